From an optimization exercise on the open Yosys and OpenROAD flow, aimed at small area; shortcuts taken in it are not production practice. RTL that was checked went through simulation tests only; none was proved equivalent to the original. Order is by start time. A run may have started before the one above it ended, and the first run may already hold edits. Not every run is shown, and edits may drop behaviour that the tests do not exercise. Function not checked in runs 8 to 10: the RTL went through the layout flow alone. No driver is modelled on the clock port, so clocking that relies on it looks cheaper here than on a real chip.

--- flow/run.sh ---
#!/bin/bash
# synth_recipe.tcl (not shown) runs the flow's synth.tcl, then flattens the netlist and writes it again
# the make line also repeats each setting of config.mk as NAME=value (left out here)
make -C /OpenROAD-flow-scripts/flow DESIGN_CONFIG=/design/flow/config.mk WORK_HOME=/design/flow/orfs CLKGATE_MAP_FILE= SYNTH_SCRIPT=/design/flow/synth_recipe.tcl finish
--- flow/config.mk ---
export PLATFORM = sky130hd
export DESIGN_NAME = speckle_sensor_controller
export DESIGN_NICKNAME = speckle_sensor_controller
export VERILOG_FILES = /design/flow/design.v
export SDC_FILE = /design/flow/constraint.sdc
export NUM_CORES = 4
export LEC_CHECK = 0
export CAP_MARGIN = 20
export CORE_MARGIN = 2
export CORE_UTILIZATION = 45
export SLEW_MARGIN = 20
export SYNTH_MEMORY_MAX_BITS = 8192
--- flow/constraint.sdc ---
create_clock -name core_clock -period 10.0 [get_ports {clk}]
set_input_delay 2.0000 -clock core_clock [delete_from_list [all_inputs] [get_ports {clk}]]
set_output_delay 2.0000 -clock core_clock [all_outputs]
set_load 0.01 [all_outputs]
--- flow/design.v ---
package speckle_pkg;
    localparam int ROWS    = 24;
    localparam int COLS    = 24;
    localparam int NB_DATA = 12;                    
    localparam int DEPTH   = ROWS * COLS;
    localparam int NB_DIV  = 24;                    
    typedef logic [NB_DATA-1:0]       pixel_t;
    typedef logic [$clog2(ROWS)-1:0]  row_t;
    typedef logic [$clog2(COLS)-1:0]  col_t;
    typedef logic [$clog2(DEPTH)-1:0] addr_t;       
    typedef logic [NB_DIV-1:0]        div_t;        
    typedef enum logic {
        MODE_SCAN   = 1'b0,
        MODE_CONFIG = 1'b1
    } mode_e;
    typedef enum logic [2:0] {
        IDLE      = 3'd0,
        SCAN_TRIG = 3'd1,
        SCAN_WAIT = 3'd2,
        CFG_READ  = 3'd3,
        CFG_SEND  = 3'd4,
        CFG_KEY   = 3'd5,
        FINISH    = 3'd6
    } seq_state_e;
    typedef struct packed {
        logic   done;                               
        pixel_t value;
    } adc_rsp_t;
    typedef struct packed {
        logic sclk;
        logic sdata;
        logic key_wr;
    } chip_pins_t;
    typedef struct packed {
        logic valid;
        logic data;                                 
        logic key;                                  
    } shift_req_t;
endpackage
module pixel_counter (
    input  logic               clk,
    input  logic               i_rst_n,
    input  logic               i_clear,
    input  logic               i_step,
    output speckle_pkg::addr_t o_addr,
    output logic               o_last
);
    speckle_pkg::row_t row;
    speckle_pkg::col_t col;
    logic              row_wrap;
    assign row_wrap = (row == speckle_pkg::row_t'(speckle_pkg::ROWS - 1));
    assign o_last   = row_wrap && (col == speckle_pkg::col_t'(speckle_pkg::COLS - 1));
    assign o_addr = speckle_pkg::addr_t'(col) * speckle_pkg::addr_t'(speckle_pkg::ROWS)
                  + speckle_pkg::addr_t'(row);
    always_ff @(posedge clk) begin
        if (!i_rst_n || i_clear) begin
            row <= '0;
            col <= '0;
        end else if (i_step) begin
            if (row_wrap) begin
                row <= '0;
                if (o_last) begin
                    col <= '0;
                end else begin
                    col <= col + 1'b1;
                end
            end else begin
                row <= row + 1'b1;
            end
        end
    end
endmodule
module pixel_ram (
    input  logic                clk,
    input  speckle_pkg::addr_t  i_addr,
    input  logic                i_we,
    input  speckle_pkg::pixel_t i_wdata,
    output speckle_pkg::pixel_t o_rdata
);
    speckle_pkg::pixel_t mem [speckle_pkg::DEPTH];
    always_ff @(posedge clk) begin
        if (i_we) begin
            mem[i_addr] <= i_wdata;
        end
        o_rdata <= mem[i_addr];                     
    end
endmodule
module chip_shifter (
    input  logic                    clk,
    input  logic                    i_rst_n,
    input  speckle_pkg::div_t       i_clk_div,
    input  speckle_pkg::shift_req_t i_req,
    output logic                    o_ready,
    output speckle_pkg::chip_pins_t o_chip
);
    logic              active;                      
    logic              second_half;
    speckle_pkg::div_t phase_cnt;
    logic              half_done;
    assign o_ready   = !active;
    assign half_done = (phase_cnt == i_clk_div);
    always_ff @(posedge clk) begin
        if (!i_rst_n) begin
            active      <= 1'b0;
            second_half <= 1'b0;
            phase_cnt   <= '0;
            o_chip      <= '0;
        end else if (!active) begin
            if (i_req.valid) begin
                active      <= 1'b1;
                second_half <= 1'b0;
                phase_cnt   <= speckle_pkg::div_t'(1);
                if (i_req.key) begin
                    o_chip.key_wr <= 1'b1;          
                end else begin
                    o_chip.sdata <= i_req.data;     
                end
            end
        end else if (half_done) begin
            phase_cnt <= speckle_pkg::div_t'(1);
            if (!second_half) begin
                second_half <= 1'b1;
                o_chip.sclk <= !o_chip.key_wr;      
            end else begin
                active        <= 1'b0;
                o_chip.sclk   <= 1'b0;
                o_chip.key_wr <= 1'b0;
            end
        end else begin
            phase_cnt <= phase_cnt + 1'b1;
        end
    end
endmodule
module mode_sequencer (
    input  logic                    clk,
    input  logic                    i_rst_n,
    input  logic                    i_start,
    input  speckle_pkg::mode_e      i_mode,
    input  speckle_pkg::pixel_t     i_threshold,
    input  speckle_pkg::adc_rsp_t   i_adc,
    input  logic                    i_last,
    input  speckle_pkg::pixel_t     i_ram_rdata,
    input  logic                    i_shift_ready,
    output logic                    o_adc_trigger,
    output logic                    o_cnt_clear,
    output logic                    o_cnt_step,
    output logic                    o_ram_we,
    output speckle_pkg::pixel_t     o_ram_wdata,
    output speckle_pkg::shift_req_t o_shift,
    output logic                    o_busy,
    output logic                    o_done
);
    speckle_pkg::seq_state_e state;
    speckle_pkg::seq_state_e state_next;
    logic                    key_sent;              
    logic                    shift_take;
    assign shift_take  = o_shift.valid && i_shift_ready;
    assign o_busy      = (state != speckle_pkg::IDLE);
    assign o_ram_wdata = i_adc.value;               
    always_comb begin
        state_next  = state;
        o_cnt_clear = 1'b0;
        o_cnt_step  = 1'b0;
        o_ram_we    = 1'b0;
        o_shift     = '0;
        case (state)
            speckle_pkg::IDLE: begin
                if (i_start) begin
                    o_cnt_clear = 1'b1;             
                    if (i_mode == speckle_pkg::MODE_SCAN) begin
                        state_next = speckle_pkg::SCAN_TRIG;
                    end else begin
                        state_next = speckle_pkg::CFG_READ;
                    end
                end
            end
            speckle_pkg::SCAN_TRIG: begin
                state_next = speckle_pkg::SCAN_WAIT;
            end
            speckle_pkg::SCAN_WAIT: begin
                if (i_adc.done) begin
                    o_ram_we   = 1'b1;
                    o_cnt_step = 1'b1;
                    if (i_last) begin
                        state_next = speckle_pkg::FINISH;
                    end else begin
                        state_next = speckle_pkg::SCAN_TRIG;
                    end
                end
            end
            speckle_pkg::CFG_READ: begin
                state_next = speckle_pkg::CFG_SEND;  
            end
            speckle_pkg::CFG_SEND: begin
                o_shift.valid = 1'b1;
                o_shift.data  = (i_ram_rdata > i_threshold);
                if (i_shift_ready) begin
                    o_cnt_step = 1'b1;
                    if (i_last) begin
                        state_next = speckle_pkg::CFG_KEY;
                    end else begin
                        state_next = speckle_pkg::CFG_READ;
                    end
                end
            end
            speckle_pkg::CFG_KEY: begin
                o_shift.valid = !key_sent;
                o_shift.key   = 1'b1;
                if (key_sent && i_shift_ready) begin
                    state_next = speckle_pkg::FINISH;
                end
            end
            speckle_pkg::FINISH: begin
                state_next = speckle_pkg::IDLE;
            end
            default: begin
                state_next = speckle_pkg::IDLE;
            end
        endcase
    end
    always_ff @(posedge clk) begin
        if (!i_rst_n) begin
            state         <= speckle_pkg::IDLE;
            o_adc_trigger <= 1'b0;
            o_done        <= 1'b0;
            key_sent      <= 1'b0;
        end else begin
            state         <= state_next;
            o_adc_trigger <= (state_next == speckle_pkg::SCAN_TRIG);  
            o_done        <= (state == speckle_pkg::FINISH);         
            if (state != speckle_pkg::CFG_KEY) begin
                key_sent <= 1'b0;
            end else if (shift_take) begin
                key_sent <= 1'b1;
            end
        end
    end
endmodule
module speckle_sensor_controller (
    input  logic                    clk,
    input  logic                    i_rst_n,
    input  logic                    i_start,
    input  speckle_pkg::mode_e      i_mode,
    input  speckle_pkg::pixel_t     i_threshold,
    input  speckle_pkg::div_t       i_clk_div,
    input  speckle_pkg::adc_rsp_t   i_adc,
    output logic                    o_adc_trigger,
    output speckle_pkg::chip_pins_t o_chip,
    output logic                    o_busy,
    output logic                    o_done
);
    logic                    cnt_clear;
    logic                    cnt_step;
    logic                    cnt_last;
    speckle_pkg::addr_t      ram_addr;
    logic                    ram_we;
    speckle_pkg::pixel_t     ram_wdata;
    speckle_pkg::pixel_t     ram_rdata;
    speckle_pkg::shift_req_t shift_req;
    logic                    shift_ready;
    mode_sequencer u_mode_sequencer (
        .clk           ( clk           ),
        .i_rst_n       ( i_rst_n       ),
        .i_start       ( i_start       ),
        .i_mode        ( i_mode        ),
        .i_threshold   ( i_threshold   ),
        .i_adc         ( i_adc         ),
        .i_last        ( cnt_last      ),
        .i_ram_rdata   ( ram_rdata     ),
        .i_shift_ready ( shift_ready   ),
        .o_adc_trigger ( o_adc_trigger ),
        .o_cnt_clear   ( cnt_clear     ),
        .o_cnt_step    ( cnt_step      ),
        .o_ram_we      ( ram_we        ),
        .o_ram_wdata   ( ram_wdata     ),
        .o_shift       ( shift_req     ),
        .o_busy        ( o_busy        ),
        .o_done        ( o_done        )
    );
    pixel_counter u_pixel_counter (
        .clk     ( clk       ),
        .i_rst_n ( i_rst_n   ),
        .i_clear ( cnt_clear ),
        .i_step  ( cnt_step  ),
        .o_addr  ( ram_addr  ),
        .o_last  ( cnt_last  )
    );
    pixel_ram u_pixel_ram (
        .clk     ( clk       ),
        .i_addr  ( ram_addr  ),
        .i_we    ( ram_we    ),
        .i_wdata ( ram_wdata ),
        .o_rdata ( ram_rdata )
    );
    chip_shifter u_chip_shifter (
        .clk       ( clk         ),
        .i_rst_n   ( i_rst_n     ),
        .i_clk_div ( i_clk_div   ),
        .i_req     ( shift_req   ),
        .o_ready   ( shift_ready ),
        .o_chip    ( o_chip      )
    );
endmodule
==> qor.yml, run 1 <==
sta:
  period_share_pct: 68.89
  min_period_ps: 6889
  clock_skew_ps: 115.6
  slew_violations: 0
  fmaxAchievable_mhz: 145.2
  max-slew-margin-rel_pct: 16.63
  max_slew.worst_pin.slew_ps: 1251
  setup_viol_count_final: 0
  hold_viol_final: 0
  rsz0062_at_grt: "false"
  finalSetupTns_ps: 0
yosys:
  synth.yosys.seq_area_share_pct: 77.71
  yosys.area.top_type: "edfxtp_1"
  synthArstFlopShare_pct: 0
  synth_area_um2: 268600
  yosys.area.top_type_share_pct: 77.29
  syn_nets: 14120
  synth-main-ff-cell: "edfxtp_1"
  ys_ff_latch: 6969
  ys_types: 83
  synth_edf_count: 6912
  ys_top_cells_by_count: "6912 x edfxtp_1, 2441 x mux2i_1, 1204 x o22ai_1"
  synthCells: 14040
  yosysWarnings: 4
  yosysMostFrequentCell: "edfxtp_1"
  avgSynthCellArea_um2: 19.13
  synth_area_leaders: "edfxtp_1 77%, mux2i_1 9.1%, mux4_2 4.4%"
grt:
  grt-ovfl-total: 0
  grt_pass1_wl_um: 1186000
  grt_use_total_pct: 28.48
  grt_max_degree: 148
  grt_pass1_vias: 137800
  antenna_found_initial: 61
setup_path:
  cp_top_family: "compound AO/OA/AOI/OAI gates"
  slowest_stage: "fa_4"
  cpMostUsedCell: "buf_4"
  cp_num_buf_inv: 3
  cp_cell_sequence: "ha_1, fa_4, buf_4, nand4bb_4, buf_12, buf_4, o22ai_1, a211oi_1, o2111ai_1, a21oi_1, a311oi_1, o21ai_1, nand4_1"
  crit_path_end_kind: "flip-flop"
  slowest_delay_ps: 1040
  start_kind: "flip-flop"
  startpoint: "u_pixel_counter.col[0]"
  crit_fanout: 69
  worst-setup-path-type: "reg2reg"
  cp.required_ps: 10930
  worstPathArrival_ps: 7810
  rr_startpoint: "u_pixel_counter.col[0]"
clock_tree:
  clock_sink_count: 6969
  clock-root-buffer: "clkbuf_16"
  htree_num_levels: 6
  cts_tree: "built"
  ctsHoldBuffers: 0
  cts.clk_slew.worst_paths_ps: 60
  post-cts-setup-buffers: 0
  cts_inserted_buffers: 708
  clock_latency_ps: 1180
  cts_buffer_depth: 4
  ctsResizeCount: 0
cells_and_area:
  drive_above_1_share_pct: 15.57
  utilization_pct: 50.88
  fill_cells: 47260
  area_delta_synth_final_pct: 12.56
  final_nets: 14480
floorplan:
  core_area_um2: 594200
  die_w_um: 776.5
  dieHeight_um: 776.5
  die-area_um2: 603000
  num_rows: 283
  start_util_pct: 45.20
  io_pins: 59
route:
  postRouteWirelength_um: 885400
  wl_per_cell_um: 38.76
  final_antenna_net_count: 0
  drc: 0
  first_pass_iters: 8
  num_vias: 148100
  drtIter0Drc: 24620
  routed_via_density: 6.484
placed_design:
  globalplace.congestion: 0.9105
  io_buffers: 58
  dp_hpwl_um: 536600
outcome:
  status: "timing/DRC/antenna clean"
min_path:
  hold_class: "reg2reg"
  worst_hold_startpoint: "u_chip_shifter.second_half"
run:
  maxCapViolCount: 0
cell usage in the layout (no fill, tap or decap), types with 115 or more instances in the layout:
cell       instances
edfxtp_1        6912
mux2i_1         2438
o22ai_1         1204
clkbuf_16        711
mux4_2           525
nor2_1           353
buf_4            338
nor2_2           299
nor4_1           251
clkbuf_1         208
nand2_1          161
clkinv_1         155
a22oi_1          115
metal layers:
metal,track usage [%],wire length [um],part of all wire [%],vias up
li1,-,-,-,58290
met4,11.77,42440,4.8,34
met3,7.162,108700,12,1804
met5,0,275,0.031,-
met2,42.62,396200,45,10750
met1,40.08,337800,38,77250
registers in the layout, summed over array words and instances, names as in the netlist, 3 cells and up:
register,count
u_pixel_ram.mem,6912
u_mode_sequencer.state,3
u_chip_shifter.phase_cnt,24
u_pixel_counter.col,5
u_chip_shifter.o_chip,3
u_pixel_ram.o_rdata,12
u_pixel_counter.row,5
logic make-up after synthesis:
kind of cell	synth area share, %
flip-flops	77.71
multiplexers	13.56
AO/OA/AOI/OAI	4.046
AND/OR/NAND/NOR	2.598
buffers and inverters	1.809
XOR/XNOR	0.1402
adder cells (fa/ha/maj)	0.1407
final timing paths:
| check | depth (start not counted) | to | slack (ps) |
|---|---|---|---|
| worst max register to register | 13 | u_pixel_ram.o_rdata[4] | 3110 |
| worst min register to register | 2 | u_chip_shifter.second_half | 470 |
| worst min-delay path | 2 | u_chip_shifter.second_half | 470 |
| worst max-delay path | 13 | u_pixel_ram.o_rdata[4] | 3110 |
final cells by class:
class	instances	area (um^2)	area share [%]
timing repair buffer	497	5076	1.679
sequential	6969	208700	69.04
antenna	41	102.6	0.03394
inverter	26	102.6	0.03394
clock buffer	928	18700	6.185
tap	7837	9806	3.244
clock inverter	348	3253	1.076
multi-input combinational	6200	56540	18.70
per-stage QoR:
stage | setup slack, ps | hold WS (ps) | instance area, um^2 | cells
4_1_cts | 3398 | 475.1 | 301600 | 22780
3_3_place_gp | 3388 | 458.6 | 278800 | 21470
6_report | 3111 | 469.1 | 302300 | 22850
3_5_place_dp | 3433 | 466.2 | 279600 | 21510
2_1_floorplan | 5914 | 445.4 | 268600 | 14040
5_1_grt | 3227 | 494.6 | 302200 | 22810
tightest hold or removal path, cell delays in order (launching register included):
cell     delay (ps)
dfxtp_1         310
nand2_1          50
a21oi_1          50
Power of run 1 is not shown: the default activity estimate is doubtful for this run.
==> inputs of run 2 (changes only) <==
--- a/flow/design.v
+++ b/flow/design.v
@@ -42,47 +42,32 @@
     input  logic               i_rst_n,
     input  logic               i_clear,
     input  logic               i_step,
-    output speckle_pkg::addr_t o_addr,
     output logic               o_last
 );
-    speckle_pkg::row_t row;
-    speckle_pkg::col_t col;
-    logic              row_wrap;
-    assign row_wrap = (row == speckle_pkg::row_t'(speckle_pkg::ROWS - 1));
-    assign o_last   = row_wrap && (col == speckle_pkg::col_t'(speckle_pkg::COLS - 1));
-    assign o_addr = speckle_pkg::addr_t'(col) * speckle_pkg::addr_t'(speckle_pkg::ROWS)
-                  + speckle_pkg::addr_t'(row);
+    speckle_pkg::addr_t cnt;
+    assign o_last = (cnt == speckle_pkg::addr_t'(speckle_pkg::DEPTH - 1));
     always_ff @(posedge clk) begin
         if (!i_rst_n || i_clear) begin
-            row <= '0;
-            col <= '0;
+            cnt <= '0;
         end else if (i_step) begin
-            if (row_wrap) begin
-                row <= '0;
-                if (o_last) begin
-                    col <= '0;
-                end else begin
-                    col <= col + 1'b1;
-                end
-            end else begin
-                row <= row + 1'b1;
-            end
+            cnt <= o_last ? '0 : cnt + 1'b1;
         end
     end
 endmodule
 module pixel_ram (
     input  logic                clk,
-    input  speckle_pkg::addr_t  i_addr,
-    input  logic                i_we,
+    input  logic                i_shift,
+    input  logic                i_load,
     input  speckle_pkg::pixel_t i_wdata,
-    output speckle_pkg::pixel_t o_rdata
-);
-    speckle_pkg::pixel_t mem [speckle_pkg::DEPTH];
-    always_ff @(posedge clk) begin
-        if (i_we) begin
-            mem[i_addr] <= i_wdata;
-        end
-        o_rdata <= mem[i_addr];                     
+    output speckle_pkg::pixel_t o_head
+);
+    localparam int NB = speckle_pkg::DEPTH * speckle_pkg::NB_DATA;
+    logic [NB-1:0] frame;
+    assign o_head = frame[speckle_pkg::NB_DATA-1:0];
+    always_ff @(posedge clk) begin
+        if (i_shift) begin
+            frame <= {(i_load ? i_wdata : o_head), frame[NB-1:speckle_pkg::NB_DATA]};
+        end
     end
 endmodule
 module chip_shifter (
@@ -252,12 +237,13 @@
     logic                    cnt_clear;
     logic                    cnt_step;
     logic                    cnt_last;
-    speckle_pkg::addr_t      ram_addr;
     logic                    ram_we;
     speckle_pkg::pixel_t     ram_wdata;
     speckle_pkg::pixel_t     ram_rdata;
     speckle_pkg::shift_req_t shift_req;
     logic                    shift_ready;
+    logic                    cfg_take;
+    assign cfg_take = shift_req.valid && !shift_req.key && shift_ready;
     mode_sequencer u_mode_sequencer (
         .clk           ( clk           ),
         .i_rst_n       ( i_rst_n       ),
@@ -282,15 +268,14 @@
         .i_rst_n ( i_rst_n   ),
         .i_clear ( cnt_clear ),
         .i_step  ( cnt_step  ),
-        .o_addr  ( ram_addr  ),
         .o_last  ( cnt_last  )
     );
     pixel_ram u_pixel_ram (
-        .clk     ( clk       ),
-        .i_addr  ( ram_addr  ),
-        .i_we    ( ram_we    ),
-        .i_wdata ( ram_wdata ),
-        .o_rdata ( ram_rdata )
+        .clk     ( clk                   ),
+        .i_shift ( ram_we || cfg_take    ),
+        .i_load  ( ram_we                ),
+        .i_wdata ( ram_wdata             ),
+        .o_head  ( ram_rdata             )
     );
     chip_shifter u_chip_shifter (
         .clk       ( clk         ),
==> qor.yml, run 2 <==
floorplan:
  core_area_um2: 466700
  io_pins: 59
  die_w_um: 687.9
  num_rows: 251
  start_util_pct: 45.10
  dieHeight_um: 687.9
  die-area_um2: 473200
sta:
  clock_skew_ps: 38.68
  max_slew.worst_pin.slew_ps: 1152
  finalSetupTns_ps: 0
  rsz0062_at_grt: "false"
  slew_violations: 0
  hold_viol_final: 0
  fmaxAchievable_mhz: 204.7
  period_share_pct: 48.86
  setup_viol_count_final: 0
  min_period_ps: 4886
  max-slew-margin-rel_pct: 23.18
setup_path:
  r2r-end: "u_pixel_ram.frame[4638]"
  cp_num_buf_inv: 5
  cp_cell_sequence: "clkdlybuf4s50_1, nor4bb_4, buf_4, nand2b_4, buf_16, buf_12, buf_4"
  slowest_delay_ps: 610
  worstPathArrival_ps: 5560
  crit_path_end_kind: "flip-flop"
  cpMostUsedCell: "buf_4"
  rr_startpoint: "u_chip_shifter.active"
  crit_fanout: 183
  r2r_slack_ps: 5640
  r2r_cells: 5
  cp.required_ps: 10670
  worst-setup-path-type: "in2reg"
  start_kind: "primary input"
  slowest_stage: "buf_4"
  cp_top_family: "buffers and inverters"
yosys:
  synth_edf_count: 6912
  yosysWarnings: 4
  ys_ff_latch: 6957
  synthArstFlopShare_pct: 0
  avgSynthCellArea_um2: 28.97
  synth_area_leaders: "edfxtp_1 99%, dfxtp_1 0.43%, xnor2_1 0.12%"
  yosysMostFrequentCell: "edfxtp_1"
  synth_area_um2: 210500
  synth-main-ff-cell: "edfxtp_1"
  ys_types: 51
  yosys.area.top_type: "edfxtp_1"
  synthCells: 7266
  synth.yosys.seq_area_share_pct: 99.05
  syn_nets: 7333
  yosys.area.top_type_share_pct: 98.62
  ys_top_cells_by_count: "6912 x edfxtp_1, 45 x dfxtp_1, 32 x nor2_1"
clock_tree:
  clock_latency_ps: 1050
  cts.clk_slew.worst_paths_ps: 60
  cts_buffer_depth: 4
  cts_tree: "built"
  ctsResizeCount: 0
  ctsHoldBuffers: 0
  htree_num_levels: 6
  clock-root-buffer: "clkbuf_16"
  clock_sink_count: 6957
  post-cts-setup-buffers: 0
  cts_inserted_buffers: 668
route:
  first_pass_iters: 7
  wl_per_cell_um: 16.89
  final_antenna_net_count: 0
  num_vias: 69430
  postRouteWirelength_um: 250200
  routed_via_density: 4.689
  drc: 0
  drtIter0Drc: 7348
cells_and_area:
  largest_register_ffs: 6912
  final_cell_mix: "6912 x edfxtp_1, 678 x clkbuf_16, 165 x clkinv_1"
  drive_above_1_share_pct: 11.74
  reg_top3: "u_pixel_ram.frame (6912), u_chip_shifter.phase_cnt (24), u_pixel_counter.cnt (10)"
  final_nets: 8129
  top_register: "u_pixel_ram.frame"
  final_common_cell: "edfxtp_1"
  area_delta_synth_final_pct: 14.56
  fill_cells: 35060
grt:
  antenna_found_initial: 13
  grt-ovfl-total: 0
  grt_max_degree: 210
  grt_pass1_wl_um: 389800
  grt_pass1_vias: 67860
  grt_use_total_pct: 10.09
min_path:
  worst_hold_startpoint: "u_pixel_ram.frame[80]"
  hold_path_depth: 0
  min_to: "u_pixel_ram.frame[68]"
  hold_class: "reg2reg"
run:
  maxCapViolCount: 0
placed_design:
  io_buffers: 58
  dp_hpwl_um: 98880
  globalplace.congestion: 0.7231
outcome:
  status: "timing/DRC/antenna clean"
run 2: cell count changes in the layout (fill, tap and decap cells not counted), moves of 62 or more:
cell      before  now
nor2_1       353   32
clkbuf_1     208  146
mux2i_1     2438    0
mux4_2       525    0
buf_4        338   46
a21oi_1       97   18
nor4_1       251    0
nand3_1      107    8
o22ai_1     1204    0
nor2_2       299    0
a22oi_1      115    2
nand2_1      161   31
run 2: worst max path at each step:
stage | start | cells after the start | end
after floorplan | i_adc[12] | 7 | u_pixel_counter.cnt[5]
after global placement | i_adc[12] | 6 | u_pixel_ram.frame[2490]
after detailed placement | i_adc[12] | 7 | u_pixel_ram.frame[2562]
after CTS | i_adc[12] | 7 | u_pixel_ram.frame[2454]
after global routing | i_adc[12] | 7 | u_pixel_ram.frame[4638]
final | i_adc[12] | 7 | u_pixel_ram.frame[4638]
run 2: worst reg2reg max path, stage by stage (launching register included):
cell	delay, ps
dfxtp_1	520
or4b_1	1000
nand2b_4	650
buf_16	330
buf_12	660
buf_4	850
run 2: cells by family after synthesis:
| group | after synthesis | synth area share (%) |
|---|---|---|
| DFF | 6957 | 99.05 |
| adders and majority gates | 14 | 0.08323 |
| xor gates and xnor gates | 39 | 0.1623 |
| AOI/OAI and AO/OA | 74 | 0.2259 |
| muxes | 11 | 0.05886 |
| and+or+nand+nor | 137 | 0.3597 |
| buffers and inverters | 34 | 0.06301 |
run 2: cell type report:
type	count	area (um^2)	share of cell area (%)
Tap cell	6198	7755	3.216
Inverter	18	67.56	0.02802
Multi-Input combinational cell	275	1896	0.7862
Sequential cell	6957	208500	86.46
Timing Repair Buffer	142	1685	0.6990
Clock inverter	388	3650	1.514
Antenna cell	1	2.502	0.001038
Clock buffer	830	17600	7.298
run 2: metal layers:
layer	up-vias	track usage [%]	part of all wire, %
met1	36300	17.03	53
met4	0	3.851	3.2
met3	586	2.198	4.5
li1	31320	-	-
met2	1230	12.60	39
met5	-	0	0
run 2: through the flow:
step	utilization (%)	setup WS, ps	std cells	hold WS (ps)	instance area, um^2
2_1_floorplan	-	-11650	7266	400.3	210500
3_3_place_gp	47.11	3847	13590	400.4	219800
3_5_place_dp	47.11	3992	13590	404.5	219900
4_1_cts	51.66	5213	14810	375.9	241100
5_1_grt	51.67	5005	14810	389.9	241100
6_report	51.67	5114	14810	388.0	241100
Power of run 2 is not shown: the default activity estimate is doubtful for this run.
==> inputs of run 3 (changes only) <==
--- a/flow/config.mk
+++ b/flow/config.mk
@@ -7,6 +7,8 @@
 export LEC_CHECK = 0
 export CAP_MARGIN = 20
 export CORE_MARGIN = 2
-export CORE_UTILIZATION = 45
+export CORE_UTILIZATION = 70
+export CTS_BUF_LIST = sky130_fd_sc_hd__clkbuf_4 sky130_fd_sc_hd__clkbuf_8
+export CTS_CLUSTER_SIZE = 30
 export SLEW_MARGIN = 20
 export SYNTH_MEMORY_MAX_BITS = 8192
==> qor.yml, run 3 <==
outcome:
  status: "timing/DRC/antenna clean"
sta:
  max-slew-margin-rel_pct: 23.69
  finalSetupTns_ps: 0
  period_share_pct: 45.28
  slew_violations: 0
  setup_viol_count_final: 0
  fmaxAchievable_mhz: 220.8
  min_period_ps: 4528
  max_slew.worst_pin.slew_ps: 1145
  rsz0062_at_grt: "false"
  clock_skew_ps: 89.42
  hold_viol_final: 0
grt:
  antenna_found_initial: 20
  grt_max_degree: 213
  grt-ovfl-total: 0
  grt_pass1_vias: 69810
  grt_use_total_pct: 16.74
  grt_pass1_wl_um: 388400
yosys:
  yosys.area.top_type_share_pct: 98.62
  synth_adder_area_share_pct: 0.08323
  synth_mux_area_share_pct: 0.05885
  synth-xor-area-share_pct: 0.1623
  yosysMostFrequentCell: "edfxtp_1"
  syn_nets: 7333
  ys_top_cells_by_count: "6912 x edfxtp_1, 45 x dfxtp_1, 32 x nor2_1"
  ys_ff_latch: 6957
  avgSynthCellArea_um2: 28.97
  synth_edf_count: 6912
  yosys.area.top_type: "edfxtp_1"
  synthArstFlopShare_pct: 0
  yosysWarnings: 4
  yosys.area_share.simple_pct: 0.3597
  synthCells: 7266
  synth_area_um2: 210500
  synth_area_leaders: "edfxtp_1 99%, dfxtp_1 0.43%, xnor2_1 0.12%"
  synth_comb_area_leader: "simple AND/OR/NAND/NOR gates"
  ys_types: 51
  synth.yosys.seq_area_share_pct: 99.05
  synth_compound_area_share_pct: 0.2259
  synth-main-ff-cell: "edfxtp_1"
route:
  wl_per_cell_um: 19.40
  drc: 0
  postRouteWirelength_um: 254500
  drtIter0Drc: 7434
  routed.top_layer: "met5"
  num_vias: 71160
  final_antenna_net_count: 0
  routed_via_density: 5.425
  route.met3.wl_um: 13450
  wl_met1_um: 131700
  wl_met2_um: 102000
  first_pass_iters: 6
clock_tree:
  cts.clk_slew.worst_paths_ps: 60
  cts_tree: "built"
  ctsResizeCount: 0
  clock_sink_count: 6957
  clock-root-buffer: "clkbuf_8"
  post-cts-setup-buffers: 0
  ctsHoldBuffers: 0
  clock_latency_ps: 1220
  cts_buffer_depth: 5
  htree_num_levels: 7
  cts_inserted_buffers: 1098
setup_path:
  r2r-end: "u_pixel_ram.frame[1578]"
  worst-setup-path-type: "reg2out"
  rr_startpoint: "u_chip_shifter.active"
  crit_path_end_kind: "primary output"
  crit_end: "o_busy"
  r2r_slack_ps: 5980
  start_kind: "flip-flop"
  crit_fanout: 12
  worstPathArrival_ps: 2530
  startpoint: "u_mode_sequencer.state[1]"
  cp.required_ps: 8000
  r2r_cells: 6
cells_and_area:
  finalNonFillerCells: 13120
  fill_cells: 14030
  final_cell_mix: "6912 x edfxtp_1, 1110 x clkbuf_8, 334 x clkbuf_4"
  drive_above_1_share_pct: 18.01
  area_delta_synth_final_pct: 12.31
  top_register: "u_pixel_ram.frame"
  final_common_cell: "edfxtp_1"
  final_nets: 8551
  largest_register_ffs: 6912
  post-route-cell-area_um2: 236400
  reg_top3: "u_pixel_ram.frame (6912), u_chip_shifter.phase_cnt (24), u_pixel_counter.cnt (10)"
floorplan:
  dieHeight_um: 552.3
  num_rows: 201
  core_area_um2: 299500
  die-area_um2: 305100
  die_w_um: 552.3
  start_util_pct: 70.27
  io_pins: 59
min_path:
  hold_class: "reg2reg"
placed_design:
  placed_cells: 11340
  dp_hpwl_um: 108800
  globalplace.congestion: 0.7718
  io_buffers: 58
  place_area_um2: 216900
run:
  maxCapViolCount: 0
run 3: cell counts after synthesis:
No cell type changed its count.
run 3: cell type report:
cell class                      instances  area [um^2]  area share [%]
Tap cell                             3958         4952           2.095
Antenna cell                            2        5.005        0.002117
Clock inverter                        329         1649          0.6976
Sequential cell                      6957       208500           88.19
Multi-Input combinational cell        275         1887          0.7982
Clock buffer                         1444        17780           7.524
Timing Repair Buffer                  134         1579          0.6680
Inverter                               18        67.56         0.02858
run 3: worst max-delay path, stage by stage, from the launching register on:
cell and delay, ps:
dfxtp_1 410, or3_1 430, clkdlybuf4s50_1 520
run 3: logic make-up after synthesis:
kind of cell	Yosys count
and+or+nand+nor	137
xor gates and xnor gates	39
muxes	11
buffers and inverters	34
adders and majority gates	14
AOI/OAI and AO/OA	74
DFF	6957
run 3: layer usage:
metal  global-route usage, %  vias up
met3                   4.179      644
met4                   8.854        2
met2                   19.87     1791
met5                       0        -
met1                   28.90    36540
li1                        -    32180
run 3: metrics by stage:
step | hold WS [ps] | util [%] | worst slack [ps]
final | 361.6 | 78.92 | 5472
after global routing | 368.3 | 78.92 | 5294
after CTS | 354.5 | 78.91 | 5277
after detailed placement | 404.5 | 72.42 | 4200
after global placement | 400.1 | 72.42 | 4329
after floorplan | 400.3 | - | -11650
run 3: how the worst min path moves through the flow:
| stage | startpoint | end | slack [ps] | depth (start not counted) |
|---|---|---|---|---|
| final | u_pixel_ram.frame[2206] | u_pixel_ram.frame[2194] | 360 | 0 |
| after global routing | u_pixel_ram.frame[2108] | u_pixel_ram.frame[2096] | 370 | 0 |
| after CTS | u_pixel_ram.frame[2206] | u_pixel_ram.frame[2194] | 350 | 0 |
| after detailed placement | u_pixel_ram.frame[1027] | u_pixel_ram.frame[1015] | 400 | 0 |
| after global placement | u_pixel_ram.frame[946] | u_pixel_ram.frame[934] | 400 | 0 |
| after floorplan | u_pixel_ram.frame[12] | u_pixel_ram.frame[0] | 400 | 0 |
Power of run 3 is not shown: the default activity estimate is doubtful for this run.
==> inputs of run 4 (changes only) <==
--- a/flow/config.mk
+++ b/flow/config.mk
@@ -8,7 +8,8 @@
 export CAP_MARGIN = 20
 export CORE_MARGIN = 2
 export CORE_UTILIZATION = 70
-export CTS_BUF_LIST = sky130_fd_sc_hd__clkbuf_4 sky130_fd_sc_hd__clkbuf_8
-export CTS_CLUSTER_SIZE = 30
+export CTS_BUF_LIST = sky130_fd_sc_hd__clkbuf_16
+export CTS_CLUSTER_DIAMETER = 50
+export CTS_CLUSTER_SIZE = 24
 export SLEW_MARGIN = 20
 export SYNTH_MEMORY_MAX_BITS = 8192
==> qor.yml, run 4 <==
outcome:
  status: "timing/DRC/antenna clean"
setup_path:
  r2r-end: "u_pixel_ram.frame[1630]"
  rr_startpoint: "u_chip_shifter.active"
  r2r_slack_ps: 6020
  worstPathArrival_ps: 5250
  worst-setup-path-type: "in2reg"
  start_kind: "primary input"
  crit_fanout: 118
  cp.required_ps: 10640
  startpoint: "i_adc[12]"
  r2r_cells: 6
  crit_path_end_kind: "flip-flop"
clock_tree:
  cts_tree: "built"
  post-cts-setup-buffers: 0
  ctsHoldBuffers: 0
  cts.clk_slew.worst_paths_ps: 70
  clock-root-buffer: "clkbuf_16"
  htree_num_levels: 6
  clock_sink_count: 6957
  cts_buffer_depth: 4
  ctsResizeCount: 0
  cts_inserted_buffers: 529
  clock_latency_ps: 980
grt:
  grt_use_total_pct: 15.93
  grt-ovfl-total: 0
  antenna_found_initial: 19
  grt_max_degree: 213
  grt_pass1_vias: 65040
  grt_pass1_wl_um: 376800
route:
  drtIter0Drc: 7528
  routed_via_density: 5.544
  first_pass_iters: 5
  final_antenna_net_count: 0
  drc: 0
  wl_per_cell_um: 20.20
  postRouteWirelength_um: 248700
  num_vias: 68260
sta:
  fmaxAchievable_mhz: 217.1
  worst_slack_ps: 5394
  rsz0062_at_grt: "false"
  slew_violations: 0
  min_period_ps: 4606
  max-slew-margin-rel_pct: 22.30
  max_slew.worst_pin.slew_ps: 1165
  clock_skew_ps: 34.24
  finalSetupTns_ps: 0
  period_share_pct: 46.06
  setup_viol_count_final: 0
  hold_viol_final: 0
run:
  maxCapViolCount: 0
cells_and_area:
  final_cell_mix: "6912 x edfxtp_1, 543 x clkbuf_16, 82 x inv_6"
  utilization_pct: 78.50
  fill_cells: 14210
  top_register: "u_pixel_ram.frame"
  largest_register_ffs: 6912
  ff_latch_area_um2: 208500
  final_nets: 7982
  multiInputGateArea_um2: 1887
  reg_top3: "u_pixel_ram.frame (6912), u_chip_shifter.phase_cnt (24), u_pixel_counter.cnt (10)"
  final_common_cell: "edfxtp_1"
  drive_above_1_share_pct: 12.08
  area_delta_synth_final_pct: 11.71
yosys:
  synth_area_leaders: "edfxtp_1 99%, dfxtp_1 0.43%, xnor2_1 0.12%"
  synthArstFlopShare_pct: 0
  synth.yosys.seq_area_share_pct: 99.05
  ys_types: 51
  yosys.area.top_type_share_pct: 98.62
  synthCells: 7266
  ys_top_cells_by_count: "6912 x edfxtp_1, 45 x dfxtp_1, 32 x nor2_1"
  yosys.area.top_type: "edfxtp_1"
  synth_edf_count: 6912
  synth_area_um2: 210500
  yosysWarnings: 4
  synth-main-ff-cell: "edfxtp_1"
  yosysMostFrequentCell: "edfxtp_1"
  ys_ff_latch: 6957
  syn_nets: 7333
  avgSynthCellArea_um2: 28.97
placed_design:
  globalplace.congestion: 0.7718
  dp_slack_ps: 4200
  io_buffers: 58
  dp_hpwl_um: 108800
min_path:
  hold_path_depth: 0
  min_to: "u_pixel_ram.frame[1657]"
  hold_class: "reg2reg"
  worst_hold_startpoint: "u_pixel_ram.frame[1669]"
floorplan:
  dieHeight_um: 552.3
  die-area_um2: 305100
  start_util_pct: 70.27
  io_pins: 59
  core_area_um2: 299500
  die_w_um: 552.3
  num_rows: 201
-- run 4: changes by cell type in the layout (fill, tap and decap cells not counted), moves of 4 or more --
cell	previous run	this run
clkinv_8	3	58
clkbuf_8	1110	0
bufinv_16	4	33
inv_12	0	5
clkbuf_16	0	543
clkinv_1	220	28
clkbuf_4	334	0
clkinv_2	51	55
inv_16	0	7
inv_6	10	82
inv_8	1	47
inv_1	18	45
clkinv_4	0	40
-- run 4: layer usage --
layer | GRT usage (%) | wire [um] | up-vias
li1 | - | - | 30950
met1 | 28.68 | 129300 | 35510
met2 | 20.36 | 102100 | 1344
met3 | 2.782 | 11590 | 451
met4 | 4.645 | 5651 | 0
met5 | 0 | 0 | -
-- run 4: metrics by stage --
stage	std cells	area [um^2]	hold WS, ps
after global placement	11340	216900	400.1
after floorplan	7266	210500	400.3
final	12310	235100	391.5
after CTS	12310	235100	393.5
after detailed placement	11340	216900	404.5
after global routing	12310	235100	392.6
-- run 4: worst max-delay path by stage --
stage,to
after floorplan,u_pixel_counter.cnt[5]
final,u_pixel_ram.frame[1630]
after detailed placement,u_pixel_ram.frame[1581]
after global placement,u_pixel_ram.frame[1590]
after global routing,u_pixel_ram.frame[1618]
after CTS,u_pixel_ram.frame[1618]
-- run 4: layout make-up --
| type | instances | area share [%] |
|---|---|---|
| Tap cell | 3958 | 2.106 |
| Inverter | 18 | 0.02874 |
| Multi-Input combinational cell | 275 | 0.8025 |
| Clock buffer | 543 | 5.779 |
| Timing Repair Buffer | 134 | 0.6716 |
| Sequential cell | 6957 | 88.66 |
| Clock inverter | 425 | 1.948 |
| Antenna cell | 2 | 0.002129 |
-- run 4: kinds of logic (layout without fill, tap and decap cells) --
family,after synthesis,in the layout,synth area share (%)
other,0,2,0
AO/OA/AOI/OAI,74,74,0.2259
flip-flops,6957,6957,99.05
AND/OR/NAND/NOR,137,137,0.3597
buffers and inverters,34,1120,0.06301
adder cells (fa/ha/maj),14,14,0.08323
XOR/XNOR,39,39,0.1623
multiplexers,11,11,0.05886
-- run 4: critical path: stages --
cell	delay, ps
clkdlybuf4s50_1	500
nor4bb_2	260
nand2b_4	450
buf_16	300
buf_12	390
buf_12	490
buf_4	520
Power of run 4 is not shown: the default activity estimate is doubtful for this run.
==> inputs of run 5 (changes only) <==
--- a/flow/config.mk
+++ b/flow/config.mk
@@ -9,7 +9,7 @@
 export CORE_MARGIN = 2
 export CORE_UTILIZATION = 70
 export CTS_BUF_LIST = sky130_fd_sc_hd__clkbuf_16
-export CTS_CLUSTER_DIAMETER = 50
-export CTS_CLUSTER_SIZE = 24
+export CTS_CLUSTER_DIAMETER = 40
+export CTS_CLUSTER_SIZE = 32
 export SLEW_MARGIN = 20
 export SYNTH_MEMORY_MAX_BITS = 8192
==> qor.yml, run 5 <==
floorplan:
  io_pins: 59
  dieHeight_um: 552.3
  die_w_um: 552.3
  die-area_um2: 305100
  core_area_um2: 299500
  start_util_pct: 70.27
  num_rows: 201
placed_design:
  globalplace.congestion: 0.7718
  dp_hpwl_um: 108800
  place_area_um2: 216900
  io_buffers: 58
clock_tree:
  clock_latency_ps: 1020
  clock_sink_count: 6957
  cts_inserted_buffers: 596
  ctsHoldBuffers: 0
  ctsResizeCount: 0
  cts_tree: "built"
  htree_num_levels: 6
  cts_buffer_depth: 4
  clock-root-buffer: "clkbuf_16"
  post-cts-setup-buffers: 0
  cts.clk_slew.worst_paths_ps: 70
yosys:
  syn_nets: 7333
  yosys.area.top_type_share_pct: 98.62
  yosysMostFrequentCell: "edfxtp_1"
  ys_top_cells_by_count: "6912 x edfxtp_1, 45 x dfxtp_1, 32 x nor2_1"
  synth-main-ff-cell: "edfxtp_1"
  synthArstFlopShare_pct: 0
  synth_edf_count: 6912
  avgSynthCellArea_um2: 28.97
  yosysWarnings: 4
  yosys.area.top_type: "edfxtp_1"
  ys_ff_latch: 6957
  synth_area_um2: 210500
  synth.yosys.seq_area_share_pct: 99.05
  ys_types: 51
  synthCells: 7266
  synth_area_leaders: "edfxtp_1 99%, dfxtp_1 0.43%, xnor2_1 0.12%"
setup_path:
  slowest_delay_ps: 520
  worst-setup-path-type: "in2reg"
  cpMostUsedCell: "buf_12"
  cp_cell_sequence: "clkdlybuf4s50_1, nor4bb_2, nand2b_4, buf_16, buf_12, buf_12, buf_4"
  crit_path_end_kind: "flip-flop"
  worstPathArrival_ps: 5270
  crit_fanout: 118
  cp.required_ps: 10640
  start_kind: "primary input"
  slowest_stage: "buf_4"
cells_and_area:
  final_cell_mix: "6912 x edfxtp_1, 610 x clkbuf_16, 112 x inv_6"
  largest_register_ffs: 6912
  final_common_cell: "edfxtp_1"
  area_delta_synth_final_pct: 13.09
  drive_above_1_share_pct: 13.33
  post-route-cell-area_um2: 238000
  final_nets: 8049
  top_register: "u_pixel_ram.frame"
  reg_top3: "u_pixel_ram.frame (6912), u_chip_shifter.phase_cnt (24), u_pixel_counter.cnt (10)"
sta:
  min_period_ps: 4630
  setup_viol_count_final: 0
  max_slew.worst_pin.slew_ps: 1125
  hold_viol_final: 0
  period_share_pct: 46.30
  rsz0062_at_grt: "false"
  fmaxAchievable_mhz: 216.0
  slew_violations: 0
  clock_skew_ps: 50.06
  finalSetupTns_ps: 0
  max-slew-margin-rel_pct: 25.01
route:
  wl_per_cell_um: 20.54
  drc: 0
  drtIter0Drc: 7467
  routed_via_density: 5.517
  first_pass_iters: 7
  final_antenna_net_count: 0
  num_vias: 68690
  postRouteWirelength_um: 255700
min_path:
  hold_class: "reg2reg"
run:
  maxCapViolCount: 0
grt:
  antenna_found_initial: 16
  grt_use_total_pct: 16.44
  grt_pass1_wl_um: 386900
  grt_pass1_vias: 66520
  grt-ovfl-total: 0
  grt_max_degree: 213
outcome:
  status: "timing/DRC/antenna clean"
-- run 5: cells by family (layout without fill, tap and decap cells) --
group / Yosys count / after routing / synth area share, %
buf+inv: 34 / 1259 / 0.06301
other cells: 0 / 2 / 0
simple gates: 137 / 137 / 0.3597
xor+xnor: 39 / 39 / 0.1623
fa+ha+maj: 14 / 14 / 0.08323
flops: 6957 / 6957 / 99.05
compound gates: 74 / 74 / 0.2259
mux: 11 / 11 / 0.05886
-- run 5: final timing paths --
check                          start                 endpoint  slack, ps  depth (start not counted)
max reg2reg    u_chip_shifter.active  u_pixel_ram.frame[1578]       6000                          6
max                        i_adc[12]  u_pixel_ram.frame[1578]       5370                          7
min          u_pixel_ram.frame[3826]  u_pixel_ram.frame[3814]        400                          0
min reg2reg  u_pixel_ram.frame[3826]  u_pixel_ram.frame[3814]        400                          0
-- run 5: metrics by stage --
step	hold WS, ps	setup WS, ps	utilization [%]	instances
global placement	400.1	4329	72.42	11340
global route	400.5	5226	79.46	12450
CTS	396.5	5344	79.45	12450
detailed placement	404.5	4200	72.42	11340
finish	399.3	5370	79.46	12450
floorplan	400.3	-11650	-	7266
-- run 5: final cells by class --
type                            instances  area, um^2
Multi-Input combinational cell        275        1887
Inverter                               18       67.56
Sequential cell                      6957      208500
Fill cell                           13780       61510
Timing Repair Buffer                  134        1579
Clock buffer                          610       15260
Antenna cell                            2       5.005
Clock inverter                        497        5797
Tap cell                             3958        4952
-- run 5: routing by layer --
metal  up-vias  part of all wire [%]  GRT usage [%]
li1      31170                     -              -
met4         0                   2.3          4.993
met5         -                     0              0
met1     35540                    51          28.77
met2      1476                    42          21.50
met3       504                   5.3          3.161
-- run 5: critical path, delay by kind of cell --
| kind | cells | cell delay (ps) |
|---|---|---|
| simple gates | 2 | 720 |
| buf+inv | 5 | 2220 |
Power of run 5 is not shown: the default activity estimate is doubtful for this run.
==> inputs of run 6 (changes only) <==
==> flow/flow/run.sh (new file) <==
#!/bin/bash
# Standard layout, with the clock tree built from strong buffers driving larger
# sink clusters and without dummy loads.
set -euo pipefail
export CTS_ARGS="-sink_clustering_enable -repair_clock_nets -sink_clustering_size 30 -sink_clustering_max_diameter 80 -buf_list sky130_fd_sc_hd__clkbuf_16 -dont_use_dummy_load"
bash standard.sh > standard.log 2>&1
==> flow/standard.sh (new file) <==
#!/bin/bash
# synth_recipe.tcl (not shown) runs the flow's synth.tcl, then flattens the netlist and writes it again
# the make line also repeats each setting of config.mk as NAME=value (left out here)
make -C /OpenROAD-flow-scripts/flow DESIGN_CONFIG=/design/flow/config.mk WORK_HOME=/design/flow/orfs CLKGATE_MAP_FILE= SYNTH_SCRIPT=/design/flow/synth_recipe.tcl "${@:-finish}"
--- a/flow/config.mk
+++ b/flow/config.mk
@@ -8,8 +8,5 @@
 export CAP_MARGIN = 20
 export CORE_MARGIN = 2
 export CORE_UTILIZATION = 70
-export CTS_BUF_LIST = sky130_fd_sc_hd__clkbuf_16
-export CTS_CLUSTER_DIAMETER = 40
-export CTS_CLUSTER_SIZE = 32
 export SLEW_MARGIN = 20
 export SYNTH_MEMORY_MAX_BITS = 8192
removed: flow/run.sh
==> qor.yml, run 6 <==
sta:
  slew_violations: 0
  rsz0062_at_grt: "false"
  min_period_ps: 4687
  finalSetupTns_ps: 0
  max_slew.worst_pin.slew_ps: 1187
  fmaxAchievable_mhz: 213.4
  hold_viol_final: 0
  clock_skew_ps: 53.68
  max-slew-margin-rel_pct: 20.90
  period_share_pct: 46.87
  setup_viol_count_final: 0
route:
  routed_via_density: 5.661
  wl_per_cell_um: 20.27
  final_antenna_net_count: 0
  num_vias: 65750
  drtIter0Drc: 7679
  postRouteWirelength_um: 235400
  first_pass_iters: 7
  drc: 0
cells_and_area:
  final_common_cell: "edfxtp_1"
  reg_top3: "u_pixel_ram.frame (6912), u_chip_shifter.phase_cnt (24), u_pixel_counter.cnt (10)"
  final_nets: 7723
  final_cell_mix: "6912 x edfxtp_1, 270 x clkbuf_16, 58 x clkdlybuf4s50_1"
  area_delta_synth_final_pct: 6.291
  drive_above_1_share_pct: 4.782
  finalNonFillerCells: 11610
  top_register: "u_pixel_ram.frame"
  largest_register_ffs: 6912
clock_tree:
  ctsHoldBuffers: 0
  clock-root-buffer: "clkbuf_16"
  clock_sink_count: 6957
  cts.clk_slew.worst_paths_ps: 110
  cts_buffer_depth: 4
  cts_inserted_buffers: 270
  htree_num_levels: 5
  ctsResizeCount: 0
  post-cts-setup-buffers: 0
  clock_latency_ps: 900
  cts_tree: "built"
outcome:
  status: "timing/DRC/antenna clean"
grt:
  grt_max_degree: 213
  antenna_found_initial: 18
  grt_pass1_vias: 60510
  grt_pass1_wl_um: 354600
  grt_use_total_pct: 14.95
  grt-ovfl-total: 0
yosys:
  synth.yosys.seq_area_share_pct: 99.05
  synth_area_um2: 210500
  yosysMostFrequentCell: "edfxtp_1"
  ys_top_cells_by_count: "6912 x edfxtp_1, 45 x dfxtp_1, 32 x nor2_1"
  yosysWarnings: 4
  ys_ff_latch: 6957
  yosys.area.top_type_share_pct: 98.62
  synth_edf_count: 6912
  avgSynthCellArea_um2: 28.97
  yosys.area.top_type: "edfxtp_1"
  synthArstFlopShare_pct: 0
  synth-main-ff-cell: "edfxtp_1"
  ys_types: 51
  synth_area_leaders: "edfxtp_1 99%, dfxtp_1 0.43%, xnor2_1 0.12%"
  synthCells: 7266
  syn_nets: 7333
setup_path:
  cpMostUsedCell: "buf_12"
  startpoint: "i_adc[12]"
  crit_fanout: 118
  rr_startpoint: "u_chip_shifter.active"
  start_kind: "primary input"
  cp.required_ps: 10540
  cp_cell_sequence: "clkdlybuf4s50_1, nor4bb_2, nand2b_4, buf_16, buf_12, buf_12, buf_4"
  r2r-end: "u_pixel_ram.frame[5407]"
  worst-setup-path-type: "in2reg"
  worstPathArrival_ps: 5230
  slowest_delay_ps: 520
  slowest_stage: "buf_12"
  crit_path_end_kind: "flip-flop"
  r2r_slack_ps: 6040
  r2r_cells: 6
  crit_end: "u_pixel_ram.frame[5407]"
floorplan:
  num_rows: 201
  dieHeight_um: 552.3
  core_area_um2: 299500
  start_util_pct: 70.27
  die_w_um: 552.3
  die-area_um2: 305100
  io_pins: 59
placed_design:
  dp_hpwl_um: 108800
  globalplace.congestion: 0.7718
  placed_cells: 11340
  io_buffers: 58
run:
  maxCapViolCount: 0
min_path:
  hold_class: "reg2reg"
-- run 6: changes by cell type in the layout (fill, tap and decap cells not counted), moves of 46 or more --
| cell | change |
|---|---|
| clkinvlp_4 | -48 |
| inv_8 | -58 |
| inv_6 | -112 |
| bufinv_16 | -67 |
| clkinv_2 | -46 |
| clkbuf_16 | -340 |
-- run 6: cell type report --
class                      instances  area (um^2)
fill                           15470        75820
tap                             3958         4952
antenna                            2        5.005
multi-input combinational        275         1887
inverter                          18        67.56
clock buffer                     270         6756
timing repair buffer             134         1579
sequential                      6957       208500
-- run 6: per-stage QoR --
stage	hold slack, ps	setup slack (ps)	area, um^2	utilization (%)
2_1_floorplan	400.3	-11650	210500	-
3_3_place_gp	400.1	4329	216900	72.42
3_5_place_dp	404.5	4200	216900	72.42
4_1_cts	383.6	5231	223700	74.67
5_1_grt	389.3	5142	223700	74.69
6_report	380.4	5313	223700	74.69
-- run 6: cell families (layout without fill, tap and decap cells) --
logic type	Yosys count	after routing	synth area share, %
XOR/XNOR	39	39	0.1623
buffers and inverters	34	422	0.06301
flip-flops	6957	6957	99.05
AO/OA/AOI/OAI	74	74	0.2259
other	0	2	0
AND/OR/NAND/NOR	137	137	0.3597
multiplexers	11	11	0.05886
adder cells (fa/ha/maj)	14	14	0.08323
-- run 6: per-layer routing --
metal	vias up	share of wire, %	wire length (um)	global-route usage, %
met1	34540	54	126100	27.72
met3	344	4.0	9338	1.986
met5	-	0	0	0
li1	29850	-	-	-
met2	1013	40	94580	19.04
met4	0	2.3	5443	3.885
-- run 6: how the worst min path moves through the flow --
stage                                  startpoint                      end  slack (ps)  depth (start not counted)
after CTS                  u_pixel_ram.frame[817]   u_pixel_ram.frame[805]         380                          0
after floorplan             u_pixel_ram.frame[12]     u_pixel_ram.frame[0]         400                          0
after detailed placement  u_pixel_ram.frame[1027]  u_pixel_ram.frame[1015]         400                          0
final                      u_pixel_ram.frame[869]   u_pixel_ram.frame[857]         380                          0
after global routing      u_pixel_ram.frame[6768]  u_pixel_ram.frame[6756]         390                          0
after global placement     u_pixel_ram.frame[946]   u_pixel_ram.frame[934]         400                          0
-- run 6: critical path: cells and delay by family --
kind / cells / cell delay, ps
buffers and inverters: 5 / 2220
AND/OR/NAND/NOR: 2 / 700
Power of run 6 is not shown: the default activity estimate is doubtful for this run.
==> inputs of run 7 (changes only) <==
==> flow/flow/run.sh (replaced) <==
#!/bin/bash
# Standard layout, with the clock tree built from strong buffers driving larger
# sink clusters and without dummy loads, and the smallest buffer on the ports.
set -euo pipefail
export CTS_ARGS="-sink_clustering_enable -repair_clock_nets -sink_clustering_size 36 -sink_clustering_max_diameter 80 -buf_list sky130_fd_sc_hd__clkbuf_16 -dont_use_dummy_load"
export BUFFER_PORTS_ARGS="-buffer_cell sky130_fd_sc_hd__buf_1"
bash standard.sh > standard.log 2>&1
--- a/flow/config.mk
+++ b/flow/config.mk
@@ -7,6 +7,7 @@
 export LEC_CHECK = 0
 export CAP_MARGIN = 20
 export CORE_MARGIN = 2
-export CORE_UTILIZATION = 70
+export CORE_UTILIZATION = 80
+export PLACE_DENSITY = 0.9
 export SLEW_MARGIN = 20
 export SYNTH_MEMORY_MAX_BITS = 8192
==> qor.yml, run 7 <==
outcome:
  status: "aborted with a tool error"
  lastStage: "detailed placement"
  toolErrorMsg: "[ERROR DPL-0033] detailed placement checks failed during check placement."
yosys:
  yosysWarnings: 4
  synth.yosys.seq_area_share_pct: 99.05
  ys_types: 51
  yosysMostFrequentCell: "edfxtp_1"
  ys_ff_latch: 6957
  synth_area_um2: 210500
  avgSynthCellArea_um2: 28.97
  synthCells: 7266
  ys_top_cells_by_count: "6912 x edfxtp_1, 45 x dfxtp_1, 32 x nor2_1"
  synth_area_leaders: "edfxtp_1 99%, dfxtp_1 0.43%, xnor2_1 0.12%"
  synth-main-ff-cell: "edfxtp_1"
  synth_edf_count: 6912
  syn_nets: 7333
  yosys.area.top_type_share_pct: 98.62
  synthArstFlopShare_pct: 0
  yosys.area.top_type: "edfxtp_1"
floorplan:
  io_pins: 59
  num_rows: 188
  die_w_um: 516.9
  dieHeight_um: 516.9
  start_util_pct: 80.32
placed_design:
  io_buffers: 58
  globalplace.congestion: 0.7860
  dp_hpwl_um: 193700
run 7: cell families after synthesis:
kind of cell / synth area share [%]
DFF: 99.05
and+or+nand+nor: 0.3597
AOI/OAI and AO/OA: 0.2259
xor gates and xnor gates: 0.1623
buffers and inverters: 0.06301
adders and majority gates: 0.08323
muxes: 0.05886
run 7: stage by stage:
| stage | setup WS [ps] | hold WS, ps |
|---|---|---|
| after floorplan | -11650 | 400.3 |
| after global placement | 4676 | 400.1 |
run 7: worst min-delay path by stage:
stage | from | to
after floorplan | u_pixel_ram.frame[12] | u_pixel_ram.frame[0]
after global placement | u_pixel_ram.frame[5648] | u_pixel_ram.frame[5636]
==> inputs of run 8 (changes only) <==
==> flow/design.v (replaced) <==
package speckle_pkg;
    localparam int ROWS    = 24;
    localparam int COLS    = 24;
    localparam int NB_DATA = 12;                    
    localparam int DEPTH   = ROWS * COLS;
    localparam int NB_DIV  = 24;                    
    localparam int NB_CNT  = 10;                    
    typedef logic [NB_DATA-1:0] pixel_t;
    typedef logic [NB_CNT-1:0]  cnt_t;              
    typedef logic [NB_DIV-1:0]  div_t;              
    typedef enum logic {
        MODE_SCAN   = 1'b0,
        MODE_CONFIG = 1'b1
    } mode_e;
    typedef enum logic [2:0] {
        IDLE      = 3'b000,
        DONE      = 3'b001,
        SCAN_TRIG = 3'b010,
        SCAN_WAIT = 3'b011,
        CFG_READ  = 3'b100,
        CFG_SEND  = 3'b101,
        CFG_KEY   = 3'b110,
        FINISH    = 3'b111
    } seq_state_e;
    typedef struct packed {
        logic   done;                               
        pixel_t value;
    } adc_rsp_t;
    typedef struct packed {
        logic sclk;
        logic sdata;
        logic key_wr;
    } chip_pins_t;
    typedef struct packed {
        logic valid;
        logic data;                                 
        logic key;                                  
    } shift_req_t;
    function automatic cnt_t cnt_next(input cnt_t c);
        cnt_next = {c[NB_CNT-2:0], ~(c[9] ^ c[6])};
    endfunction
    function automatic cnt_t cnt_at(input int n);
        cnt_t c;
        c = '0;
        for (int i = 0; i < n; i++) begin
            c = cnt_next(c);
        end
        cnt_at = c;
    endfunction
    localparam cnt_t CNT_LAST = cnt_at(DEPTH - 1);
endpackage
module pixel_counter (
    input  logic clk,
    input  logic i_rst_n,
    input  logic i_step,
    output logic o_last
);
    speckle_pkg::cnt_t cnt;
    assign o_last = (cnt == speckle_pkg::CNT_LAST);
    always_ff @(posedge clk) begin
        if (!i_rst_n) begin
            cnt <= '0;
        end else if (i_step) begin
            cnt <= o_last ? '0 : speckle_pkg::cnt_next(cnt);
        end
    end
endmodule
module pixel_ram (
    input  logic                clk,
    input  logic                i_shift,
    input  logic                i_load,
    input  speckle_pkg::pixel_t i_wdata,
    output speckle_pkg::pixel_t o_head
);
    localparam int NB = speckle_pkg::DEPTH * speckle_pkg::NB_DATA;
    logic [NB-1:0] frame;
    assign o_head = frame[speckle_pkg::NB_DATA-1:0];
    always_ff @(posedge clk) begin
        if (i_shift) begin
            frame <= {(i_load ? i_wdata : o_head), frame[NB-1:speckle_pkg::NB_DATA]};
        end
    end
endmodule
module chip_shifter (
    input  logic                    clk,
    input  logic                    i_rst_n,
    input  speckle_pkg::div_t       i_clk_div,
    input  speckle_pkg::shift_req_t i_req,
    output logic                    o_ready,
    output speckle_pkg::chip_pins_t o_chip
);
    logic              active;                      
    logic              second_half;
    logic              sdata;
    logic              key_wr;
    speckle_pkg::div_t phase_cnt;
    logic              half_done;
    assign o_ready   = !active;
    assign half_done = (phase_cnt == i_clk_div);
    assign o_chip.sclk   = active && second_half && !key_wr;
    assign o_chip.sdata  = sdata;
    assign o_chip.key_wr = key_wr;
    always_ff @(posedge clk) begin
        if (!i_rst_n) begin
            active      <= 1'b0;
            second_half <= 1'b0;
            phase_cnt   <= '0;
            sdata       <= 1'b0;
            key_wr      <= 1'b0;
        end else if (!active) begin
            if (i_req.valid) begin
                active      <= 1'b1;
                second_half <= 1'b0;
                phase_cnt   <= speckle_pkg::div_t'(1);
                if (i_req.key) begin
                    key_wr <= 1'b1;                 
                end else begin
                    sdata <= i_req.data;            
                end
            end
        end else if (half_done) begin
            phase_cnt <= speckle_pkg::div_t'(1);
            if (!second_half) begin
                second_half <= 1'b1;
            end else begin
                active <= 1'b0;
                key_wr <= 1'b0;
            end
        end else begin
            phase_cnt <= phase_cnt + 1'b1;
        end
    end
endmodule
module mode_sequencer (
    input  logic                    clk,
    input  logic                    i_rst_n,
    input  logic                    i_start,
    input  speckle_pkg::mode_e      i_mode,
    input  speckle_pkg::pixel_t     i_threshold,
    input  logic                    i_adc_done,
    input  logic                    i_last,
    input  speckle_pkg::pixel_t     i_ram_rdata,
    input  logic                    i_shift_ready,
    output logic                    o_adc_trigger,
    output logic                    o_step,
    output logic                    o_load,
    output speckle_pkg::shift_req_t o_shift,
    output logic                    o_busy,
    output logic                    o_done
);
    speckle_pkg::seq_state_e state;
    speckle_pkg::seq_state_e state_next;
    logic                    key_sent;              
    assign o_busy        = (state != speckle_pkg::IDLE) && (state != speckle_pkg::DONE);
    assign o_done        = (state == speckle_pkg::DONE);
    assign o_adc_trigger = (state == speckle_pkg::SCAN_TRIG);
    assign o_load        = (state == speckle_pkg::SCAN_WAIT);
    always_comb begin
        state_next = state;
        o_step     = 1'b0;
        o_shift    = '0;
        case (state)
            speckle_pkg::IDLE, speckle_pkg::DONE: begin
                if (i_start) begin
                    if (i_mode == speckle_pkg::MODE_SCAN) begin
                        state_next = speckle_pkg::SCAN_TRIG;
                    end else begin
                        state_next = speckle_pkg::CFG_READ;
                    end
                end else begin
                    state_next = speckle_pkg::IDLE;
                end
            end
            speckle_pkg::SCAN_TRIG: begin
                state_next = speckle_pkg::SCAN_WAIT;
            end
            speckle_pkg::SCAN_WAIT: begin
                if (i_adc_done) begin
                    o_step = 1'b1;
                    if (i_last) begin
                        state_next = speckle_pkg::FINISH;
                    end else begin
                        state_next = speckle_pkg::SCAN_TRIG;
                    end
                end
            end
            speckle_pkg::CFG_READ: begin
                state_next = speckle_pkg::CFG_SEND;
            end
            speckle_pkg::CFG_SEND: begin
                o_shift.valid = 1'b1;
                o_shift.data  = (i_ram_rdata > i_threshold);
                if (i_shift_ready) begin
                    o_step = 1'b1;
                    if (i_last) begin
                        state_next = speckle_pkg::CFG_KEY;
                    end else begin
                        state_next = speckle_pkg::CFG_READ;
                    end
                end
            end
            speckle_pkg::CFG_KEY: begin
                o_shift.valid = !key_sent;
                o_shift.key   = 1'b1;
                if (key_sent && i_shift_ready) begin
                    state_next = speckle_pkg::FINISH;
                end
            end
            default: begin                          
                state_next = speckle_pkg::DONE;
            end
        endcase
    end
    always_ff @(posedge clk) begin
        if (!i_rst_n) begin
            state    <= speckle_pkg::IDLE;
            key_sent <= 1'b0;
        end else begin
            state    <= state_next;
            key_sent <= (state == speckle_pkg::CFG_KEY) && (key_sent || i_shift_ready);
        end
    end
endmodule
module speckle_sensor_controller (
    input  logic                    clk,
    input  logic                    i_rst_n,
    input  logic                    i_start,
    input  speckle_pkg::mode_e      i_mode,
    input  speckle_pkg::pixel_t     i_threshold,
    input  speckle_pkg::div_t       i_clk_div,
    input  speckle_pkg::adc_rsp_t   i_adc,
    output logic                    o_adc_trigger,
    output speckle_pkg::chip_pins_t o_chip,
    output logic                    o_busy,
    output logic                    o_done
);
    logic                    step;
    logic                    load;
    logic                    cnt_last;
    speckle_pkg::pixel_t     ram_rdata;
    speckle_pkg::shift_req_t shift_req;
    logic                    shift_ready;
    mode_sequencer u_mode_sequencer (
        .clk           ( clk           ),
        .i_rst_n       ( i_rst_n       ),
        .i_start       ( i_start       ),
        .i_mode        ( i_mode        ),
        .i_threshold   ( i_threshold   ),
        .i_adc_done    ( i_adc.done    ),
        .i_last        ( cnt_last      ),
        .i_ram_rdata   ( ram_rdata     ),
        .i_shift_ready ( shift_ready   ),
        .o_adc_trigger ( o_adc_trigger ),
        .o_step        ( step          ),
        .o_load        ( load          ),
        .o_shift       ( shift_req     ),
        .o_busy        ( o_busy        ),
        .o_done        ( o_done        )
    );
    pixel_counter u_pixel_counter (
        .clk     ( clk      ),
        .i_rst_n ( i_rst_n  ),
        .i_step  ( step     ),
        .o_last  ( cnt_last )
    );
    pixel_ram u_pixel_ram (
        .clk     ( clk         ),
        .i_shift ( step        ),
        .i_load  ( load        ),
        .i_wdata ( i_adc.value ),
        .o_head  ( ram_rdata   )
    );
    chip_shifter u_chip_shifter (
        .clk       ( clk         ),
        .i_rst_n   ( i_rst_n     ),
        .i_clk_div ( i_clk_div   ),
        .i_req     ( shift_req   ),
        .o_ready   ( shift_ready ),
        .o_chip    ( o_chip      )
    );
endmodule
==> flow/flow/run.sh (replaced) <==
#!/bin/bash
# Standard layout, with the clock tree built from strong buffers driving larger
# sink clusters and without dummy loads, and the smallest buffer on the ports.
set -euo pipefail
export CTS_ARGS="-sink_clustering_enable -repair_clock_nets -sink_clustering_size 30 -sink_clustering_max_diameter 80 -buf_list sky130_fd_sc_hd__clkbuf_16 -dont_use_dummy_load"
export BUFFER_PORTS_ARGS="-buffer_cell sky130_fd_sc_hd__buf_1"
bash standard.sh > standard.log 2>&1
==> flow/config.mk (replaced) <==
export PLATFORM = sky130hd
export DESIGN_NAME = speckle_sensor_controller
export DESIGN_NICKNAME = speckle_sensor_controller
export VERILOG_FILES = /design/flow/design.v
export SDC_FILE = /design/flow/constraint.sdc
export NUM_CORES = 4
export LEC_CHECK = 0
export CAP_MARGIN = 0
export CORE_MARGIN = 2
export CORE_UTILIZATION = 70
export SLEW_MARGIN = 0
export SYNTH_MEMORY_MAX_BITS = 8192
==> qor.yml, run 8 <==
outcome:
  status: "timing/DRC/antenna clean"
route:
  first_pass_iters: 7
  postRouteWirelength_um: 229100
  num_vias: 65220
  wl_per_cell_um: 19.72
  final_antenna_net_count: 0
  drtIter0Drc: 6817
  drc: 0
  routed_via_density: 5.612
setup_path:
  start_kind: "primary input"
  rr_startpoint: "u_chip_shifter.active"
  crit_fanout: 159
  r2r_slack_ps: 4960
  worstPathArrival_ps: 5630
  r2r-end: "u_pixel_ram.frame[1015]"
  cp.required_ps: 10530
  crit_path_end_kind: "flip-flop"
  worst-setup-path-type: "in2reg"
  r2r_cells: 7
yosys:
  synth_area_leaders: "edfxtp_1 99%, dfxtp_1 0.40%, xnor2_1 0.12%"
  synth_area_um2: 210200
  avgSynthCellArea_um2: 28.97
  yosys.area.top_type: "edfxtp_1"
  yosysWarnings: 4
  synthArstFlopShare_pct: 0
  synthCells: 7256
  ys_ff_latch: 6954
  yosys.area.top_type_share_pct: 98.73
  syn_nets: 7322
  yosysMostFrequentCell: "edfxtp_1"
  synth_edf_count: 6912
  synth-main-ff-cell: "edfxtp_1"
  synth.yosys.seq_area_share_pct: 99.13
  ys_types: 48
  ys_top_cells_by_count: "6912 x edfxtp_1, 62 x nand2_1, 45 x nor2_1"
clock_tree:
  cts_tree: "built"
  cts_buffer_depth: 4
  post-cts-setup-buffers: 0
  clock-root-buffer: "clkbuf_16"
  cts_inserted_buffers: 270
  htree_num_levels: 5
  clock_latency_ps: 910
  ctsHoldBuffers: 0
  ctsResizeCount: 0
  clock_sink_count: 6954
  cts.clk_slew.worst_paths_ps: 100
grt:
  grt.met2_usage_pct: 18.32
  grt_use_met1_pct: 26.80
  top_usage_layer: "met1"
  grt_max_degree: 213
  grt_use_total_pct: 14.50
  grt_pass1_vias: 60360
  antenna_found_initial: 9
  grt_pass1_wl_um: 347700
  grt-ovfl-total: 0
  use_met3_pct: 1.842
placed_design:
  globalplace.congestion: 0.7867
  io_buffers: 58
  dp_slack_ps: 3950
  dp_hpwl_um: 101700
  placed_cells: 11340
sta:
  period_share_pct: 51.02
  finalSetupTns_ps: 0
  slew_violations: 0
  fmaxAchievable_mhz: 196.0
  hold_viol_final: 0
  max_slew.worst_pin.slew_ps: 1126
  worst_slack_ps: 4898
  rsz0062_at_grt: "false"
  setup_viol_count_final: 0
  min_period_ps: 5102
  max-slew-margin-rel_pct: 24.78
  clock_skew_ps: 58.05
cells_and_area:
  final_nets: 7716
  ff_latch_area_um2: 208400
  reg_top3: "u_pixel_ram.frame (6912), u_chip_shifter.phase_cnt (24), u_pixel_counter.cnt (10)"
  final_cell_mix: "6912 x edfxtp_1, 270 x clkbuf_16, 62 x nand2_1"
  top_register: "u_pixel_ram.frame"
  largest_register_ffs: 6912
  multiInputGateArea_um2: 1689
  drive_above_1_share_pct: 4.720
  area_delta_synth_final_pct: 6.102
  fill_cells: 15640
  final_common_cell: "edfxtp_1"
  finalNonFillerCells: 11620
floorplan:
  die-area_um2: 304700
  num_rows: 201
  die_w_um: 552.0
  io_pins: 59
  core_area_um2: 299300
  dieHeight_um: 552.0
  start_util_pct: 70.25
min_path:
  min_to: "u_pixel_ram.frame[6734]"
  hold_class: "reg2reg"
  hold_path_depth: 0
  worst_hold_startpoint: "u_pixel_ram.frame[6746]"
run:
  maxCapViolCount: 0
==> run 8: changes by cell type after synthesis, moves of 4 or more <==
cell      before  now
a21o_1         8    4
a21boi_0       4    0
nand4_1       18   13
o21ai_0       19   10
nor2b_1        8    2
mux2i_1        0    7
mux2_2        11    0
nor2_1        32   45
nand2_1       31   62
and3_1        10    3
nand3_1        8   15
or3_1          4    0
clkbuf_1      14    4
a21oi_1       18   14
==> run 8: critical path: stages <==
cell and delay (ps):
buf_1 110, a21oi_2 630, clkinvlp_4 1150, buf_12 640
buf_12 350, buf_12 390
==> run 8: metal layers <==
| layer | wire length (um) | share of wire [%] |
|---|---|---|
| met1 | 124100 | 54 |
| met5 | 0 | 0 |
| met2 | 90710 | 40 |
| met3 | 7725 | 3.4 |
| met4 | 6564 | 2.9 |
==> run 8: through the flow <==
step           utilization [%]  instance area (um^2)  hold slack [ps]
2_1_floorplan                -                210200            400.3
3_3_place_gp             72.26                216300            400.2
3_5_place_dp             72.26                216300            404.5
4_1_cts                  74.52                223000            390.9
5_1_grt                  74.53                223100            399.8
6_report                 74.53                223100            393.1
==> run 8: area by class of cell <==
| type | count | area share [%] |
|---|---|---|
| antenna | 14 | 0.01571 |
| clock buffer | 270 | 3.029 |
| tap | 3958 | 2.220 |
| inverter | 17 | 0.03029 |
| multi-input combinational | 272 | 0.7573 |
| sequential | 6954 | 93.43 |
| timing repair buffer | 135 | 0.5194 |
==> run 8: worst max path at each step <==
stage	from	endpoint	depth (start not counted)
after floorplan	i_adc[12]	u_pixel_ram.frame[0]	3
after global placement	i_adc[12]	u_pixel_ram.frame[4648]	6
after detailed placement	i_adc[12]	u_pixel_ram.frame[2914]	6
after CTS	i_adc[12]	u_pixel_ram.frame[3070]	6
after global routing	u_chip_shifter.active	u_pixel_ram.frame[4066]	7
final	i_adc[12]	u_pixel_ram.frame[1015]	6
==> run 8: cell families (layout without fill, tap and decap cells) <==
kind of cell / Yosys count / after routing / share of synthesized area, %
fa+ha+maj: 13 / 13 / 0.07737
buf+inv: 30 / 422 / 0.07141
flops: 6954 / 6954 / 99.13
simple gates: 164 / 164 / 0.3732
compound gates: 46 / 46 / 0.1405
mux: 7 / 7 / 0.03333
other cells: 0 / 14 / 0
xor+xnor: 42 / 42 / 0.1750
Power of run 8 is not shown: the default activity estimate is doubtful for this run.
==> inputs of run 9 (changes only) <==
==> flow/flow/run.sh (replaced) <==
#!/bin/bash
# Standard layout, with the clock tree built from strong buffers driving larger
# sink clusters and without dummy loads, and the smallest buffer on the ports.
set -euo pipefail
export CTS_ARGS="-sink_clustering_enable -repair_clock_nets -sink_clustering_size 34 -sink_clustering_max_diameter 80 -buf_list sky130_fd_sc_hd__clkbuf_16 -dont_use_dummy_load"
export BUFFER_PORTS_ARGS="-buffer_cell sky130_fd_sc_hd__buf_1"
bash standard.sh > standard.log 2>&1
==> qor.yml, run 9 <==
route:
  final_antenna_net_count: 0
  drc: 0
  postRouteWirelength_um: 228200
  drtIter0Drc: 7107
  wl_per_cell_um: 19.71
  routed_via_density: 5.608
  first_pass_iters: 7
  num_vias: 64950
min_path:
  hold_class: "reg2reg"
setup_path:
  cp_num_buf_inv: 5
  worst-setup-path-type: "in2reg"
  cp.required_ps: 10560
  start_kind: "primary input"
  cp_top_family: "buffers and inverters"
  crit_path_end_kind: "flip-flop"
  r2r_slack_ps: 4920
  crit_fanout: 159
  cpMostUsedCell: "buf_12"
  slowest_stage: "clkinvlp_4"
  cp_cell_sequence: "buf_1, a21oi_2, clkinvlp_4, buf_12, buf_12, buf_12"
  slowest_delay_ps: 1160
  worstPathArrival_ps: 5660
yosys:
  ys_types: 48
  synth.yosys.seq_area_share_pct: 99.13
  yosys.area.top_type_share_pct: 98.73
  ys_ff_latch: 6954
  synth_area_leaders: "edfxtp_1 99%, dfxtp_1 0.40%, xnor2_1 0.12%"
  yosysMostFrequentCell: "edfxtp_1"
  synthCells: 7256
  synth_area_um2: 210200
  avgSynthCellArea_um2: 28.97
  yosysWarnings: 4
  yosys.area.top_type: "edfxtp_1"
  syn_nets: 7322
  ys_top_cells_by_count: "6912 x edfxtp_1, 62 x nand2_1, 45 x nor2_1"
  synth-main-ff-cell: "edfxtp_1"
  synthArstFlopShare_pct: 0
  synth_edf_count: 6912
cells_and_area:
  final_cell_mix: "6912 x edfxtp_1, 229 x clkbuf_16, 62 x nand2_1"
  area_delta_synth_final_pct: 5.617
  utilization_pct: 74.19
  final_common_cell: "edfxtp_1"
  reg_top3: "u_pixel_ram.frame (6912), u_chip_shifter.phase_cnt (24), u_pixel_counter.cnt (10)"
  largest_register_ffs: 6912
  top_register: "u_pixel_ram.frame"
  post-route-cell-area_um2: 222000
  drive_above_1_share_pct: 4.207
  final_nets: 7675
sta:
  period_share_pct: 51.01
  fmaxAchievable_mhz: 196.1
  slew_violations: 0
  min_period_ps: 5101
  finalSetupTns_ps: 0
  hold_viol_final: 0
  clock_skew_ps: 57.71
  rsz0062_at_grt: "false"
  max-slew-margin-rel_pct: 24.14
  max_slew.worst_pin.slew_ps: 1136
  setup_viol_count_final: 0
floorplan:
  die_w_um: 552.0
  io_pins: 59
  core_area_um2: 299300
  start_util_pct: 70.25
  num_rows: 201
  die-area_um2: 304700
  dieHeight_um: 552.0
clock_tree:
  post-cts-setup-buffers: 0
  clock_sink_count: 6954
  htree_num_levels: 4
  ctsHoldBuffers: 0
  clock_latency_ps: 930
  cts_buffer_depth: 4
  cts.clk_slew.worst_paths_ps: 110
  cts_tree: "built"
  clock-root-buffer: "clkbuf_16"
  cts_inserted_buffers: 229
  ctsResizeCount: 0
placed_design:
  dp_hpwl_um: 101700
  io_buffers: 58
  place_area_um2: 216300
  globalplace.congestion: 0.7867
grt:
  grt_max_degree: 213
  grt_pass1_vias: 60020
  grt_use_total_pct: 14.41
  grt_pass1_wl_um: 345900
  antenna_found_initial: 11
  grt-ovfl-total: 0
run:
  maxCapViolCount: 0
outcome:
  status: "timing/DRC/antenna clean"
-- run 9: cell type report --
cell class	count	area (um^2)
Clock buffer	229	5731
Fill cell	15740	77240
Inverter	17	67.56
Multi-Input combinational cell	272	1689
Sequential cell	6954	208400
Timing Repair Buffer	135	1159
Antenna cell	16	40.04
Tap cell	3958	4952
-- run 9: metal layers --
metal | vias to the layer above | routed length, um | GRT usage (%)
met5 | - | 0 | 0
met4 | 0 | 6041 | 4.233
met3 | 304 | 7096 | 1.766
met2 | 768 | 90860 | 18.26
met1 | 34210 | 124200 | 26.72
li1 | 29670 | - | -
-- run 9: cells by family after synthesis --
group	share of synthesized area [%]
AOI/OAI and AO/OA	0.1405
xor gates and xnor gates	0.1750
adders and majority gates	0.07737
buffers and inverters	0.07141
DFF	99.13
muxes	0.03333
and+or+nand+nor	0.3732
-- run 9: worst paths after layout --
| path | cells after the start | from | endpoint |
|---|---|---|---|
| min | 0 | u_pixel_ram.frame[5649] | u_pixel_ram.frame[5637] |
| max | 6 | i_adc[12] | u_pixel_ram.frame[990] |
| min reg2reg | 0 | u_pixel_ram.frame[5649] | u_pixel_ram.frame[5637] |
| max reg2reg | 7 | u_chip_shifter.active | u_pixel_ram.frame[990] |
-- run 9: through the flow --
step | cells | hold slack (ps) | setup WS [ps]
5_1_grt | 11580 | 397.6 | 4699
4_1_cts | 11570 | 397.7 | 4997
3_3_place_gp | 11340 | 400.2 | 4081
3_5_place_dp | 11340 | 404.5 | 3950
6_report | 11580 | 395.4 | 4899
2_1_floorplan | 7256 | 400.3 | -96900
Power of run 9 is not shown: the default activity estimate is doubtful for this run.
==> inputs of run 10 (changes only) <==
==> flow/flow/run.sh (replaced) <==
#!/bin/bash
# Standard layout, with the clock tree built from strong buffers driving larger
# sink clusters and without dummy loads, and the smallest buffer on the ports.
set -euo pipefail
export CTS_ARGS="-sink_clustering_enable -repair_clock_nets -sink_clustering_size 18 -sink_clustering_max_diameter 60 -buf_list sky130_fd_sc_hd__clkbuf_16 -sink_clustering_buffer sky130_fd_sc_hd__clkbuf_8 -dont_use_dummy_load"
export BUFFER_PORTS_ARGS="-buffer_cell sky130_fd_sc_hd__buf_1"
bash standard.sh > standard.log 2>&1
==> qor.yml, run 10 <==
sta:
  finalSetupTns_ps: 0
  hold_viol_final: 0
  max-slew-margin-rel_pct: 25.16
  period_share_pct: 51.17
  slew_violations: 0
  fmaxAchievable_mhz: 195.4
  worst_slack_ps: 4883
  clock_skew_ps: 85.69
  rsz0062_at_grt: "false"
  min_period_ps: 5117
  max_slew.worst_pin.slew_ps: 1120
  setup_viol_count_final: 0
placed_design:
  dp_slack_ps: 3950
  dp_hpwl_um: 101700
  globalplace.congestion: 0.7867
  io_buffers: 58
  place_area_um2: 216300
min_path:
  hold_class: "reg2reg"
  min_to: "u_pixel_ram.frame[5542]"
  worst_hold_startpoint: "u_pixel_ram.frame[5554]"
  hold_path_depth: 0
yosys:
  yosysWarnings: 4
  syn_nets: 7322
  synth_area_um2: 210200
  synth_area_leaders: "edfxtp_1 99%, dfxtp_1 0.40%, xnor2_1 0.12%"
  synth.yosys.seq_area_share_pct: 99.13
  yosys.area.top_type_share_pct: 98.73
  synthCells: 7256
  synthArstFlopShare_pct: 0
  synth-main-ff-cell: "edfxtp_1"
  yosys.area.top_type: "edfxtp_1"
  avgSynthCellArea_um2: 28.97
  ys_ff_latch: 6954
  ys_types: 48
  ys_top_cells_by_count: "6912 x edfxtp_1, 62 x nand2_1, 45 x nor2_1"
  yosysMostFrequentCell: "edfxtp_1"
  synth_edf_count: 6912
run:
  maxCapViolCount: 0
route:
  drtIter0Drc: 6956
  num_vias: 65980
  routed_via_density: 5.597
  postRouteWirelength_um: 232600
  drc: 0
  first_pass_iters: 5
  wl_per_cell_um: 19.73
  final_antenna_net_count: 0
setup_path:
  start_kind: "primary input"
  cp_cell_sequence: "buf_1, a21oi_2, clkinvlp_4, buf_12, buf_12, buf_12"
  worstPathArrival_ps: 5630
  slowest_delay_ps: 1140
  r2r-end: "u_pixel_ram.frame[5984]"
  r2r_cells: 7
  r2r_slack_ps: 5020
  crit_path_end_kind: "flip-flop"
  crit_fanout: 159
  cp.depth: 6
  rr_startpoint: "u_chip_shifter.active"
  worst-setup-path-type: "in2reg"
  slowest_stage: "clkinvlp_4"
  cpMostUsedCell: "buf_12"
  cp.required_ps: 10510
  cp_top_family: "buffers and inverters"
  cp_num_buf_inv: 5
cells_and_area:
  final_cell_mix: "6912 x edfxtp_1, 400 x clkbuf_8, 62 x nand2_1"
  drive_above_1_share_pct: 6.756
  final_nets: 7883
  area_delta_synth_final_pct: 5.949
  largest_register_ffs: 6912
  utilization_pct: 74.43
  top_register: "u_pixel_ram.frame"
  reg_top3: "u_pixel_ram.frame (6912), u_chip_shifter.phase_cnt (24), u_pixel_counter.cnt (10)"
  final_common_cell: "edfxtp_1"
  post-route-cell-area_um2: 222700
clock_tree:
  htree_num_levels: 5
  clock_latency_ps: 900
  clock-root-buffer: "clkbuf_16"
  ctsHoldBuffers: 0
  clock_sink_count: 6954
  post-cts-setup-buffers: 0
  cts_inserted_buffers: 437
  cts_buffer_depth: 4
  ctsResizeCount: 0
  cts_tree: "built"
  cts.clk_slew.worst_paths_ps: 100
grt:
  grt-ovfl-total: 0
  antenna_found_initial: 9
  grt_pass1_vias: 62100
  grt_use_total_pct: 14.79
  grt_pass1_wl_um: 353900
  grt_max_degree: 213
floorplan:
  io_pins: 59
  die_w_um: 552.0
  die-area_um2: 304700
  num_rows: 201
  core_area_um2: 299300
  dieHeight_um: 552.0
  start_util_pct: 70.25
outcome:
  status: "timing/DRC/antenna clean"
==> run 10: area by class of cell <==
type                    count  area (um^2)
flip-flops and latches   6954       208400
multi-input cells         272         1689
inverters                  17        67.56
clock buffers             437         6431
well taps                3958         4952
repair buffers            135         1159
diodes                     15        37.54
fillers                 15500        76540
==> run 10: logic make-up after synthesis <==
group,share of synthesized area (%)
buf+inv,0.07141
compound gates,0.1405
simple gates,0.3732
fa+ha+maj,0.07737
flops,99.13
mux,0.03333
xor+xnor,0.1750
==> run 10: worst max-delay path by stage <==
stage               slack, ps             startpoint                       to
finish                   4880              i_adc[12]  u_pixel_ram.frame[5984]
global route             4740  u_chip_shifter.active  u_pixel_ram.frame[2914]
CTS                      4970              i_adc[12]  u_pixel_ram.frame[2914]
detailed placement       3950              i_adc[12]  u_pixel_ram.frame[2914]
global placement         4080              i_adc[12]  u_pixel_ram.frame[4648]
floorplan              -96900              i_adc[12]     u_pixel_ram.frame[0]
==> run 10: stage by stage <==
| stage | hold slack (ps) | cells |
|---|---|---|
| after floorplan | 400.3 | 7256 |
| after global placement | 400.2 | 11340 |
| after detailed placement | 404.5 | 11340 |
| after CTS | 356.5 | 11770 |
| after global routing | 360.6 | 11790 |
| final | 357.7 | 11790 |
==> run 10: layer usage <==
metal	vias up	track usage (%)	share of wire (%)
met3	424	2.147	3.8
met5	-	0	0
met2	1066	18.36	40
met4	0	5.032	2.8
met1	34440	27.23	54
li1	30050	-	-
Power of run 10 is not shown: the default activity estimate is doubtful for this run.
==> inputs of run 11 (changes only) <==
--- a/flow/design.v
+++ b/flow/design.v
@@ -101,33 +101,34 @@
     assign o_chip.sdata  = sdata;
     assign o_chip.key_wr = key_wr;
     always_ff @(posedge clk) begin
+        if (!active || half_done) begin
+            phase_cnt <= speckle_pkg::div_t'(1);
+        end else begin
+            phase_cnt <= phase_cnt + 1'b1;
+        end
+        if (!active) begin
+            second_half <= 1'b0;
+        end else if (half_done) begin
+            second_half <= 1'b1;
+        end
+    end
+    always_ff @(posedge clk) begin
         if (!i_rst_n) begin
-            active      <= 1'b0;
-            second_half <= 1'b0;
-            phase_cnt   <= '0;
-            sdata       <= 1'b0;
-            key_wr      <= 1'b0;
+            active <= 1'b0;
+            sdata  <= 1'b0;
+            key_wr <= 1'b0;
         end else if (!active) begin
             if (i_req.valid) begin
-                active      <= 1'b1;
-                second_half <= 1'b0;
-                phase_cnt   <= speckle_pkg::div_t'(1);
+                active <= 1'b1;
                 if (i_req.key) begin
                     key_wr <= 1'b1;                 
                 end else begin
                     sdata <= i_req.data;            
                 end
             end
-        end else if (half_done) begin
-            phase_cnt <= speckle_pkg::div_t'(1);
-            if (!second_half) begin
-                second_half <= 1'b1;
-            end else begin
-                active <= 1'b0;
-                key_wr <= 1'b0;
-            end
-        end else begin
-            phase_cnt <= phase_cnt + 1'b1;
+        end else if (half_done && second_half) begin
+            active <= 1'b0;
+            key_wr <= 1'b0;
         end
     end
 endmodule
==> flow/flow/run.sh (replaced) <==
#!/bin/bash
# Standard layout, with the clock tree built from strong buffers driving larger
# sink clusters and without dummy loads, and the smallest buffer on the ports.
set -euo pipefail
export CTS_ARGS="-sink_clustering_enable -repair_clock_nets -sink_clustering_size 34 -sink_clustering_max_diameter 80 -buf_list sky130_fd_sc_hd__clkbuf_16 -dont_use_dummy_load"
export BUFFER_PORTS_ARGS="-buffer_cell sky130_fd_sc_hd__buf_1"
bash standard.sh > standard.log 2>&1
==> qor.yml, run 11 <==
cells_and_area:
  final_nets: 7632
  ff_latch_area_um2: 208400
  largest_register_ffs: 6912
  final_common_cell: "edfxtp_1"
  area_delta_synth_final_pct: 5.564
  fill_cells: 15850
  top_register: "u_pixel_ram.frame"
  reg_top3: "u_pixel_ram.frame (6912), u_chip_shifter.phase_cnt (24), u_pixel_counter.cnt (10)"
  drive_above_1_share_pct: 4.402
  final_cell_mix: "6912 x edfxtp_1, 228 x clkbuf_16, 58 x buf_1"
  multiInputGateArea_um2: 1657
  post-route-cell-area_um2: 221900
min_path:
  worst_hold_startpoint: "u_pixel_ram.frame[6383]"
  min_to: "u_pixel_ram.frame[6371]"
  hold_class: "reg2reg"
  hold_path_depth: 0
yosys:
  synth_area_leaders: "edfxtp_1 99%, dfxtp_1 0.40%, xor2_1 0.18%"
  syn_nets: 7286
  ys_ff_latch: 6954
  synth-main-ff-cell: "edfxtp_1"
  synthCells: 7220
  yosys.area.top_type: "edfxtp_1"
  synth_edf_count: 6912
  avgSynthCellArea_um2: 29.11
  ys_types: 51
  synthArstFlopShare_pct: 0
  yosysMostFrequentCell: "edfxtp_1"
  synth_area_um2: 210200
  yosysWarnings: 4
  yosys.area.top_type_share_pct: 98.74
  ys_top_cells_by_count: "6912 x edfxtp_1, 43 x xor2_1, 42 x dfxtp_1"
  synth.yosys.seq_area_share_pct: 99.14
clock_tree:
  clock_sink_count: 6954
  htree_num_levels: 4
  cts.clk_slew.worst_paths_ps: 110
  ctsHoldBuffers: 0
  ctsResizeCount: 0
  cts_tree: "built"
  cts_inserted_buffers: 228
  post-cts-setup-buffers: 0
  clock_latency_ps: 940
  clock-root-buffer: "clkbuf_16"
  cts_buffer_depth: 4
grt:
  grt_pass1_wl_um: 347800
  grt_use_met1_pct: 27.56
  grt_pass1_vias: 59900
  grt.met2_usage_pct: 18.46
  grt-ovfl-total: 0
  top_usage_layer: "met1"
  grt_max_degree: 236
  grt_use_total_pct: 14.63
  antenna_found_initial: 10
  use_met3_pct: 1.799
setup_path:
  worstPathArrival_ps: 4850
  worst-setup-path-type: "reg2reg"
  r2r-end: "u_pixel_ram.frame[2371]"
  cp.required_ps: 10570
  crit_fanout: 164
  crit_path_end_kind: "flip-flop"
  rr_startpoint: "u_mode_sequencer.state[2]"
  r2r_cells: 6
  r2r_slack_ps: 5720
  start_kind: "flip-flop"
sta:
  fmaxAchievable_mhz: 233.7
  slew_violations: 0
  worst_slack_ps: 5721
  clock_skew_ps: 33.66
  min_period_ps: 4279
  max_slew.worst_pin.slew_ps: 1192
  hold_viol_final: 0
  max-slew-margin-rel_pct: 20.56
  finalSetupTns_ps: 0
  rsz0062_at_grt: "false"
  period_share_pct: 42.79
  setup_viol_count_final: 0
route:
  postRouteWirelength_um: 230200
  final_antenna_net_count: 0
  first_pass_iters: 6
  routed_via_density: 5.641
  drtIter0Drc: 7533
  drc: 0
  num_vias: 65010
  wl_per_cell_um: 19.98
placed_design:
  dp_hpwl_um: 102700
  dp_slack_ps: 4781
  io_buffers: 58
  globalplace.congestion: 0.7307
  place_area_um2: 216200
floorplan:
  dieHeight_um: 552.0
  die-area_um2: 304700
  start_util_pct: 70.24
  num_rows: 201
  core_area_um2: 299300
  io_pins: 59
  die_w_um: 552.0
outcome:
  status: "timing/DRC/antenna clean"
run:
  maxCapViolCount: 0
[run 11: changes by cell type after synthesis, sizes merged, moves of 8 or more]
cell	change
xor2	+31
xnor2	-26
mux2	+11
nor2	-13
nand2	-28
a21boi	+8
[run 11: logic make-up after synthesis]
| logic type | after synthesis | synth area share [%] |
|---|---|---|
| flip-flops | 6954 | 99.14 |
| AND/OR/NAND/NOR | 122 | 0.3202 |
| XOR/XNOR | 47 | 0.1958 |
| AO/OA/AOI/OAI | 41 | 0.1321 |
| buffers and inverters | 32 | 0.07321 |
| adder cells (fa/ha/maj) | 13 | 0.07738 |
| multiplexers | 11 | 0.05893 |
[run 11: worst max path at each step]
| stage | depth (start not counted) | end | slack, ps | start |
|---|---|---|---|---|
| 3_3_place_gp | 6 | u_pixel_ram.frame[612] | 4900 | i_adc[12] |
| 5_1_grt | 6 | u_pixel_ram.frame[648] | 5540 | u_mode_sequencer.state[2] |
| 4_1_cts | 6 | u_pixel_ram.frame[5957] | 5800 | u_mode_sequencer.state[2] |
| 3_5_place_dp | 6 | u_pixel_ram.frame[823] | 4780 | i_adc[12] |
| 6_report | 6 | u_pixel_ram.frame[2371] | 5720 | u_mode_sequencer.state[2] |
| 2_1_floorplan | 2 | u_pixel_ram.frame[0] | -6660 | i_adc[12] |
[run 11: worst max-delay path, stage by stage (launching register included)]
cell and delay, ps:
dfxtp_1 620, and4bb_2 600, a21oi_4 190, clkinv_16 350, buf_12 480, buf_4 750
buf_4 550
[run 11: through the flow]
stage,std cells,hold slack [ps],util [%]
floorplan,7220,400.3,-
global placement,11290,400.6,72.24
detailed placement,11290,404.5,72.24
CTS,11520,389.8,74.14
global route,11520,397.8,74.14
finish,11530,399.1,74.15
[run 11: layout make-up]
type | instances | area share (%)
multi-input cells | 234 | 0.7466
well taps | 3958 | 2.232
diodes | 3 | 0.003383
flip-flops and latches | 6954 | 93.92
repair buffers | 130 | 0.4883
clock buffers | 228 | 2.571
inverters | 18 | 0.04229
[run 11: layer usage]
layer | vias up | wire (um)
li1 | 29540 | -
met4 | 0 | 5009
met5 | - | 0
met1 | 34310 | 125900
met3 | 315 | 7762
met2 | 844 | 91560
Power of run 11 is not shown: the default activity estimate is doubtful for this run.
==> inputs of run 12 (changes only) <==
==> flow/flow/run.sh (replaced) <==
#!/bin/bash
# Standard layout, with the clock tree built from strong buffers driving larger
# sink clusters and without dummy loads, and the smallest buffer on the ports.
set -euo pipefail
export CTS_ARGS="-sink_clustering_enable -repair_clock_nets -sink_clustering_size 21 -sink_clustering_max_diameter 60 -buf_list sky130_fd_sc_hd__clkbuf_8 -sink_clustering_buffer sky130_fd_sc_hd__clkbuf_8 -dont_use_dummy_load"
export BUFFER_PORTS_ARGS="-buffer_cell sky130_fd_sc_hd__buf_1"
bash standard.sh > standard.log 2>&1
==> qor.yml, run 12 <==
floorplan:
  num_rows: 201
  die-area_um2: 304700
  dieHeight_um: 552.0
  die_w_um: 552.0
  core_area_um2: 299300
  io_pins: 59
  start_util_pct: 70.24
sta:
  whs_ps: 378.8
  max_slew.worst_pin.slew_ps: 1205
  rsz0062_at_grt: "false"
  worst_slack_ps: 5767
  clock_skew_ps: 53.23
  slew_violations: 0
  max-slew-margin-rel_pct: 19.67
  setup_viol_count_final: 0
  finalSetupTns_ps: 0
  fmaxAchievable_mhz: 236.3
  period_share_pct: 42.33
  hold_viol_final: 0
  min_period_ps: 4233
route:
  routed_via_density: 5.616
  wl_per_cell_um: 20.03
  postRouteWirelength_um: 234000
  drtIter0Drc: 7607
  drc: 0
  num_vias: 65620
  final_antenna_net_count: 0
  first_pass_iters: 6
placed_design:
  globalplace.congestion: 0.7307
  io_buffers: 58
  dp_slack_ps: 4781
  dp_hpwl_um: 102700
setup_path:
  rr_startpoint: "u_mode_sequencer.state[2]"
  start_kind: "flip-flop"
  crit_fanout: 190
  startpoint: "u_mode_sequencer.state[2]"
  worstPathArrival_ps: 4910
  worst-setup-path-type: "reg2reg"
  cp.required_ps: 10680
  crit_path_end_kind: "flip-flop"
  r2r_cells: 6
cells_and_area:
  area_delta_synth_final_pct: 5.396
  final_common_cell: "edfxtp_1"
  fill_cells: 15750
  final_nets: 7793
  utilization_pct: 74.03
  reg_top3: "u_pixel_ram.frame (6912), u_chip_shifter.phase_cnt (24), u_pixel_counter.cnt (10)"
  top_register: "u_pixel_ram.frame"
  largest_register_ffs: 6912
  final_cell_mix: "6912 x edfxtp_1, 389 x clkbuf_8, 58 x buf_1"
  drive_above_1_share_pct: 6.395
clock_tree:
  cts_tree: "built"
  cts_buffer_depth: 4
  ctsHoldBuffers: 0
  clock-root-buffer: "clkbuf_8"
  post-cts-setup-buffers: 0
  clock_sink_count: 6954
  cts.clk_slew.worst_paths_ps: 110
  clock_latency_ps: 1070
  htree_num_levels: 5
  cts_inserted_buffers: 389
  ctsResizeCount: 0
yosys:
  synthCells: 7220
  avgSynthCellArea_um2: 29.11
  synth_area_um2: 210200
  yosysWarnings: 4
  syn_nets: 7286
  yosys.area.top_type_share_pct: 98.74
  ys_types: 51
  yosysMostFrequentCell: "edfxtp_1"
  synthArstFlopShare_pct: 0
  synth.yosys.seq_area_share_pct: 99.14
  synth-main-ff-cell: "edfxtp_1"
  ys_top_cells_by_count: "6912 x edfxtp_1, 43 x xor2_1, 42 x dfxtp_1"
  synth_edf_count: 6912
  synth_area_leaders: "edfxtp_1 99%, dfxtp_1 0.40%, xor2_1 0.18%"
  yosys.area.top_type: "edfxtp_1"
  ys_ff_latch: 6954
grt:
  grt_pass1_wl_um: 353500
  grt_max_degree: 236
  antenna_found_initial: 12
  grt_pass1_vias: 61750
  grt_use_total_pct: 14.90
  grt-ovfl-total: 0
run:
  maxCapViolCount: 0
min_path:
  hold_path_depth: 0
  hold_class: "reg2reg"
  worst_hold_startpoint: "u_pixel_ram.frame[5317]"
outcome:
  status: "timing/DRC/antenna clean"
## run 12: cell counts after synthesis
No cell type changed its count.
## run 12: final cells by class
class | instances | area [um^2] | area share, %
Timing Repair Buffer | 130 | 1084 | 0.4891
Multi-Input combinational cell | 234 | 1657 | 0.7477
Clock buffer | 389 | 5354 | 2.417
Sequential cell | 6954 | 208400 | 94.07
Antenna cell | 2 | 5.005 | 0.002259
Inverter | 18 | 93.84 | 0.04236
Tap cell | 3958 | 4952 | 2.235
## run 12: kinds of logic after synthesis
logic type	synth area share [%]
flops	99.14
simple gates	0.3202
xor+xnor	0.1958
compound gates	0.1321
buf+inv	0.07321
fa+ha+maj	0.07738
mux	0.05893
## run 12: per-layer routing
metal / track usage, % / vias up / wire (um)
li1: - / 29800 / -
met1: 27.70 / 34380 / 127000
met2: 18.64 / 1029 / 92150
met3: 2.046 / 411 / 8790
met4: 4.413 / 2 / 6133
met5: 0 / - / 17
## run 12: worst paths after layout
kind,slack (ps),to
max,5770,u_pixel_ram.frame[6089]
min,380,u_pixel_ram.frame[5305]
min reg2reg,380,u_pixel_ram.frame[5305]
max reg2reg,5770,u_pixel_ram.frame[6089]
## run 12: stage by stage
step | cells | area [um^2]
finish | 11690 | 221500
detailed placement | 11290 | 216200
floorplan | 7220 | 210200
global placement | 11290 | 216200
global route | 11680 | 221500
CTS | 11680 | 221500
## run 12: critical path, stage by stage, from the launching register on
cell and delay, ps:
dfxtp_1 630, and4bb_2 570, a21oi_4 180, clkinv_16 270
buf_12 450, buf_12 690, buf_4 640
Power of run 12 is not shown: the default activity estimate is doubtful for this run.
==> inputs of run 13 (changes only) <==
==> flow/flow/run.sh (replaced) <==
#!/bin/bash
# Standard layout, with the clock tree built from strong buffers driving larger
# sink clusters and without dummy loads, and the smallest buffer on the ports.
set -euo pipefail
export CTS_ARGS="-sink_clustering_enable -repair_clock_nets -sink_clustering_size 19 -sink_clustering_max_diameter 60 -buf_list sky130_fd_sc_hd__clkbuf_8 -sink_clustering_buffer sky130_fd_sc_hd__clkbuf_8 -dont_use_dummy_load"
export BUFFER_PORTS_ARGS="-buffer_cell sky130_fd_sc_hd__buf_1"
bash standard.sh > standard.log 2>&1
==> qor.yml, run 13 <==
floorplan:
  core_area_um2: 299300
  start_util_pct: 70.24
  dieHeight_um: 552.0
  die-area_um2: 304700
  num_rows: 201
  die_w_um: 552.0
  io_pins: 59
yosys:
  syn_nets: 7286
  synth_area_leaders: "edfxtp_1 99%, dfxtp_1 0.40%, xor2_1 0.18%"
  synth.yosys.seq_area_share_pct: 99.14
  yosys.area.top_type: "edfxtp_1"
  ys_types: 51
  synth-main-ff-cell: "edfxtp_1"
  ys_top_cells_by_count: "6912 x edfxtp_1, 43 x xor2_1, 42 x dfxtp_1"
  yosysMostFrequentCell: "edfxtp_1"
  ys_ff_latch: 6954
  synth_area_um2: 210200
  yosysWarnings: 4
  avgSynthCellArea_um2: 29.11
  yosys.area.top_type_share_pct: 98.74
  synthCells: 7220
  synth_edf_count: 6912
  synthArstFlopShare_pct: 0
route:
  drtIter0Drc: 7310
  first_pass_iters: 6
  num_vias: 65800
  routed_via_density: 5.616
  final_antenna_net_count: 0
  drc: 0
  wl_per_cell_um: 20.08
  postRouteWirelength_um: 235300
grt:
  top_usage_layer: "met1"
  antenna_found_initial: 12
  grt.met2_usage_pct: 18.64
  grt_pass1_wl_um: 355400
  grt_max_degree: 236
  grt_use_total_pct: 14.99
  use_met3_pct: 2.129
  grt-ovfl-total: 0
  grt_use_met1_pct: 27.90
  grt_pass1_vias: 62070
setup_path:
  cp.required_ps: 10690
  r2r_cells: 6
  start_kind: "flip-flop"
  worstPathArrival_ps: 4870
  crit_fanout: 190
  crit_path_end_kind: "flip-flop"
  worst-setup-path-type: "reg2reg"
sta:
  finalSetupTns_ps: 0
  setup_viol_count_final: 0
  max_slew.worst_pin.slew_ps: 1209
  fmaxAchievable_mhz: 238.8
  period_share_pct: 41.87
  max-slew-margin-rel_pct: 19.41
  hold_viol_final: 0
  rsz0062_at_grt: "false"
  slew_violations: 0
  min_period_ps: 4187
  clock_skew_ps: 54.29
clock_tree:
  ctsHoldBuffers: 0
  cts_inserted_buffers: 419
  clock_latency_ps: 1080
  cts_buffer_depth: 4
  ctsResizeCount: 0
  cts.clk_slew.worst_paths_ps: 100
  post-cts-setup-buffers: 0
  cts_tree: "built"
  clock_sink_count: 6954
  htree_num_levels: 5
  clock-root-buffer: "clkbuf_8"
cells_and_area:
  fill_cells: 15710
  area_delta_synth_final_pct: 5.593
  multiInputGateArea_um2: 1657
  finalNonFillerCells: 11720
  largest_register_ffs: 6912
  final_cell_mix: "6912 x edfxtp_1, 419 x clkbuf_8, 58 x buf_1"
  top_register: "u_pixel_ram.frame"
  drive_above_1_share_pct: 6.757
  ff_latch_area_um2: 208400
  final_nets: 7823
  reg_top3: "u_pixel_ram.frame (6912), u_chip_shifter.phase_cnt (24), u_pixel_counter.cnt (10)"
  final_common_cell: "edfxtp_1"
outcome:
  status: "timing/DRC/antenna clean"
placed_design:
  placed_cells: 11290
  io_buffers: 58
  dp_hpwl_um: 102700
  globalplace.congestion: 0.7307
min_path:
  hold_path_depth: 0
  hold_class: "reg2reg"
run:
  maxCapViolCount: 0
## run 13: cell counts after synthesis
No cell type changed its count.
## run 13: cell families (layout without fill, tap and decap cells)
| logic type | Yosys count | count (layout) | share of synthesized area, % |
|---|---|---|---|
| compound gates | 41 | 41 | 0.1321 |
| simple gates | 122 | 122 | 0.3202 |
| mux | 11 | 11 | 0.05893 |
| flops | 6954 | 6954 | 99.14 |
| other cells | 0 | 3 | 0 |
| fa+ha+maj | 13 | 13 | 0.07738 |
| buf+inv | 32 | 567 | 0.07321 |
| xor+xnor | 47 | 47 | 0.1958 |
## run 13: cell type report
type	instances	area share, %
sequential	6954	93.89
tap	3958	2.231
inverter	18	0.04228
timing repair buffer	130	0.4882
multi-input combinational	234	0.7463
antenna	3	0.003382
clock buffer	419	2.598
## run 13: critical path, cell delays in order, from the launching register on
cell and delay [ps]:
dfxtp_1 620, and4bb_2 600, a21oi_4 190, clkinv_16 340
buf_12 450, buf_12 660, buf_4 640
## run 13: per-stage QoR
stage | setup slack [ps] | area (um^2) | hold slack (ps) | utilization, %
2_1_floorplan | -6661 | 210200 | 400.3 | -
3_3_place_gp | 4904 | 216200 | 400.6 | 72.24
3_5_place_dp | 4781 | 216200 | 404.5 | 72.24
4_1_cts | 5631 | 222000 | 380.2 | 74.16
5_1_grt | 5549 | 222000 | 377.3 | 74.16
6_report | 5813 | 222000 | 381.1 | 74.17
## run 13: path summary, 6_finish.rpt
check / end / from / slack (ps)
hold / removal: u_pixel_ram.frame[1430] / u_pixel_ram.frame[1442] / 380
hold reg to reg: u_pixel_ram.frame[1430] / u_pixel_ram.frame[1442] / 380
setup / recovery: u_pixel_ram.frame[648] / u_mode_sequencer.state[2] / 5810
setup reg to reg: u_pixel_ram.frame[648] / u_mode_sequencer.state[2] / 5810
## run 13: per-layer routing
layer,wire length (um),part of all wire (%)
met1,127600,54
met2,93080,40
met3,8665,3.7
met4,5994,2.5
met5,17,0.0072
Power of run 13 is not shown: the default activity estimate is doubtful for this run.
==> inputs of run 14 (changes only) <==
==> flow/flow/run.sh (replaced) <==
#!/bin/bash
# Standard layout, with the clock tree built from strong buffers driving larger
# sink clusters and without dummy loads, and the smallest buffer on the ports.
set -euo pipefail
export CTS_ARGS="-sink_clustering_enable -repair_clock_nets -sink_clustering_size 11 -sink_clustering_max_diameter 40 -buf_list sky130_fd_sc_hd__clkbuf_16 -sink_clustering_buffer sky130_fd_sc_hd__clkbuf_4 -dont_use_dummy_load"
export BUFFER_PORTS_ARGS="-buffer_cell sky130_fd_sc_hd__buf_1"
bash standard.sh > standard.log 2>&1
==> qor.yml, run 14 <==
sta:
  fmaxAchievable_mhz: 235.2
  slew_violations: 0
  clock_skew_ps: 62.79
  whs_ps: 359.7
  setup_viol_count_final: 0
  min_period_ps: 4252
  period_share_pct: 42.52
  finalSetupTns_ps: 0
  rsz0062_at_grt: "false"
  max-slew-margin-rel_pct: 17.96
  max_slew.worst_pin.slew_ps: 1231
  hold_viol_final: 0
grt:
  grt_use_total_pct: 15.42
  grt_max_degree: 236
  grt_pass1_vias: 64990
  grt_pass1_wl_um: 366100
  antenna_found_initial: 11
  grt-ovfl-total: 0
setup_path:
  slowest_stage: "buf_12"
  cpMostUsedCell: "buf_12"
  cp.depth: 6
  crit_path_end_kind: "flip-flop"
  cp_cell_sequence: "and4bb_2, a21oi_4, clkinv_16, buf_12, buf_12, buf_4"
  start_kind: "flip-flop"
  cp.required_ps: 10590
  slowest_delay_ps: 680
  cp_top_family: "buffers and inverters"
  cp_num_buf_inv: 4
  worst-setup-path-type: "reg2reg"
  r2r_cells: 6
  worstPathArrival_ps: 4840
  crit_fanout: 190
yosys:
  yosysMostFrequentCell: "edfxtp_1"
  yosysWarnings: 4
  synth-main-ff-cell: "edfxtp_1"
  synth-xor-area-share_pct: 0.1958
  yosys.area.top_type_share_pct: 98.74
  synthArstFlopShare_pct: 0
  ys_top_cells_by_count: "6912 x edfxtp_1, 43 x xor2_1, 42 x dfxtp_1"
  synthCells: 7220
  synth_compound_area_share_pct: 0.1321
  ys_types: 51
  synth_area_leaders: "edfxtp_1 99%, dfxtp_1 0.40%, xor2_1 0.18%"
  yosys.area.top_type: "edfxtp_1"
  syn_nets: 7286
  avgSynthCellArea_um2: 29.11
  synth_adder_area_share_pct: 0.07738
  synth_mux_area_share_pct: 0.05893
  ys_ff_latch: 6954
  synth.yosys.seq_area_share_pct: 99.14
  yosys.area_share.simple_pct: 0.3202
  synth_comb_area_leader: "simple AND/OR/NAND/NOR gates"
  synth_area_um2: 210200
  synth_edf_count: 6912
clock_tree:
  cts_inserted_buffers: 735
  cts_tree: "built"
  clock_sink_count: 6954
  cts_buffer_depth: 4
  cts.clk_slew.worst_paths_ps: 110
  ctsResizeCount: 0
  post-cts-setup-buffers: 0
  htree_num_levels: 6
  ctsHoldBuffers: 0
  clock_latency_ps: 980
  clock-root-buffer: "clkbuf_16"
run:
  maxCapViolCount: 0
route:
  final_antenna_net_count: 0
  drtIter0Drc: 7298
  first_pass_iters: 5
  drc: 0
  postRouteWirelength_um: 240100
  routed_via_density: 5.629
  num_vias: 67730
  wl_per_cell_um: 19.95
cells_and_area:
  fill_cells: 15970
  reg_top3: "u_pixel_ram.frame (6912), u_chip_shifter.phase_cnt (24), u_pixel_counter.cnt (10)"
  largest_register_ffs: 6912
  top_register: "u_pixel_ram.frame"
  final_nets: 8139
  drive_above_1_share_pct: 10.41
  area_delta_synth_final_pct: 6.050
  final_common_cell: "edfxtp_1"
  final_cell_mix: "6912 x edfxtp_1, 666 x clkbuf_4, 69 x clkbuf_16"
  finalNonFillerCells: 12030
floorplan:
  dieHeight_um: 552.0
  start_util_pct: 70.24
  io_pins: 59
  die_w_um: 552.0
  core_area_um2: 299300
  die-area_um2: 304700
  num_rows: 201
placed_design:
  dp_hpwl_um: 102700
  io_buffers: 58
  globalplace.congestion: 0.7307
  placed_cells: 11290
min_path:
  hold_class: "reg2reg"
  hold_path_depth: 0
outcome:
  status: "timing/DRC/antenna clean"
[run 14: worst register-to-register path, stage by stage (launching register included)]
cell and delay, ps:
dfxtp_1 630, and4bb_2 590, a21oi_4 190, clkinv_16 320, buf_12 720, buf_12 720
buf_4 710
[run 14: kinds of logic after synthesis]
kind of cell | after synthesis
XOR/XNOR | 47
AND/OR/NAND/NOR | 122
buffers and inverters | 32
multiplexers | 11
adder cells (fa/ha/maj) | 13
AO/OA/AOI/OAI | 41
flip-flops | 6954
[run 14: final timing paths]
check	slack [ps]	startpoint	to
max	5750	u_mode_sequencer.state[2]	u_pixel_ram.frame[823]
min	360	u_pixel_ram.frame[5484]	u_pixel_ram.frame[5472]
max reg2reg	5750	u_mode_sequencer.state[2]	u_pixel_ram.frame[823]
min reg2reg	360	u_pixel_ram.frame[5484]	u_pixel_ram.frame[5472]
[run 14: final cells by class]
type,count,area (um^2),area share [%]
well taps,3958,4952,2.222
inverters,18,93.84,0.04210
flip-flops and latches,6954,208400,93.49
multi-input cells,234,1657,0.7431
clock buffers,735,6726,3.017
diodes,3,7.507,0.003368
repair buffers,130,1084,0.4861
[run 14: metrics by stage]
stage	utilization, %	worst slack (ps)	instance area (um^2)
5_1_grt	74.49	5510	222900
6_report	74.49	5748	222900
3_5_place_dp	72.24	4781	216200
4_1_cts	74.48	5784	222900
3_3_place_gp	72.24	4904	216200
2_1_floorplan	-	-6661	210200
[run 14: layer usage]
layer / wire length (um) / global-route usage (%)
met1: 128700 / 28.35
met3: 11230 / 2.868
met4: 6026 / 5.429
met2: 94160 / 18.65
met5: 0 / 0
Power of run 14 is not shown: the default activity estimate is doubtful for this run.
==> inputs of run 15 (changes only) <==
==> flow/flow/run.sh (replaced) <==
#!/bin/bash
# Standard layout, with the clock tree built from strong buffers driving larger
# sink clusters and without dummy loads, and the smallest buffer on the ports.
set -euo pipefail
export CTS_ARGS="-sink_clustering_enable -repair_clock_nets -sink_clustering_size 34 -sink_clustering_max_diameter 80 -buf_list sky130_fd_sc_hd__clkbuf_16 -dont_use_dummy_load"
export BUFFER_PORTS_ARGS="-buffer_cell sky130_fd_sc_hd__buf_1"
bash standard.sh > standard.log 2>&1
--- a/flow/config.mk
+++ b/flow/config.mk
@@ -8,5 +8,6 @@
 export CAP_MARGIN = 0
 export CORE_MARGIN = 2
 export CORE_UTILIZATION = 70
+export GPL_TIMING_DRIVEN = 0
 export SLEW_MARGIN = 0
 export SYNTH_MEMORY_MAX_BITS = 8192
==> qor.yml, run 15 <==
min_path:
  min_to: "u_pixel_ram.frame[289]"
  worst_hold_startpoint: "u_pixel_ram.frame[301]"
  hold_class: "reg2reg"
  hold_path_depth: 0
sta:
  max_slew.worst_pin.slew_ps: 1485
  setup_viol_count_final: 0
  clock_skew_ps: 53.78
  worst_slack_ps: 3944
  rsz0062_at_grt: "false"
  slew_violations: 0
  period_share_pct: 60.56
  max-slew-margin-rel_pct: 0.9761
  whs_ps: 389.7
  finalSetupTns_ps: 0
  hold_viol_final: 0
  fmaxAchievable_mhz: 165.1
  min_period_ps: 6056
floorplan:
  die-area_um2: 304700
  num_rows: 201
  core_area_um2: 299300
  start_util_pct: 70.24
  dieHeight_um: 552.0
  die_w_um: 552.0
  io_pins: 59
yosys:
  ys_ff_latch: 6954
  synthArstFlopShare_pct: 0
  ys_types: 51
  synth-main-ff-cell: "edfxtp_1"
  yosys.area.top_type: "edfxtp_1"
  yosysMostFrequentCell: "edfxtp_1"
  synth_area_um2: 210200
  yosys.area.top_type_share_pct: 98.74
  synthCells: 7220
  synth_edf_count: 6912
  avgSynthCellArea_um2: 29.11
  ys_top_cells_by_count: "6912 x edfxtp_1, 43 x xor2_1, 42 x dfxtp_1"
  syn_nets: 7286
  synth.yosys.seq_area_share_pct: 99.14
  yosysWarnings: 4
  synth_area_leaders: "edfxtp_1 99%, dfxtp_1 0.40%, xor2_1 0.18%"
grt:
  grt_use_total_pct: 13.87
  grt_pass1_wl_um: 333400
  antenna_found_initial: 15
  grt_pass1_vias: 58410
  grt-ovfl-total: 0
  grt_max_degree: 323
setup_path:
  r2r_cells: 10
  crit_path_end_kind: "flip-flop"
  cp.required_ps: 10530
  worstPathArrival_ps: 6590
  r2r_slack_ps: 4100
  r2r-end: "u_pixel_ram.frame[3780]"
  worst-setup-path-type: "in2reg"
  rr_startpoint: "u_mode_sequencer.state[0]"
  start_kind: "primary input"
  crit_fanout: 270
route:
  postRouteWirelength_um: 219700
  drtIter0Drc: 7386
  num_vias: 64480
  drc: 0
  routed_via_density: 5.605
  wl_per_cell_um: 19.10
  first_pass_iters: 5
  final_antenna_net_count: 0
clock_tree:
  cts_inserted_buffers: 229
  ctsHoldBuffers: 0
  cts_buffer_depth: 4
  clock-root-buffer: "clkbuf_16"
  ctsResizeCount: 0
  cts.clk_slew.worst_paths_ps: 110
  htree_num_levels: 4
  post-cts-setup-buffers: 0
  clock_latency_ps: 930
  cts_tree: "built"
  clock_sink_count: 6954
cells_and_area:
  final_nets: 7608
  drive_above_1_share_pct: 4.058
  top_register: "u_pixel_ram.frame"
  final_common_cell: "edfxtp_1"
  final_cell_mix: "6912 x edfxtp_1, 229 x clkbuf_16, 58 x buf_1"
  largest_register_ffs: 6912
  fill_cells: 15750
  multiInputGateArea_um2: 1657
  area_delta_synth_final_pct: 5.641
  ff_latch_area_um2: 208400
  reg_top3: "u_pixel_ram.frame (6912), u_chip_shifter.phase_cnt (24), u_pixel_counter.cnt (10)"
  utilization_pct: 74.20
placed_design:
  dp_hpwl_um: 96030
  io_buffers: 58
  globalplace.congestion: 0.7342
  dp_slack_ps: 2724
outcome:
  status: "timing/DRC/antenna clean"
run:
  maxCapViolCount: 0
## run 15: per-layer routing
layer / GRT usage [%] / share of wire (%) / vias to the layer above
met5: 0 / 0 / -
met1: 26.57 / 55 / 33890
met3: 2.258 / 4.1 / 291
li1: - / - / 29490
met4: 3.202 / 2.0 / 0
met2: 16.74 / 38 / 812
## run 15: worst max-delay path by stage
stage | start | endpoint | depth (start not counted)
after floorplan | i_adc[12] | u_pixel_ram.frame[0] | 2
after global placement | i_adc[12] | u_pixel_ram.frame[3804] | 3
after detailed placement | i_adc[12] | u_pixel_ram.frame[3756] | 7
after CTS | u_mode_sequencer.state[0] | u_pixel_ram.frame[3660] | 9
after global routing | u_mode_sequencer.state[0] | u_pixel_ram.frame[3552] | 10
final | i_adc[12] | u_pixel_ram.frame[3780] | 8
## run 15: critical path, stage by stage
cell	delay (ps)
buf_1	150
a21oi_4	130
clkinv_16	270
buf_16	850
buf_16	620
buf_16	400
buf_16	630
buf_16	700
## run 15: area by class of cell
| cell class | instances | share of cell area (%) |
|---|---|---|
| inverters | 18 | 0.04226 |
| repair buffers | 91 | 0.5071 |
| plain buffers | 14 | 0.03888 |
| diodes | 6 | 0.006761 |
| multi-input cells | 234 | 0.7460 |
| well taps | 3958 | 2.230 |
| flip-flops and latches | 6954 | 93.85 |
| clock buffers | 229 | 2.581 |
## run 15: cells by family (layout without fill, tap and decap cells)
logic type      Yosys count  count (layout)  synth area share (%)
other cells               0               6                     0
flops                  6954            6954                 99.14
xor+xnor                 47              47                0.1958
buf+inv                  32             352               0.07321
compound gates           41              41                0.1321
fa+ha+maj                13              13               0.07738
mux                      11              11               0.05893
simple gates            122             122                0.3202
## run 15: through the flow
step           area [um^2]  std cells
6_report            222100      11500
5_1_grt             222000      11500
4_1_cts             222000      11500
3_3_place_gp        215400      11240
2_1_floorplan       210200       7220
3_5_place_dp        216200      11270
Power of run 15 is not shown: the default activity estimate is doubtful for this run.
==> inputs of run 16 (changes only) <==
==> flow/run.sh (new file) <==
#!/bin/bash
# synth_recipe.tcl (not shown) runs the flow's synth.tcl, then flattens the netlist and writes it again
# the make line also repeats each setting of config.mk as NAME=value (left out here)
make -C /OpenROAD-flow-scripts/flow DESIGN_CONFIG=/design/flow/config.mk WORK_HOME=/design/flow/orfs CLKGATE_MAP_FILE= SYNTH_SCRIPT=/design/flow/synth_recipe.tcl finish
--- a/flow/config.mk
+++ b/flow/config.mk
@@ -8,6 +8,8 @@
 export CAP_MARGIN = 0
 export CORE_MARGIN = 2
 export CORE_UTILIZATION = 70
-export GPL_TIMING_DRIVEN = 0
+export CTS_BUF_LIST = sky130_fd_sc_hd__clkbuf_16
+export CTS_CLUSTER_DIAMETER = 80
+export CTS_CLUSTER_SIZE = 34
 export SLEW_MARGIN = 0
 export SYNTH_MEMORY_MAX_BITS = 8192
removed: flow/flow/run.sh
removed: flow/standard.sh
==> qor.yml, run 16 <==
floorplan:
  dieHeight_um: 552.0
  die-area_um2: 304700
  die_w_um: 552.0
  io_pins: 59
  num_rows: 201
  start_util_pct: 70.24
  core_area_um2: 299300
route:
  wl_per_cell_um: 19.83
  postRouteWirelength_um: 229600
  first_pass_iters: 5
  num_vias: 64930
  drc: 0
  routed_via_density: 5.610
  final_antenna_net_count: 0
  drtIter0Drc: 7668
clock_tree:
  cts_buffer_depth: 4
  cts_inserted_buffers: 229
  ctsResizeCount: 0
  ctsHoldBuffers: 0
  cts.clk_slew.worst_paths_ps: 110
  clock_sink_count: 6954
  clock-root-buffer: "clkbuf_16"
  cts_tree: "built"
  post-cts-setup-buffers: 0
  clock_latency_ps: 930
  htree_num_levels: 4
cells_and_area:
  final_cell_mix: "6912 x edfxtp_1, 233 x clkbuf_16, 58 x clkdlybuf4s50_1"
  final_nets: 7626
  multiInputGateArea_um2: 1657
  drive_above_1_share_pct: 4.518
  top_register: "u_pixel_ram.frame"
  post-route-cell-area_um2: 222700
  reg_top3: "u_pixel_ram.frame (6912), u_chip_shifter.phase_cnt (24), u_pixel_counter.cnt (10)"
  area_delta_synth_final_pct: 5.955
  final_common_cell: "edfxtp_1"
  largest_register_ffs: 6912
  ff_latch_area_um2: 208400
  fill_cells: 15610
yosys:
  synth_area_um2: 210200
  yosysMostFrequentCell: "edfxtp_1"
  yosys.area.top_type: "edfxtp_1"
  yosysWarnings: 4
  syn_nets: 7286
  synth.yosys.seq_area_share_pct: 99.14
  yosys.area.top_type_share_pct: 98.74
  ys_types: 51
  synth_edf_count: 6912
  synthArstFlopShare_pct: 0
  synth_area_leaders: "edfxtp_1 99%, dfxtp_1 0.40%, xor2_1 0.18%"
  avgSynthCellArea_um2: 29.11
  synth-main-ff-cell: "edfxtp_1"
  ys_top_cells_by_count: "6912 x edfxtp_1, 43 x xor2_1, 42 x dfxtp_1"
  synthCells: 7220
  ys_ff_latch: 6954
grt:
  antenna_found_initial: 9
  grt_use_total_pct: 14.44
  grt_pass1_vias: 59610
  grt_max_degree: 225
  grt_pass1_wl_um: 342600
  grt-ovfl-total: 0
placed_design:
  globalplace.congestion: 0.7331
  io_buffers: 58
  dp_hpwl_um: 103700
  place_area_um2: 216600
setup_path:
  worst-setup-path-type: "in2reg"
  slowest_stage: "buf_12"
  crit_fanout: 183
  cp.required_ps: 10460
  cp_num_buf_inv: 4
  slowest_delay_ps: 580
  cp_cell_sequence: "clkdlybuf4s50_1, a21oi_4, clkinv_16, buf_12, buf_12"
  cpMostUsedCell: "buf_12"
  cp_top_family: "buffers and inverters"
  worstPathArrival_ps: 5200
  start_kind: "primary input"
  crit_path_end_kind: "flip-flop"
sta:
  period_share_pct: 47.39
  hold_viol_final: 0
  max_slew.worst_pin.slew_ps: 1234
  finalSetupTns_ps: 0
  slew_violations: 0
  fmaxAchievable_mhz: 211.0
  min_period_ps: 4739
  max-slew-margin-rel_pct: 17.76
  rsz0062_at_grt: "false"
  setup_viol_count_final: 0
  clock_skew_ps: 23.20
run:
  maxCapViolCount: 0
outcome:
  status: "timing/DRC/antenna clean"
min_path:
  hold_class: "reg2reg"
-- run 16: worst paths after layout --
kind / depth (start not counted) / endpoint / slack, ps / startpoint
max: 5 / u_pixel_ram.frame[4380] / 5260 / i_adc[12]
max reg2reg: 5 / u_pixel_ram.frame[4632] / 5810 / u_mode_sequencer.state[2]
min: 0 / u_pixel_ram.frame[5521] / 410 / u_pixel_ram.frame[5533]
min reg2reg: 0 / u_pixel_ram.frame[5521] / 410 / u_pixel_ram.frame[5533]
-- run 16: worst reg2reg max path, stage by stage (launching register included) --
cell	delay (ps)
dfxtp_1	640
and4bb_2	560
a21oi_4	180
clkinv_16	270
buf_12	1080
buf_12	950
-- run 16: logic make-up (layout without fill, tap and decap cells) --
family / after synthesis / in the layout / synth area share (%)
AOI/OAI and AO/OA: 41 / 41 / 0.1321
xor gates and xnor gates: 47 / 47 / 0.1958
adders and majority gates: 13 / 13 / 0.07738
buffers and inverters: 32 / 426 / 0.07321
DFF: 6954 / 6954 / 99.14
muxes: 11 / 11 / 0.05893
other: 0 / 2 / 0
and+or+nand+nor: 122 / 122 / 0.3202
-- run 16: metrics by stage --
step                      instances  utilization, %  hold slack, ps  setup slack (ps)
after floorplan                7220               -           400.3             -6661
after global placement        11290           72.36           400.2              4670
after detailed placement      11290           72.36           404.5              4547
after CTS                     11570           74.42           413.0              5486
after global routing          11570           74.42           406.7              5311
final                         11570           74.42           410.2              5261
-- run 16: final cells by class --
cell class	count	area share, %
sequential	6954	93.57
clock buffer	233	2.618
tap	3958	2.224
multi-input combinational	234	0.7438
timing repair buffer	123	0.6539
clock inverter	52	0.1466
inverter	18	0.04213
antenna	2	0.002247
-- run 16: metal layers --
metal / vias up / wire, um / track usage, %
met3: 270 / 7915 / 1.761
met4: 0 / 4410 / 3.364
li1: 29600 / - / -
met5: - / 0 / 0
met1: 34200 / 126000 / 27.01
met2: 855 / 91230 / 18.49
Power of run 16 is not shown: the default activity estimate is doubtful for this run.

[re-timing with driven ports]
How much do the figures lean on ideal ports? The routed layouts below were timed once more, with nothing changed but the port constraints. Step 1, drivers: a clkbuf_16 drives clk and a buf_2 each remaining input, both assumed. Step 2 adds t to the input delays and takes it off the output delays; t is the mean of the earliest and latest rising clock arrival at the registers after step 1. Input paths then give back, and output paths get back, about the clock's delay inside the block. a / b / c = ideal ports / drivers / drivers and shift; a / b = the first two.
run | shift t [ns] | slack for setup (ns) | clock arrival spread, ns | slew at the worst register clock pin (ns)
run 1 | 1.245 | 3.111 / 3.111 / 3.111 | 0.119 / 0.119 | 0.07 / 0.07
run 2 | 1.127 | 5.114 / 5.147 / 4.019 | 0.045 / 0.045 | 0.07 / 0.07
run 3 | 1.271 | 5.472 / 5.379 / 4.308 | 0.106 / 0.106 | 0.07 / 0.07
run 4 | 1.066 | 5.394 / 5.426 / 4.361 | 0.055 / 0.055 | 0.09 / 0.09
run 5 | 1.089 | 5.370 / 5.403 / 4.314 | 0.053 / 0.053 | 0.08 / 0.08
run 6 | 0.964 | 5.313 / 5.344 / 4.380 | 0.060 / 0.060 | 0.11 / 0.11
run 8 | 0.974 | 4.898 / 4.943 / 3.969 | 0.058 / 0.058 | 0.11 / 0.11
run 9 | 0.999 | 4.899 / 4.921 / 3.946 | 0.058 / 0.058 | 0.12 / 0.12
run 10 | 0.957 | 4.883 / 4.933 / 3.976 | 0.085 / 0.086 | 0.11 / 0.11
run 11 | 1.008 | 5.721 / 5.721 / 4.796 | 0.050 / 0.050 | 0.12 / 0.12
run 12 | 1.129 | 5.767 / 5.721 / 4.793 | 0.064 / 0.065 | 0.12 / 0.12
run 13 | 1.128 | 5.813 / 5.731 / 4.863 | 0.078 / 0.078 | 0.12 / 0.12
run 14 | 1.039 | 5.748 / 5.748 / 4.811 | 0.071 / 0.071 | 0.11 / 0.11
run 15 | 0.984 | 3.944 / 4.012 / 3.028 | 0.071 / 0.071 | 0.12 / 0.12
run 16 | 1.000 | 5.261 / 5.330 / 4.331 | 0.036 / 0.037 | 0.12 / 0.12
After both steps every run listed still meets setup and hold. For run 3, which loses most, drivers alone change the setup slack by -0.093 ns; drivers and shift together by -1.164 ns.
